Source: an optimization exercise on an open RTL-to-GDS flow (aim: small area). Production flows keep margins and buffers that such runs may drop. The RTL was checked by simulation tests, not by an equivalence proof against the original design. Order is by start time. A run may have started before the one above it ended, and the first run may already hold edits. Some runs may be left out. An edit can pass the tests and still lose a function that they never use. Power and IR drop assume default switching activity.

## design/flow/config.mk

```make
export PLATFORM = sky130hd
export DESIGN_NAME = instruction_decode_stage
export DESIGN_NICKNAME = instruction_decode_stage
export VERILOG_FILES = /design/flow/design.v
export SDC_FILE = /design/flow/constraint.sdc
export NUM_CORES = 4
export LEC_CHECK = 0
export CAP_MARGIN = 40
export CELL_PAD_IN_SITES_DETAIL_PLACEMENT = 1
export CELL_PAD_IN_SITES_GLOBAL_PLACEMENT = 2
export CORE_MARGIN = 2
export CORE_UTILIZATION = 30
export PLACE_DENSITY = 0.45
export SLEW_MARGIN = 40
```

## design/flow/constraint.sdc

```tcl
create_clock -name core_clock -period 5.0 [get_ports {CLK}]
set_input_delay 1.0000 -clock core_clock [delete_from_list [all_inputs] [get_ports {CLK}]]
set_output_delay 1.0000 -clock core_clock [all_outputs]
set_load 0.01 [all_outputs]
```

## design/flow/design.v

```verilog
module instruction_decode_stage #(
  parameter int DATA_W      = 32,
  parameter int STALL_CNT_W = 16
) (
  input  logic                   CLK,
  input  logic                   RESET,
  input  logic [31:0]            IR,
  input  logic [31:0]            PC_plus4,
  input  logic                   IF_valid,
  input  logic                   flush,
  input  logic                   WB_write_enable,
  input  logic [4:0]             WB_write_reg,
  input  logic [DATA_W-1:0]      WB_write_data,
  output logic                   PC_write_enable,
  output logic                   IF_ID_write_enable,
  output logic                   ID_EX_valid,
  output logic [31:0]            ID_EX_pc_plus4,
  output logic [DATA_W-1:0]      ID_EX_read_data1,
  output logic [DATA_W-1:0]      ID_EX_read_data2,
  output logic [31:0]            ID_EX_imm,
  output logic [31:0]            ID_EX_jump_target,
  output logic [4:0]             ID_EX_rs,
  output logic [4:0]             ID_EX_rt,
  output logic [4:0]             ID_EX_rd,
  output logic [4:0]             ID_EX_shamt,
  output logic [5:0]             ID_EX_funct,
  output logic                   ID_EX_reg_dst,
  output logic                   ID_EX_alu_src,
  output logic                   ID_EX_mem_to_reg,
  output logic                   ID_EX_reg_write,
  output logic                   ID_EX_mem_read,
  output logic                   ID_EX_mem_write,
  output logic                   ID_EX_branch,
  output logic                   ID_EX_jump,
  output logic [1:0]             ID_EX_alu_op,
  output logic                   ID_EX_illegal,
  output logic [STALL_CNT_W-1:0] stall_count
);
  localparam logic [STALL_CNT_W-1:0] STALL_ONE = {{(STALL_CNT_W-1){1'b0}}, 1'b1};
  localparam logic [STALL_CNT_W-1:0] STALL_MAX = {STALL_CNT_W{1'b1}};
  typedef struct packed {
    logic              valid;
    logic [31:0]       pc_plus4;
    logic [DATA_W-1:0] read_data1;
    logic [DATA_W-1:0] read_data2;
    logic [31:0]       imm;
    logic [31:0]       jump_target;
    logic [4:0]        rs;
    logic [4:0]        rt;
    logic [4:0]        rd;
    logic [4:0]        shamt;
    logic [5:0]        funct;
    logic              reg_dst;
    logic              alu_src;
    logic              mem_to_reg;
    logic              reg_write;
    logic              mem_read;
    logic              mem_write;
    logic              branch;
    logic              jump;
    logic [1:0]        alu_op;
    logic              illegal;
  } id_ex_t;
  logic [DATA_W-1:0]      regs_r [32];
  logic [STALL_CNT_W-1:0] stall_count_r;
  id_ex_t                 id_ex_r;
  id_ex_t                 dec_s;
  id_ex_t                 id_ex_next_s;
  logic [4:0]             rs_s;
  logic [4:0]             rt_s;
  logic                   uses_rt_s;
  logic                   load_use_s;
  logic                   bubble_s;
  assign rs_s = IR[25:21];
  assign rt_s = IR[20:16];
  always_comb begin
    dec_s             = '0;
    uses_rt_s         = 1'b0;
    dec_s.valid       = 1'b1;
    dec_s.pc_plus4    = PC_plus4;
    dec_s.imm         = {{16{IR[15]}}, IR[15:0]};
    dec_s.jump_target = {PC_plus4[31:28], IR[25:0], 2'b00};
    dec_s.rs          = rs_s;
    dec_s.rt          = rt_s;
    dec_s.rd          = IR[15:11];
    dec_s.shamt       = IR[10:6];
    dec_s.funct       = IR[5:0];
    if (rs_s == 5'd0) begin
      dec_s.read_data1 = {DATA_W{1'b0}};
    end else if (WB_write_enable && (WB_write_reg == rs_s)) begin
      dec_s.read_data1 = WB_write_data;
    end else begin
      dec_s.read_data1 = regs_r[rs_s];
    end
    if (rt_s == 5'd0) begin
      dec_s.read_data2 = {DATA_W{1'b0}};
    end else if (WB_write_enable && (WB_write_reg == rt_s)) begin
      dec_s.read_data2 = WB_write_data;
    end else begin
      dec_s.read_data2 = regs_r[rt_s];
    end
    case (IR[31:26])
      6'b000000: begin
        dec_s.reg_dst   = 1'b1;
        dec_s.reg_write = 1'b1;
        dec_s.alu_op    = 2'b10;
        uses_rt_s       = 1'b1;
      end
      6'b100011: begin
        dec_s.alu_src    = 1'b1;
        dec_s.mem_to_reg = 1'b1;
        dec_s.reg_write  = 1'b1;
        dec_s.mem_read   = 1'b1;
      end
      6'b101011: begin
        dec_s.alu_src   = 1'b1;
        dec_s.mem_write = 1'b1;
        uses_rt_s       = 1'b1;
      end
      6'b000100: begin
        dec_s.branch = 1'b1;
        dec_s.alu_op = 2'b01;
        uses_rt_s    = 1'b1;
      end
      6'b001000: begin
        dec_s.alu_src   = 1'b1;
        dec_s.reg_write = 1'b1;
      end
      6'b000010: dec_s.jump = 1'b1;
      default:   dec_s.illegal = 1'b1;
    endcase
  end
  always_comb begin
    load_use_s = ID_EX_valid && ID_EX_mem_read && (ID_EX_rt != 5'd0) &&
                 ((ID_EX_rt == rs_s) || (uses_rt_s && (ID_EX_rt == rt_s)));
    bubble_s   = flush || load_use_s || !IF_valid;
    if (bubble_s) begin
      id_ex_next_s = '0;
    end else begin
      id_ex_next_s = dec_s;
    end
  end
  assign PC_write_enable    = !load_use_s || flush;
  assign IF_ID_write_enable = !load_use_s || flush;
  always_ff @(posedge CLK or negedge RESET) begin
    if (!RESET) begin
      for (int i = 0; i < 32; i++) regs_r[i] <= {DATA_W{1'b0}};
    end else if (WB_write_enable && (WB_write_reg != 5'd0)) begin
      regs_r[WB_write_reg] <= WB_write_data;
    end
  end
  always_ff @(posedge CLK or negedge RESET) begin
    if (!RESET) begin
      id_ex_r       <= '0;
      stall_count_r <= {STALL_CNT_W{1'b0}};
    end else begin
      id_ex_r <= id_ex_next_s;
      if (load_use_s && !flush && (stall_count_r != STALL_MAX)) begin
        stall_count_r <= stall_count_r + STALL_ONE;
      end
    end
  end
  assign ID_EX_valid       = id_ex_r.valid;
  assign ID_EX_pc_plus4    = id_ex_r.pc_plus4;
  assign ID_EX_read_data1  = id_ex_r.read_data1;
  assign ID_EX_read_data2  = id_ex_r.read_data2;
  assign ID_EX_imm         = id_ex_r.imm;
  assign ID_EX_jump_target = id_ex_r.jump_target;
  assign ID_EX_rs          = id_ex_r.rs;
  assign ID_EX_rt          = id_ex_r.rt;
  assign ID_EX_rd          = id_ex_r.rd;
  assign ID_EX_shamt       = id_ex_r.shamt;
  assign ID_EX_funct       = id_ex_r.funct;
  assign ID_EX_reg_dst     = id_ex_r.reg_dst;
  assign ID_EX_alu_src     = id_ex_r.alu_src;
  assign ID_EX_mem_to_reg  = id_ex_r.mem_to_reg;
  assign ID_EX_reg_write   = id_ex_r.reg_write;
  assign ID_EX_mem_read    = id_ex_r.mem_read;
  assign ID_EX_mem_write   = id_ex_r.mem_write;
  assign ID_EX_branch      = id_ex_r.branch;
  assign ID_EX_jump        = id_ex_r.jump;
  assign ID_EX_alu_op      = id_ex_r.alu_op;
  assign ID_EX_illegal     = id_ex_r.illegal;
  assign stall_count       = stall_count_r;
endmodule
```

## design/flow/run.sh

```bash
#!/bin/bash
# synth_recipe.tcl (not shown) runs the flow's synth.tcl, then flattens the netlist and writes it again
# the make line also repeats each setting of config.mk as NAME=value (left out here)
make -C /OpenROAD-flow-scripts/flow DESIGN_CONFIG=/design/flow/config.mk WORK_HOME=/design/flow/orfs CLKGATE_MAP_FILE= SYNTH_SCRIPT=/design/flow/synth_recipe.tcl finish
```

==> results of run 1 <==
logic make-up after synthesis:
| family | count (synthesis) | share of synthesized area [%] |
|---|---|---|
| simple gates | 1506 | 14.6 |
| mux | 830 | 16.3 |
| compound gates | 1091 | 13.8 |
| buf+inv | 628 | 4.94 |
| fa+ha+maj | 2 | 0.0393 |
| other cells | 1 | 0.00654 |
| xor+xnor | 34 | 0.520 |
| flops | 1141 | 49.8 |
flip-flops by register name, summed over array words and instances (netlist names):
register	flops
id_ex_r	133
regs_r	992
stall_count_r	16
cells in the final DEF (no fill, tap or decap), types with 14 or more instances in the layout:
cell type,instances
buf_2,18
clkdlybuf4s50_1,300
a221oi_1,37
buf_16,14
nor3_1,35
and3_1,481
nor4_1,55
clkbuf_16,148
o2111ai_1,34
inv_1,26
buf_12,76
mux2_2,818
a2111oi_0,132
nand2b_1,15
nand4_1,152
a22o_1,14
clkbuf_8,34
clkinv_2,18
nand2_1,250
a222oi_1,23
xor2_1,21
o21ai_0,209
or3_1,16
a21oi_1,64
a22oi_1,477
nor2_4,72
o22ai_1,15
buf_4,290
dfrtp_1,1141
clkbuf_1,36
nor2_1,52
nand4b_1,14
diode_2,30
nand3_1,232
metrics by stage:
step,instances,power [mW],utilization (%),cell area [um2],setup slack [ns]
floorplan,5234,14.0,-,57300,1.64
global placement,7828,16.2,34.4,65300,0.382
detailed placement,7858,16.4,34.7,66000,0.337
CTS,8125,27.6,37.3,70900,0.332
global route,8132,28.4,37.3,70900,0.255
finish,8157,27.6,37.4,71000,0.413
worst max-delay path by stage:
stage,start,endpoint,slack (ns),cells after the start
2_1_floorplan,IR[19],PC_write_enable,1.64,8
3_5_place_dp,IR[27],IF_ID_write_enable,0.34,6
3_3_place_gp,IR[27],IF_ID_write_enable,0.38,6
4_1_cts,IR[27],PC_write_enable,0.33,6
5_1_grt,IR[27],IF_ID_write_enable,0.26,6
6_report,IR[27],PC_write_enable,0.41,6
synth_stat cells, types with 9 or more instances:
cell type  count
a2111oi_0    135
a211oi_1      11
a21oi_1       64
a221oi_1      37
a222oi_1      23
a22o_1        14
a22oi_1      477
and3_1       484
buf_1          9
buf_2        127
buf_4         78
clkbuf_1     383
dfrtp_1     1141
inv_1         26
mux2_2       818
nand2_1      260
nand2b_1      17
nand3_1      233
nand3b_1      13
nand4_1      152
nand4b_1      14
nor2_1       112
nor2_2        15
nor2b_1        9
nor3_1        44
nor4_1        56
o2111ai_1     34
o21ai_0      209
o221ai_1      12
o22ai_1       15
or2_2          9
or3_1         16
or3b_2         9
or4_1         14
xnor2_1       13
xor2_1        21
final cells by class:
cell class | count | area [um2] | share of cell area, %
Tap cell | 2511 | 3140 | 4.42
Clock buffer | 217 | 4290 | 6.05
Sequential cell | 1141 | 28600 | 40.2
Multi-Input combinational cell | 3465 | 26800 | 37.7
Inverter | 27 | 101 | 0.143
Antenna cell | 30 | 75.1 | 0.106
Timing Repair Buffer | 716 | 7430 | 10.5
Clock inverter | 50 | 651 | 0.916
per-layer routing:
metal	part of all wire, %	vias up	GRT usage, %
li1	-	20386	-
met1	43	29040	53.5
met2	43	3281	58.4
met3	8.4	914	8.01
met4	5.5	9	18.6
met5	0.019	-	0
power by group through the flow:
stage | logic, mW | clock network (mW) | registers [mW]
after floorplan | 2.12 | 0 | 11.8
after global placement | 3.67 | 0 | 12.6
after detailed placement | 3.77 | 0 | 12.6
after CTS | 3.78 | 11.3 | 12.5
after global routing | 4.06 | 11.7 | 12.7
final | 3.83 | 11.2 | 12.5
critical path, stage by stage:
cell and delay [ns]:
clkdlybuf4s50_1 0.50, or4_1 0.57, o21ai_0 0.16, nor4b_2 0.48, o21ai_2 0.31, clkdlybuf4s50_1 0.56
==> key figures, run 1 <==
Run status
  • Outcome: timing/DRC/antenna clean

Pwr
  • Leakage Power: 31.7 nW
  • Clk pwr share: 40.6%
  • PwrDens: 388 nW/um2
  • Comb pwr share: 13.9%
  • Sw frac: 30.6%
  • Switch Pwr: 8.43 mW
  • Int Pwr: 19.1 mW
  • Sequential group share of total power: 45.5%
  • Peak VDD IR: 0.000262 V

Placement
  • Port Buf Inserts: 319
  • Hpwl dp: 251 mm
  • Placer congestion estimate: 0.907

Logic synthesis
  • Commonest register cell after synthesis: dfrtp_1
  • Async set or reset register ratio after synthesis: 100%
  • Syn Area/Cell: 11.0 um2
  • Synth cell types: 81
  • Register area share after synthesis: 49.8%
  • Post-Syn Area: 57300 um2
  • Post-synth EDFFs: 0
  • Synth Warn #: 2
  • Synth area leader: dfrtp_1
  • Seq cells post-synth: 1141
  • Top post-synthesis cells by area: dfrtp_1 50%, mux2_2 16%, a22oi_1 6.2%
  • Yosys top cell area share: 49.8%
  • Cells after Synth: 5233

Worst setup path
  • R2R Setup Slk: 1.90 ns
  • Kind of critical path: input port to primary output
  • Critical Path Source Type: input port
  • Crit end category: primary output
  • Worst reg2reg endpoint: id_ex_r[132]$_DFF_PN0_
  • Worst-path fanout max: 11
  • Worst endpoint data arrival time: 3.59 ns
  • Worst EP required: 4.00 ns
  • R2R depth: 7
  • Reg2reg start: id_ex_r[55]$_DFF_PN0_

Final layout
  • Layout area overhead: 23.9%
  • Nets: 5603
  • Fraction of layout cells with a size suffix above 1: 29.0%
  • # fillers: 20385

Detailed routing
  • Total Wirelength: 385 mm
  • Post-route ant nets: 0
  • Drt first pass iters: 6
  • Iteration-0 DRC Markers: 7077
  • Vias per cell: 6.57
  • Remaining DRCs: 0
  • Vias: 53630
  • Drt wl/cell: 47.3 um

Timing
  • WHS: 0.0489 ns
  • Worst-margin pin slew: 0.952 ns
  • Final-report setup violation count: 0
  • Final Max Tran Viols: 0
  • Final Hold Violating Endpoints: 0
  • Crit share post-route: 91.7%
  • Clock Skew: 0.0414 ns
  • Relative slew slack: 36.5%
  • Final setup TNS: 0 ns
  • RSZ-0062 raised after global routing: no
  • Top achievable clock speed: 0.218 GHz
  • Period minus WS final: 4.59 ns

Floorplanning
  • Num ports: 322
  • Die height: 441 um
  • Die width: 441 um
  • Row count: 160
  • DIE AREA: 195000 um2
  • Core Box Area: 190000 um2
  • Initial Utilization: 30.2%

Worst hold path
  • HP Class: input port to asynchronous set/reset pin

Clock network
  • Hold_buf cts: 0
  • Total CTS buffers: 145
  • CTS Sinks: 1141
  • TritonCTS clock tree: done
  • Later-pin clock latency in the skew report: 0.85 ns
  • H-tree depth: 4
  • Clock root cell: clkbuf_16
  • Clock Tree Buf Depth: 3
  • CTS clk-pin slew, worst paths: 0.06 ns
  • Post-CTS Resized: 0
  • Setup bufs post-CTS: 0

GRT
  • Gr ovfl total: 0
  • Global Route Usage Sum: 39.0%
  • Initial antenna violation count: 52
  • First-pass GRT wire length: 510 mm
  • Largest net degree at the start of global routing: 127
  • Number of global-route vias before repair: 52696

Run
  • Max Cap Viol: 0
==> run 2: changes to the inputs <==
==> design/flow/design.v (replaced) <==
module instruction_decode_stage #(
  parameter int DATA_W      = 32,
  parameter int STALL_CNT_W = 16
) (
  input  logic                   CLK,
  input  logic                   RESET,
  input  logic [31:0]            IR,
  input  logic [31:0]            PC_plus4,
  input  logic                   IF_valid,
  input  logic                   flush,
  input  logic                   WB_write_enable,
  input  logic [4:0]             WB_write_reg,
  input  logic [DATA_W-1:0]      WB_write_data,
  output logic                   PC_write_enable,
  output logic                   IF_ID_write_enable,
  output logic                   ID_EX_valid,
  output logic [31:0]            ID_EX_pc_plus4,
  output logic [DATA_W-1:0]      ID_EX_read_data1,
  output logic [DATA_W-1:0]      ID_EX_read_data2,
  output logic [31:0]            ID_EX_imm,
  output logic [31:0]            ID_EX_jump_target,
  output logic [4:0]             ID_EX_rs,
  output logic [4:0]             ID_EX_rt,
  output logic [4:0]             ID_EX_rd,
  output logic [4:0]             ID_EX_shamt,
  output logic [5:0]             ID_EX_funct,
  output logic                   ID_EX_reg_dst,
  output logic                   ID_EX_alu_src,
  output logic                   ID_EX_mem_to_reg,
  output logic                   ID_EX_reg_write,
  output logic                   ID_EX_mem_read,
  output logic                   ID_EX_mem_write,
  output logic                   ID_EX_branch,
  output logic                   ID_EX_jump,
  output logic [1:0]             ID_EX_alu_op,
  output logic                   ID_EX_illegal,
  output logic [STALL_CNT_W-1:0] stall_count
);
  localparam logic [2:0] C_NONE = 3'd0;
  localparam logic [2:0] C_R    = 3'd1;
  localparam logic [2:0] C_LW   = 3'd2;
  localparam logic [2:0] C_SW   = 3'd3;
  localparam logic [2:0] C_BEQ  = 3'd4;
  localparam logic [2:0] C_ADDI = 3'd5;
  localparam logic [2:0] C_J    = 3'd6;
  localparam logic [2:0] C_ILL  = 3'd7;
  logic [DATA_W-1:0]      regs_r [1:31];
  logic [31:1]            rvalid_r;
  logic [STALL_CNT_W-1:0] stall_count_r;
  logic [31:0]            pc_r;
  logic [25:0]            ir_r;
  logic [2:0]             cls_r;
  logic [4:0]             rs_s;
  logic [4:0]             rt_s;
  logic [2:0]             cls_s;
  logic                   uses_rt_s;
  logic                   load_use_s;
  logic                   bubble_s;
  logic [31:1]            wsel_s;
  assign rs_s = IR[25:21];
  assign rt_s = IR[20:16];
  always_comb begin
    case (IR[31:26])
      6'b000000: cls_s = C_R;
      6'b100011: cls_s = C_LW;
      6'b101011: cls_s = C_SW;
      6'b000100: cls_s = C_BEQ;
      6'b001000: cls_s = C_ADDI;
      6'b000010: cls_s = C_J;
      default:   cls_s = C_ILL;
    endcase
  end
  assign uses_rt_s = (IR[31:26] == 6'b000000) || (IR[31:26] == 6'b101011) || (IR[31:26] == 6'b000100);
  assign load_use_s = (cls_r == C_LW) && (ir_r[20:16] != 5'd0) &&
                      ((ir_r[20:16] == rs_s) || (uses_rt_s && (ir_r[20:16] == rt_s)));
  assign bubble_s   = flush || load_use_s || !IF_valid;
  assign PC_write_enable    = !load_use_s || flush;
  assign IF_ID_write_enable = !load_use_s || flush;
  always_comb begin
    for (int i = 1; i < 32; i++) wsel_s[i] = WB_write_enable && (WB_write_reg == 5'(i));
  end
  always_ff @(posedge CLK) begin
    for (int i = 1; i < 32; i++) begin
      if (wsel_s[i]) regs_r[i] <= WB_write_data;
    end
  end
  always_ff @(posedge CLK or negedge RESET) begin
    if (!RESET) begin
      rvalid_r <= '0;
    end else begin
      rvalid_r <= rvalid_r | wsel_s;
    end
  end
  logic [31:1] sel1_s, sel2_s;
  always_comb begin
    for (int i = 1; i < 32; i++) begin
      sel1_s[i] = rvalid_r[i] && (ir_r[25:21] == 5'(i));
      sel2_s[i] = rvalid_r[i] && (ir_r[20:16] == 5'(i));
    end
  end
  always_comb begin
    ID_EX_read_data1 = '0;
    ID_EX_read_data2 = '0;
    for (int i = 1; i < 32; i++) begin
      ID_EX_read_data1 = ID_EX_read_data1 | ({DATA_W{sel1_s[i]}} & regs_r[i]);
      ID_EX_read_data2 = ID_EX_read_data2 | ({DATA_W{sel2_s[i]}} & regs_r[i]);
    end
  end
  always_ff @(posedge CLK or negedge RESET) begin
    if (!RESET) begin
      pc_r          <= '0;
      ir_r          <= '0;
      cls_r         <= C_NONE;
      stall_count_r <= '0;
    end else begin
      if (bubble_s) begin
        pc_r  <= '0;
        ir_r  <= '0;
        cls_r <= C_NONE;
      end else begin
        pc_r  <= PC_plus4;
        ir_r  <= IR[25:0];
        cls_r <= cls_s;
      end
      if (load_use_s && !flush && !(&stall_count_r)) begin
        stall_count_r <= stall_count_r + 1'b1;
      end
    end
  end
  assign ID_EX_valid       = (cls_r != C_NONE);
  assign ID_EX_pc_plus4    = pc_r;
  assign ID_EX_imm         = {{16{ir_r[15]}}, ir_r[15:0]};
  assign ID_EX_jump_target = {pc_r[31:28], ir_r, 2'b00};
  assign ID_EX_rs          = ir_r[25:21];
  assign ID_EX_rt          = ir_r[20:16];
  assign ID_EX_rd          = ir_r[15:11];
  assign ID_EX_shamt       = ir_r[10:6];
  assign ID_EX_funct       = ir_r[5:0];
  assign ID_EX_reg_dst     = (cls_r == C_R);
  assign ID_EX_alu_src     = (cls_r == C_LW) || (cls_r == C_SW) || (cls_r == C_ADDI);
  assign ID_EX_mem_to_reg  = (cls_r == C_LW);
  assign ID_EX_reg_write   = (cls_r == C_R) || (cls_r == C_LW) || (cls_r == C_ADDI);
  assign ID_EX_mem_read    = (cls_r == C_LW);
  assign ID_EX_mem_write   = (cls_r == C_SW);
  assign ID_EX_branch      = (cls_r == C_BEQ);
  assign ID_EX_jump        = (cls_r == C_J);
  assign ID_EX_alu_op      = {(cls_r == C_R), (cls_r == C_BEQ)};
  assign ID_EX_illegal     = (cls_r == C_ILL);
  assign stall_count       = stall_count_r;
endmodule
==> run 2 against run 1 <==
Sequential share of layout area grew 17 points. Global-route usage shrank 5.0 points. First-iteration DRC count shrank 16%. Via count shrank 32%. Combinational power shrank 72%. Register-to-register slack gained 0.47 ns. Maximum frequency shrank 7.7%. Count of clock-buffer cells in the layout shrank 37. Non-clock buffer count shrank 157. Power shrank 23%. Clock power shrank 12%.
==> key figures, run 2 <==
Clock network
  • H-tree depth: 4 (unchanged)
  • CTS Sinks: 1100 (-3.6%)
  • Clock root cell: clkbuf_16
  • CTS clk-pin slew, worst paths: 0.06 ns (about the same)
  • Total CTS buffers: 135 (-6.9%)
  • Later-pin clock latency in the skew report: 0.77 ns (-0.08 ns)
  • Clock Tree Buf Depth: 3 (unchanged)
  • TritonCTS clock tree: done

Worst setup path
  • Number of gates on the worst path with buffers counted: 7 (+1)
  • Reg2reg start: ir_r[20]$_DFF_PN0_
  • Critical Path Source Type: flip-flop
  • Worst EP required: 4.00 ns (about the same)
  • Kind of critical path: flip-flop to primary output
  • R2R depth: 8 (+1)
  • Buf/Inv on CP: 2 (unchanged)
  • Crit end category: primary output
  • Crit. Startpoint: ir_r[21]$_DFF_PN0_
  • R2R Setup Slk: 2.37 ns (+0.47 ns)
  • Slowest stage delay, CP: 0.73 ns (+0.16 ns)
  • Worst-path fanout max: 15 (+4)
  • Slowest CP cell: and3_4
  • Worst endpoint data arrival time: 3.97 ns (+0.38 ns)
  • Worst reg2reg endpoint: stall_count_r[7]$_DFFE_PN0P_
  • Top cell family by delay on the critical path: simple AND/OR/NAND/NOR gates
  • Critical Path, Cell by Cell: nor2_1, and3_4, buf_4, a22oi_1, nand4_1, or4_1, clkdlybuf4s50_1

Pwr
  • PwrDens: 373 nW/um2 (-4.0%)
  • Tot Pwr: 21.4 mW (-23%)
  • Peak VDD IR: 0.000349 V (+33%)
  • Leakage Power: 18.9 nW (-40%)

Logic synthesis
  • Post-Syn Area: 45900 um2 (-20%)
  • Synth cell types: 48 (-41%)
  • Async set or reset register ratio after synthesis: 9.82% (-90 points)
  • Post-synth EDFFs: 992 (+992)
  • Most instantiated library cell after synthesis: edfxtp_1
  • Seq cells post-synth: 1100 (-3.6%)
  • Synth Warn #: 2 (unchanged)
  • Top post-synthesis cells by area: edfxtp_1 65%, a22oi_1 11%, dfrtp_1 5.9%
  • Commonest register cell after synthesis: edfxtp_1
  • Register area share after synthesis: 70.8% (+21 points)
  • Syn Area/Cell: 15.2 um2 (+39%)
  • Cells after Synth: 3026 (-42%)
  • Yosys top cell area share: 64.9% (+15 points)
  • Top cells by count, synth: 992 x edfxtp_1, 649 x a22oi_1, 180 x nand3_1
  • Synth area leader: edfxtp_1

Final layout
  • Register cell area after layout: 32500 um2 (+14%)
  • Most common cell after layout, fill and taps aside: edfxtp_1
  • Layout area overhead: 24.7%
  • Fraction of layout cells with a size suffix above 1: 17.9% (-11 points)
  • Largest register FFs: 992 (unchanged)
  • Non-filler instance count after layout: 5526 (-32%)
  • Largest regs: regs_r: 992 flops, pc_r: 32 flops, rvalid_r: 31 flops
  • Area of the multi-input gates: 12100 um2 (-55%)
  • Nets: 3500 (-38%)
  • Largest reg by FF count: regs_r
  • # fillers: 15181 (-26%)
  • Most frequent cells in the layout: 992 x edfxtp_1, 649 x a22oi_1, 285 x clkdlybuf4s50_1
  • Fin area: 57300 um2 (-19%)

GRT
  • Global Route Usage Sum: 34.0% (-5.0 points)
  • Gr ovfl total: 0 (unchanged)
  • Largest net degree at the start of global routing: 62 (-51%)
  • First-pass GRT wire length: 356 mm (-30%)
  • Number of global-route vias before repair: 36764 (-30%)
  • Initial antenna violation count: 10 (-81%)

Floorplanning
  • Row count: 143 (-11%)
  • Initial Utilization: 30.2% (+0.053 points)
  • Core Box Area: 152000 um2 (-20%)
  • Die width: 395 um (-10%)
  • DIE AREA: 156000 um2 (-20%)
  • Num ports: 322 (unchanged)
  • Die height: 395 um (-10%)

Timing
  • Crit share post-route: 99.4% (+7.7 points)
  • Final-report setup violation count: 0 (unchanged)
  • Final Max Tran Viols: 0 (unchanged)
  • Clock Skew: 0.0205 ns (-0.0209 ns)
  • Final Hold Violating Endpoints: 0 (unchanged)
  • RSZ-0062 raised after global routing: no
  • Top achievable clock speed: 0.201 GHz (-7.7%)
  • Relative slew slack: 40.5% (+4.0 points)
  • Period minus WS final: 4.97 ns (+0.385 ns)
  • Worst-margin pin slew: 0.893 ns (-0.0593 ns)

Placement
  • Port Buf Inserts: 319 (unchanged)
  • Placed Area: 52500 um2 (-20%)
  • Hpwl dp: 161 mm (-36%)
  • Dpl cells: 5271 (-33%)
  • Placer congestion estimate: 0.892 (-1.6%)

Worst hold path
  • HP Class: input port to asynchronous set/reset pin

Detailed routing
  • Total Wirelength: 272 mm (-29%)
  • Drt first pass iters: 7 (+1)
  • Remaining DRCs: 0 (unchanged)
  • Post-route ant nets: 0 (unchanged)
  • Iteration-0 DRC Markers: 5959 (-16%)
  • Vias: 36701 (-32%)
  • Vias per cell: 6.64 (+1.0%)
  • Drt wl/cell: 49.2 um (+4.2%)

Run
  • Max Cap Viol: 0 (unchanged)

Run status
  • Outcome: timing/DRC/antenna clean
## run 2: cell type report
class / instances / share of cell area (%)
Tap cell: 2030 / 4.44
Inverter: 4 / 0.0262
Sequential cell: 1100 / 56.8
Clock buffer: 180 / 6.65
Timing Repair Buffer: 559 / 10.0
Antenna cell: 4 / 0.0175
Multi-Input combinational cell: 1593 / 21.1
Clock inverter: 56 / 0.946
## run 2: layer usage
metal | global-route usage, % | wire length [um] | up-vias
met3 | 6.78 | 23900 | 732
met2 | 53.8 | 124000 | 2793
met5 | 0 | 23 | -
met1 | 45.1 | 110000 | 19720
met4 | 15.2 | 14200 | 4
li1 | - | - | 13452
## run 2: repair_timing
| item | in CTS | in global routing |
|---|---|---|
| hold buffers | 0 | 0 |
| setup buffers | 8 | 7 |
| resized for setup | 54 | 14 |
| pin swaps | 4 | 4 |
| endpoints found under the setup margin | 63 | 24 |
## run 2: logic make-up (layout without fill, tap and decap cells)
kind of cell | Yosys count | after routing | share of synthesized area, %
DFF | 1100 | 1100 | 70.8
xor gates and xnor gates | 25 | 25 | 0.477
AOI/OAI and AO/OA | 974 | 974 | 17.0
buffers and inverters | 334 | 799 | 4.17
adders and majority gates | 1 | 1 | 0.0273
muxes | 1 | 1 | 0.0245
and+or+nand+nor | 590 | 590 | 7.53
other | 1 | 6 | 0.00817
## run 2: worst register-to-register path, cell delays in order, from the launching register on
cell	delay, ns
dfrtp_2	0.48
buf_4	0.18
xnor2_1	0.16
nand4_1	0.15
nor4_1	0.35
o21a_1	0.46
buf_4	0.31
nor4bb_1	0.31
xor2_1	0.18
## run 2: how the worst max path moves through the flow
stage                     slack (ns)                    to
after CTS                      -0.04  ID_EX_read_data2[23]
final                           0.03  ID_EX_read_data1[13]
after detailed placement        0.47  ID_EX_read_data2[23]
after global routing           0.002  ID_EX_read_data2[23]
after global placement          0.40    IF_ID_write_enable
after floorplan                 1.69       PC_write_enable
## run 2: power by group
group | internal (mW) | switching (mW) | leakage (nW)
sequential | 10.2 | 0.148 | 10.3
clock | 5.84 | 4.07 | 2.13
combinational | 0.426 | 0.658 | 6.48
## run 2: metrics by stage
stage / setup TNS [ns] / worst slack [ns] / utilization, % / hold WS (ns)
global placement: 0 / 0.402 / 34.6 / 0.471
CTS: -0.0682 / -0.0404 / 37.6 / 0.229
floorplan: 0 / 1.69 / - / 0.446
detailed placement: 0 / 0.465 / 34.6 / 0.472
global route: 0 / 0.00185 / 37.7 / 0.262
finish: 0 / 0.0279 / 37.7 / 0.246
==> run 3: changes to the inputs <==
--- a/design/flow/config.mk
+++ b/design/flow/config.mk
@@ -10,5 +10,5 @@
 export CELL_PAD_IN_SITES_GLOBAL_PLACEMENT = 2
 export CORE_MARGIN = 2
-export CORE_UTILIZATION = 30
-export PLACE_DENSITY = 0.45
+export CORE_UTILIZATION = 60
+export PLACE_DENSITY = 0.7
 export SLEW_MARGIN = 40
==> run 3 against run 2 <==
Now fails the layout checks on setup timing. Critical endpoint is now ID_EX_read_data2[26]. First-iteration DRC count rose by 92%. Sequential share of layout area rose by 2.9 points. Synthesized cell count did not move. Largest cell class unchanged.
==> key figures, run 3 <==
Floorplanning
  • Die width: 281 um (-29%)
  • Die height: 281 um (-29%)
  • Core Box Area: 75800 um2 (-50%)
  • Initial Utilization: 60.5% (+30 points)
  • Row count: 101 (-29%)
  • DIE AREA: 78700 um2 (-50%)
  • Num ports: 322 (unchanged)

Timing
  • Worst-margin pin slew: 1.04 ns (+0.150 ns)
  • RSZ-0062 raised after global routing: yes
  • Relative slew slack: 30.3% (-10 points)
  • WHS: 0.335 ns (+0.0884 ns)
  • Final Hold Violating Endpoints: 0 (unchanged)
  • Clock Skew: 0.0262 ns (+0.00576 ns)
  • Final WS setup: -0.206 ns (-0.234 ns)
  • Top achievable clock speed: 0.192 GHz (-4.5%)
  • Crit share post-route: 104% (+4.7 points)
  • Final Max Tran Viols: 0 (unchanged)
  • Period minus WS final: 5.21 ns (+0.234 ns)
  • Final-report setup violation count: 24 (+24)
  • Final setup TNS: -1.65 ns (-1.65 ns)

Final layout
  • Largest register FFs: 992 (unchanged)
  • # fillers: 6539 (-57%)
  • Largest regs: regs_r: 992 flops, pc_r: 32 flops, rvalid_r: 31 flops
  • Layout area overhead: 18.6%
  • Fraction of layout cells with a size suffix above 1: 15.7% (-2.2 points)
  • Fin area: 54500 um2 (-4.9%)
  • Nets: 3427 (-2.1%)
  • Largest reg by FF count: regs_r
  • Most common cell after layout, fill and taps aside: edfxtp_1
  • Non-filler instance count after layout: 4399 (-20%)
  • Most frequent cells in the layout: 992 x edfxtp_1, 649 x a22oi_1, 286 x clkdlybuf4s50_1
  • Util after Layout: 71.8% (+34 points)

GRT
  • Initial antenna violation count: 20 (+10)
  • First-pass GRT wire length: 313 mm (-12%)
  • Number of global-route vias before repair: 39345 (+7.0%)
  • Largest net degree at the start of global routing: 78 (+26%)
  • Global Route Usage Sum: 58.5% (+25 points)
  • Gr ovfl total: 0 (unchanged)

Clock network
  • CTS clk-pin slew, worst paths: 0.07 ns (about the same)
  • TritonCTS clock tree: done
  • H-tree depth: 3 (-1)
  • Later-pin clock latency in the skew report: 0.72 ns (-0.05 ns)
  • Clock Tree Buf Depth: 3 (unchanged)
  • Hold_buf cts: 0 (unchanged)
  • CTS Sinks: 1100 (unchanged)
  • Clock root cell: clkbuf_16
  • Total CTS buffers: 109 (-19%)

Logic synthesis
  • Register area share after synthesis: 70.8% (unchanged)
  • Post-Syn Area: 45900 um2 (unchanged)
  • Syn Area/Cell: 15.2 um2 (unchanged)
  • Cells after Synth: 3026 (unchanged)
  • Synth cell types: 48 (unchanged)
  • Async set or reset register ratio after synthesis: 9.82% (unchanged)
  • Commonest register cell after synthesis: edfxtp_1
  • Yosys top cell area share: 64.9% (unchanged)
  • Most instantiated library cell after synthesis: edfxtp_1
  • Seq cells post-synth: 1100 (unchanged)
  • Top cells by count, synth: 992 x edfxtp_1, 649 x a22oi_1, 180 x nand3_1
  • Synth Warn #: 2 (unchanged)
  • Top post-synthesis cells by area: edfxtp_1 65%, a22oi_1 11%, dfrtp_1 5.9%
  • Post-synth EDFFs: 992 (unchanged)
  • Synth area leader: edfxtp_1

Placement
  • Post-Place Worst Slack: 0.507 ns (+0.0420 ns)
  • Placer congestion estimate: 1.01 (+13%)
  • Hpwl dp: 131 mm (-19%)
  • Dpl cells: 4175 (-21%)
  • Port Buf Inserts: 319 (unchanged)
  • Placed Area: 50600 um2 (-3.6%)

Worst setup path
  • Worst endpoint data arrival time: 4.21 ns (+0.24 ns)
  • Critical Path Source Type: flip-flop
  • Crit end category: primary output
  • Kind of critical path: flip-flop to primary output
  • Worst EP required: 4.00 ns (about the same)
  • Worst-path fanout max: 19 (+4)

Pwr
  • Tot Pwr: 20.1 mW (-5.9%)
  • PwrDens: 369 nW/um2 (-1.1%)
  • Peak VDD IR: 0.000383 V (+9.9%)
  • Leakage Power: 18.2 nW (-3.8%)

Run status
  • SO Faults: setup timing
  • Outcome: finished with violations

Detailed routing
  • Iteration-0 DRC Markers: 11456 (+92%)
  • Drt wl/cell: 53.6 um (+8.9%)
  • Post-route ant nets: 0 (unchanged)
  • Vias: 40704 (+11%)
  • Vias per cell: 9.25 (+39%)
  • Total Wirelength: 236 mm (-13%)
  • Drt first pass iters: 13 (+6)
  • Remaining DRCs: 0 (unchanged)

Worst hold path
  • HP Class: input port to asynchronous set/reset pin

Run
  • Max Cap Viol: 0 (unchanged)
==> run 3: cell counts after synthesis <==
Identical to the previous run, type by type.
==> run 3: area by class of cell <==
| cell class | count | area [um2] | share of cell area [%] |
|---|---|---|---|
| Timing Repair Buffer | 510 | 4990 | 9.16 |
| Inverter | 4 | 15.0 | 0.0276 |
| Clock buffer | 143 | 2920 | 5.36 |
| Antenna cell | 15 | 37.5 | 0.0689 |
| Sequential cell | 1100 | 32500 | 59.7 |
| Multi-Input combinational cell | 1595 | 12100 | 22.2 |
| Tap cell | 978 | 1220 | 2.25 |
| Clock inverter | 54 | 662 | 1.22 |
==> run 3: worst paths after layout <==
kind / from / end / slack (ns) / depth (start not counted)
setup / recovery: ir_r[20]$_DFF_PN0_ / ID_EX_read_data2[26] / -0.21 / 9
hold / removal: RESET / pc_r[24]$_DFF_PN0_ / 0.33 / 1
setup reg to reg: ir_r[20]$_DFF_PN0_ / stall_count_r[7]$_DFFE_PN0P_ / 2.13 / 8
hold reg to reg: stall_count_r[15]$_DFFE_PN0P_ / stall_count_r[15]$_DFFE_PN0P_ / 0.51 / 1
max in group asynchronous: RESET / rvalid_r[18]$_DFF_PN0_ / 3.56 / 2
min in group core_clock: stall_count_r[15]$_DFFE_PN0P_ / stall_count_r[15]$_DFFE_PN0P_ / 0.51 / 1
==> run 3: cell families (layout without fill, tap and decap cells) <==
family | count (synthesis) | count (layout) | synth area share, %
mux | 1 | 1 | 0.0245
fa+ha+maj | 1 | 1 | 0.0273
flops | 1100 | 1100 | 70.8
buf+inv | 334 | 711 | 4.17
compound gates | 974 | 974 | 17.0
simple gates | 590 | 592 | 7.53
other cells | 1 | 17 | 0.00817
xor+xnor | 25 | 25 | 0.477
==> run 3: power breakdown <==
| part | internal (mW) | switching [mW] |
|---|---|---|
| Combinational | 0.417 | 0.672 |
| Sequential | 10.2 | 0.193 |
| Clock | 4.87 | 3.74 |
==> run 3: per-layer routing <==
layer	vias to the layer above	wire length (um)	share of wire (%)	track usage, %
li1	13308	-	-	-
met1	19191	67800	29	68.4
met2	5902	93600	40	80.1
met3	2277	46700	20	31.6
met4	26	27400	12	45.6
met5	-	334	0.14	0.625
==> run 3: worst max-delay path, stage by stage (launching register included) <==
cell             delay [ns]
dfrtp_2                0.51
buf_4                  0.18
nor3b_2                0.50
and3_4                 0.49
buf_12                 0.34
buf_4                  0.26
a22oi_1                0.12
nand3_1                0.23
or4_4                  0.26
clkdlybuf4s50_1        0.57
==> run 3: repair_timing <==
item / in CTS / in global routing
setup endpoints to repair: 44 / 62
resized for setup: 19 / 37
setup buffers: 0 / 9
gates cloned: 0 / 2
pin swaps: 0 / 5
==> run 4: changes to the inputs <==
==> design/flow/flow/run.sh (new file) <==
#!/bin/bash
# Standard ORFS layout with three changes: port buffers use buf_1 (the default pick is a
# clkdlybuf4s50_1), CTS inserts no dummy loads, and CTS uses small clock buffers.
set -euo pipefail
cd "$(dirname "$0")/.."
CTS="-sink_clustering_enable -repair_clock_nets -dont_use_dummy_load"
CTS="$CTS -buf_list {sky130_fd_sc_hd__clkbuf_4 sky130_fd_sc_hd__clkbuf_8}"
bash standard.sh \
  BUFFER_PORTS_ARGS="-buffer_cell sky130_fd_sc_hd__buf_1" \
  CTS_ARGS="$CTS" \
  finish > flow_make.log 2>&1
==> design/flow/standard.sh (new file) <==
#!/bin/bash
# synth_recipe.tcl (not shown) runs the flow's synth.tcl, then flattens the netlist and writes it again
# the make line also repeats each setting of config.mk as NAME=value (left out here)
make -C /OpenROAD-flow-scripts/flow DESIGN_CONFIG=/design/flow/config.mk WORK_HOME=/design/flow/orfs CLKGATE_MAP_FILE= SYNTH_SCRIPT=/design/flow/synth_recipe.tcl "${@:-finish}"
==> design/flow/config.mk (replaced) <==
export PLATFORM = sky130hd
export DESIGN_NAME = instruction_decode_stage
export DESIGN_NICKNAME = instruction_decode_stage
export VERILOG_FILES = /design/flow/design.v
export SDC_FILE = /design/flow/constraint.sdc
export NUM_CORES = 4
export LEC_CHECK = 0
export CAP_MARGIN = 20
export CELL_PAD_IN_SITES_DETAIL_PLACEMENT = 0
export CELL_PAD_IN_SITES_GLOBAL_PLACEMENT = 0
export CORE_MARGIN = 2
export CORE_UTILIZATION = 45
export PLACE_DENSITY = 0.6
export SLEW_MARGIN = 20
removed: design/flow/run.sh
==> run 4 against run 3 <==
The layout still fails its checks (setup timing). Final cell count grew 7.5%. Power fell by 13%. Routed wire length shrank 6.0%. Maximum frequency rose by 1.8%. Register-to-register slack gained 0.31 ns. Via count is 8.2% lower. Worst setup slack improved by 0.090 ns. Synthesized cell count unchanged. Sequential share of layout area increased by 3.8 points. Count of clock-buffer cells in the layout up 32. Largest power group unchanged. Sequential power barely moved. Highest routed layer unchanged.
==> key figures, run 4 <==
GRT
  • First-pass GRT wire length: 296 mm (-5.4%)
  • Initial antenna violation count: 15 (-25%)
  • Largest net degree at the start of global routing: 70 (-10%)
  • Gr ovfl total: 0 (unchanged)
  • Met3 Use GR: 15.5% (-16 points)
  • Global Route Usage Sum: 41.8% (-17 points)
  • GR Util met2: 61.0% (-19 points)
  • Number of global-route vias before repair: 35616 (-9.5%)
  • Most Used Layer, Global Route: met2
  • Met1 Track Usage GR: 52.0% (-16 points)

Timing
  • Final WS setup: -0.115 ns (+0.0904 ns)
  • Final Hold Violating Endpoints: 0 (unchanged)
  • Final Max Tran Viols: 0 (unchanged)
  • Clock Skew: 0.0133 ns (-0.0129 ns)
  • WHS: 0.334 ns (-0.000113 ns)
  • Worst-margin pin slew: 1.26 ns (+0.220 ns)
  • Relative slew slack: 15.9% (-14 points)
  • Crit share post-route: 102% (-1.8 points)
  • Top achievable clock speed: 0.195 GHz (+1.8%)
  • RSZ-0062 raised after global routing: yes
  • Period minus WS final: 5.12 ns (-0.0904 ns)
  • Final-report setup violation count: 21 (-13%)
  • Final setup TNS: -0.969 ns (+0.683 ns)

Detailed routing
  • Post-route ant nets: 0 (unchanged)
  • Drt first pass iters: 10 (-3)
  • Iteration-0 DRC Markers: 9465 (-17%)
  • Drt wl/cell: 46.9 um (-13%)
  • Vias: 37356 (-8.2%)
  • Vias per cell: 7.90 (-15%)
  • Remaining DRCs: 0 (unchanged)
  • Total Wirelength: 222 mm (-6.0%)

Logic synthesis
  • Multiplexer share of the synthesized area: 0.0245% (unchanged)
  • Post-Syn Area: 45900 um2 (unchanged)
  • Top cells by count, synth: 992 x edfxtp_1, 649 x a22oi_1, 180 x nand3_1
  • Synth area leader: edfxtp_1
  • Adder-cell share of the synthesized area: 0.0273% (unchanged)
  • Post-synth EDFFs: 992 (unchanged)
  • Commonest register cell after synthesis: edfxtp_1
  • Most instantiated library cell after synthesis: edfxtp_1
  • Yosys top cell area share: 64.9% (unchanged)
  • Async set or reset register ratio after synthesis: 9.82% (unchanged)
  • Register area share after synthesis: 70.8% (unchanged)
  • Top post-synthesis cells by area: edfxtp_1 65%, a22oi_1 11%, dfrtp_1 5.9%
  • Simple-gate area share of the yosys netlist: 7.53% (unchanged)
  • Synth cell types: 48 (unchanged)
  • Cells after Synth: 3026 (unchanged)
  • Xor/xnor share of the synthesized area: 0.477% (unchanged)
  • Synth Warn #: 2 (unchanged)
  • Syn Area/Cell: 15.2 um2 (unchanged)
  • Post-synthesis compound-gate area fraction: 17.0% (unchanged)
  • Seq cells post-synth: 1100 (unchanged)
  • Largest family of logic cells by synthesized area: compound AO/OA/AOI/OAI gates

Floorplanning
  • Row count: 117 (+16%)
  • Initial Utilization: 45.3% (-15 points)
  • Num ports: 322 (unchanged)
  • Core Box Area: 101000 um2 (+34%)
  • DIE AREA: 105000 um2 (+33%)
  • Die height: 323 um (+15%)
  • Die width: 323 um (+15%)

Placement
  • Port Buf Inserts: 319 (unchanged)
  • Placer congestion estimate: 1.01 (about the same)
  • Hpwl dp: 125 mm (-4.6%)
  • Post-Place Worst Slack: 0.931 ns (+0.424 ns)

Clock network
  • Hold_buf cts: 0 (unchanged)
  • CTS clk-pin slew, worst paths: 0.06 ns (about the same)
  • Later-pin clock latency in the skew report: 0.84 ns (+0.12 ns)
  • CTS Sinks: 1100 (unchanged)
  • Clock root cell: clkbuf_8
  • Total CTS buffers: 175 (+61%)
  • H-tree depth: 4 (+1)
  • TritonCTS clock tree: done
  • Clock Tree Buf Depth: 3 (unchanged)

Worst setup path
  • Critical Path Source Type: flip-flop
  • Crit end category: primary output
  • Worst reg2reg endpoint: stall_count_r[1]$_DFFE_PN0P_
  • R2R depth: 6 (-2)
  • Reg2reg start: cls_r[2]$_DFF_PN0_
  • R2R Setup Slk: 2.44 ns (+0.31 ns)
  • Kind of critical path: flip-flop to primary output
  • Worst endpoint data arrival time: 4.12 ns (-0.09 ns)
  • Worst EP required: 4.00 ns (about the same)
  • Worst-path fanout max: 19 (unchanged)

Pwr
  • Leakage Power: 16.8 nW (-7.6%)
  • PwrDens: 343 nW/um2 (-7.0%)
  • Tot Pwr: 17.6 mW (-13%)
  • Peak VDD IR: 0.000181 V (-53%)

Final layout
  • Fraction of layout cells with a size suffix above 1: 14.9% (-0.78 points)
  • Most common cell after layout, fill and taps aside: edfxtp_1
  • Largest register FFs: 992 (unchanged)
  • Nets: 3459 (+0.93%)
  • Largest regs: regs_r: 992 flops, pc_r: 32 flops, rvalid_r: 31 flops
  • Most frequent cells in the layout: 992 x edfxtp_1, 649 x a22oi_1, 289 x buf_1
  • Largest reg by FF count: regs_r
  • Layout area overhead: 11.5%

Worst hold path
  • HP Class: input port to asynchronous set/reset pin

Run status
  • SO Faults: setup timing
  • Outcome: finished with violations

Run
  • Max Cap Viol: 0 (unchanged)
-- run 4: cell counts after synthesis --
Identical to the previous run, type by type.
-- run 4: layout make-up --
type	instances	area, um2
multi-input combinational	1593	11900
clock buffer	175	2410
timing repair buffer	478	2680
sequential	1100	32500
inverter	4	15.0
tap	1368	1710
antenna	11	27.5
fill	8495	50200
-- run 4: cell families (layout without fill, tap and decap cells) --
logic type	count (synthesis)	after routing
xor gates and xnor gates	25	25
adders and majority gates	1	1
AOI/OAI and AO/OA	974	974
muxes	1	1
and+or+nand+nor	590	590
DFF	1100	1100
other	1	13
buffers and inverters	334	657
-- run 4: worst max-delay path by stage --
stage                       start                  end  cells after the start
2_1_floorplan              IR[27]      PC_write_enable                      7
3_3_place_gp   ir_r[19]$_DFF_PN0_  ID_EX_read_data2[8]                      6
3_5_place_dp   ir_r[19]$_DFF_PN0_  ID_EX_read_data2[3]                      8
4_1_cts        ir_r[19]$_DFF_PN0_  ID_EX_read_data2[3]                      8
5_1_grt        ir_r[19]$_DFF_PN0_  ID_EX_read_data2[3]                      8
6_report       ir_r[20]$_DFF_PN0_  ID_EX_read_data2[6]                      8
-- run 4: metrics by stage --
stage	std cells	util (%)	area [um2]
4_1_cts	4717	50.3	51100
3_5_place_dp	4542	48.0	48700
3_3_place_gp	4540	47.9	48600
2_1_floorplan	3027	-	45900
5_1_grt	4724	50.5	51200
6_report	4729	50.5	51200
-- run 4: what timing repair did --
item                                    CTS  global route
setup buffers                             0             0
hold endpoints to repair                  0             0
endpoints found under the setup margin    0            16
resized for setup                         0            12
-- run 4: layer usage --
| metal | vias to the layer above | share of wire [%] | wire length [um] |
|---|---|---|---|
| li1 | 13235 | - | - |
| met1 | 18153 | 33 | 73100 |
| met2 | 4607 | 42 | 93800 |
| met3 | 1349 | 16 | 36300 |
| met4 | 12 | 8.3 | 18400 |
| met5 | - | 0.071 | 158 |
-- run 4: where the power goes --
part,internal [mW],switching (mW)
logic,0.239,0.616
clock network,3.07,3.29
registers,10.2,0.139
-- run 4: worst max-delay path, cell delays in order (launching register included) --
cell and delay, ns:
dfrtp_1 0.59, nor3b_1 0.52, and3_2 1.00, buf_4 0.43
a22o_1 0.18, a221oi_1 0.05, nand3_1 0.11, or4_1 0.18
buf_1 0.17
==> run 5: changes to the inputs <==
==> design/flow/flow/run.sh (replaced) <==
#!/bin/bash
# Standard ORFS layout with three changes: port buffers use buf_1 (the default pick is a
# clkdlybuf4s50_1), CTS inserts no dummy loads, and CTS uses larger sink clusters.
set -euo pipefail
cd "$(dirname "$0")/.."
CTS="-sink_clustering_enable -repair_clock_nets -dont_use_dummy_load"
CTS="$CTS -sink_clustering_size 20 -sink_clustering_max_diameter 80"
CTS="$CTS -buf_list {sky130_fd_sc_hd__clkbuf_4 sky130_fd_sc_hd__clkbuf_8 sky130_fd_sc_hd__clkbuf_16}"
bash standard.sh \
  BUFFER_PORTS_ARGS="-buffer_cell sky130_fd_sc_hd__buf_1" \
  CTS_ARGS="$CTS" \
  finish > flow_make.log 2>&1
==> design/flow/config.mk (replaced) <==
export PLATFORM = sky130hd
export DESIGN_NAME = instruction_decode_stage
export DESIGN_NICKNAME = instruction_decode_stage
export VERILOG_FILES = /design/flow/design.v
export SDC_FILE = /design/flow/constraint.sdc
export NUM_CORES = 4
export LEC_CHECK = 0
export CAP_MARGIN = 10
export CELL_PAD_IN_SITES_DETAIL_PLACEMENT = 1
export CELL_PAD_IN_SITES_GLOBAL_PLACEMENT = 2
export CORE_MARGIN = 2
export CORE_UTILIZATION = 35
export PLACE_DENSITY = 0.5
export SLEW_MARGIN = 10
==> run 5 against run 4 <==
Still fails the layout checks on setup timing. Highest routed layer unchanged. Global-route usage shrank 4.8 points. Critical path type unchanged. Routed wire length is 15% higher. Synthesized cell count unchanged. Critical path depth shrank 1. Combinational power is 3.6% higher. Sequential power barely moved. Worst setup slack gained 0.071 ns. Largest cell class unchanged. Area after synthesis stayed put. Count of clock-buffer cells in the layout decreased by 101. Power shrank 2.9%. Hold slack improved by 0.031 ns.
==> key figures, run 5 <==
Floorplanning
  • Core Box Area: 130000 um2 (+28%)
  • Initial Utilization: 35.4% (-9.9 points)
  • Die height: 366 um (+13%)
  • Die width: 366 um (+13%)
  • Num ports: 322 (unchanged)
  • DIE AREA: 134000 um2 (+28%)
  • Row count: 132 (+13%)

Detailed routing
  • Drt first pass iters: 7 (-3)
  • Drt wl/cell: 50.9 um (+8.5%)
  • Total Wirelength: 255 mm (+15%)
  • Vias per cell: 7.20 (-8.8%)
  • Vias: 36152 (-3.2%)
  • Post-route ant nets: 0 (unchanged)
  • Remaining DRCs: 0 (unchanged)
  • Iteration-0 DRC Markers: 7144 (-25%)

Clock network
  • Clock root cell: clkbuf_16
  • TritonCTS clock tree: done
  • CTS Sinks: 1100 (unchanged)
  • Hold_buf cts: 0 (unchanged)
  • Total CTS buffers: 74 (-58%)
  • H-tree depth: 3 (-1)
  • CTS clk-pin slew, worst paths: 0.08 ns (+0.02 ns)
  • Clock Tree Buf Depth: 3 (unchanged)
  • Setup bufs post-CTS: 0 (unchanged)
  • Later-pin clock latency in the skew report: 0.69 ns (-0.15 ns)

Timing
  • Final WS setup: -0.0447 ns (+0.0706 ns)
  • Final setup TNS: -0.0494 ns (+0.919 ns)
  • Relative slew slack: 5.30% (-11 points)
  • Final Hold Violating Endpoints: 0 (unchanged)
  • Crit share post-route: 101% (-1.4 points)
  • Final Max Tran Viols: 0 (unchanged)
  • Final-report setup violation count: 2 (-90%)
  • RSZ-0062 raised after global routing: yes
  • Clock Skew: 0.0374 ns (+0.0241 ns)
  • Period minus WS final: 5.04 ns (-0.0706 ns)
  • Worst-margin pin slew: 1.42 ns (+0.159 ns)
  • Top achievable clock speed: 0.198 GHz (+1.4%)

Worst setup path
  • Slowest stage delay, CP: 0.93 ns (-0.07 ns)
  • Worst endpoint data arrival time: 4.04 ns (-0.08 ns)
  • Top cell family by delay on the critical path: simple AND/OR/NAND/NOR gates
  • R2R Setup Slk: 2.23 ns (-0.21 ns)
  • Worst EP required: 4.00 ns (about the same)
  • R2R depth: 6 (unchanged)
  • Reg2reg start: ir_r[20]$_DFF_PN0_
  • Buf/Inv on CP: 2 (unchanged)
  • Kind of critical path: flip-flop to primary output
  • Critical Path Source Type: flip-flop
  • Slowest CP cell: and3_2
  • Worst-path fanout max: 13 (-6)
  • Worst reg2reg endpoint: cls_r[1]$_DFF_PN0_
  • Crit end category: primary output
  • Critical Path, Cell by Cell: nor3b_1, and3_2, buf_4, a222oi_1, nand3_1, or4_1, buf_1

Pwr
  • Leakage Power: 16.6 nW (-1.2%)
  • Clk pwr share: 34.2% (-2.0 points)
  • Comb pwr share: 5.2% (+0.3 points)
  • Int Pwr: 13.1 mW (-3.4%)
  • PwrDens: 332 nW/um2 (-3.3%)
  • Sw frac: 23.4% (+0.35 points)
  • Sequential group share of total power: 60.6% (+1.7 points)
  • Switch Pwr: 3.98 mW (-1.4%)
  • Peak VDD IR: 0.000242 V (+34%)

GRT
  • Largest net degree at the start of global routing: 50 (-29%)
  • First-pass GRT wire length: 335 mm (+13%)
  • Initial antenna violation count: 14 (-1)
  • Gr ovfl total: 0 (unchanged)
  • Number of global-route vias before repair: 35339 (-0.78%)
  • Global Route Usage Sum: 36.9% (-4.8 points)

Logic synthesis
  • Synth area leader: edfxtp_1
  • Top post-synthesis cells by area: edfxtp_1 65%, a22oi_1 11%, dfrtp_1 5.9%
  • Post-Syn Area: 45900 um2 (unchanged)
  • Syn Area/Cell: 15.2 um2 (unchanged)
  • Most instantiated library cell after synthesis: edfxtp_1
  • Top cells by count, synth: 992 x edfxtp_1, 649 x a22oi_1, 180 x nand3_1
  • Seq cells post-synth: 1100 (unchanged)
  • Async set or reset register ratio after synthesis: 9.82% (unchanged)
  • Yosys top cell area share: 64.9% (unchanged)
  • Commonest register cell after synthesis: edfxtp_1
  • Register area share after synthesis: 70.8% (unchanged)
  • Post-synth EDFFs: 992 (unchanged)
  • Synth cell types: 48 (unchanged)
  • Cells after Synth: 3026 (unchanged)
  • Synth Warn #: 2 (unchanged)

Run status
  • SO Faults: setup timing
  • Outcome: finished with violations

Final layout
  • Largest register FFs: 992 (unchanged)
  • Most frequent cells in the layout: 992 x edfxtp_1, 649 x a22oi_1, 299 x buf_1
  • Largest regs: regs_r: 992 flops, pc_r: 32 flops, rvalid_r: 31 flops
  • Layout area overhead: 11.9%
  • Fin area: 51400 um2 (+0.36%)
  • Largest reg by FF count: regs_r
  • # fillers: 13150 (+55%)
  • Fraction of layout cells with a size suffix above 1: 12.6% (-2.3 points)
  • Most common cell after layout, fill and taps aside: edfxtp_1
  • Nets: 3382 (-2.2%)

Worst hold path
  • HP Class: input port to asynchronous set/reset pin

Run
  • Max Cap Viol: 0 (unchanged)

Placement
  • Port Buf Inserts: 319 (unchanged)
  • Hpwl dp: 149 mm (+19%)
  • Placer congestion estimate: 0.894 (-12%)
  • Placed Area: 49400 um2 (+1.6%)
## run 5: worst max path at each step
| stage | startpoint | end | slack, ns | depth (start not counted) |
|---|---|---|---|---|
| floorplan | IR[27] | PC_write_enable | 1.69 | 7 |
| global placement | ir_r[20]$_DFF_PN0_ | ID_EX_read_data2[21] | 0.80 | 8 |
| detailed placement | ir_r[20]$_DFF_PN0_ | ID_EX_read_data2[27] | 0.80 | 8 |
| CTS | ir_r[20]$_DFF_PN0_ | ID_EX_read_data2[27] | 0.04 | 8 |
| global route | ir_r[16]$_DFF_PN0_ | ID_EX_read_data2[30] | -0.009 | 7 |
| finish | ir_r[24]$_DFF_PN0_ | ID_EX_read_data1[23] | -0.04 | 7 |
## run 5: what timing repair did
action / CTS / global route
resized for setup: 0 / 5
setup endpoints to repair: 0 / 17
hold endpoints to repair: 0 / 0
## run 5: metal layers
metal | global-route usage [%] | share of wire (%) | vias to the layer above | wire length (um)
met1 | 49.3 | 39 | 19169 | 98800
met2 | 57.5 | 45 | 3114 | 115000
li1 | - | - | 13088 | -
met3 | 7.57 | 11 | 771 | 26900
met5 | 0 | 0.024 | - | 61
met4 | 17.6 | 5.9 | 10 | 15000
## run 5: cell type report
type,count,area [um2],share of cell area [%]
sequential,1100,32500,63.2
multi-input combinational,1593,11800,23.0
timing repair buffer,502,3010,5.86
tap,1742,2180,4.24
clock buffer,74,1850,3.60
inverter,4,15.0,0.0292
antenna,4,10.0,0.0195
## run 5: metrics by stage
stage / instances / power, mW / util [%] / hold WS [ns] / worst slack [ns]
after detailed placement: 4937 / 11.4 / 38.1 / 0.476 / 0.800
after CTS: 5011 / 17.1 / 39.5 / 0.371 / 0.0427
after global placement: 4937 / 11.4 / 38.1 / 0.474 / 0.804
after global routing: 5015 / 17.4 / 39.6 / 0.407 / -0.00913
final: 5019 / 17.1 / 39.6 / 0.366 / -0.0447
after floorplan: 3027 / 10.8 / - / 0.446 / 1.69
## run 5: cells by family (layout without fill, tap and decap cells)
kind of cell / count (synthesis) / in the layout / share of synthesized area (%)
DFF: 1100 / 1100 / 70.8
AOI/OAI and AO/OA: 974 / 974 / 17.0
and+or+nand+nor: 590 / 590 / 7.53
buffers and inverters: 334 / 580 / 4.17
xor gates and xnor gates: 25 / 25 / 0.477
adders and majority gates: 1 / 1 / 0.0273
other: 1 / 6 / 0.00817
muxes: 1 / 1 / 0.0245
## run 5: power by group through the flow
stage | clock, mW | combinational (mW) | sequential [mW]
5_1_grt | 6.14 | 0.925 | 10.3
3_3_place_gp | 0 | 0.852 | 10.5
4_1_cts | 5.89 | 0.866 | 10.3
3_5_place_dp | 0 | 0.866 | 10.5
6_report | 5.83 | 0.886 | 10.3
2_1_floorplan | 0 | 0.362 | 10.5
==> run 6: changes to the inputs <==
==> design/flow/flow/run.sh (replaced) <==
#!/bin/bash
# Standard ORFS layout with four changes:
# - synthesis maps the logic with an area-oriented ABC script (flow/abc_area.script) in place of
#   ORFS's speed script; everything else in synthesis is the standard one (synth_recipe.tcl);
# - port buffers use buf_1 (the default pick is a clkdlybuf4s50_1);
# - CTS inserts no dummy loads and uses larger sink clusters.
set -euo pipefail
cd "$(dirname "$0")/.."
WORK=$(pwd)
# ORFS scripts folder whose speed ABC script is replaced
mkdir -p "$WORK/scripts_abc"
for f in "$FLOW_HOME"/scripts/*; do ln -sf "$f" "$WORK/scripts_abc/"; done
rm -f "$WORK/scripts_abc/abc_speed.script"
cp "$WORK/flow/abc_area.script" "$WORK/scripts_abc/abc_speed.script"
bash standard.sh SCRIPTS_DIR="$WORK/scripts_abc" synth > synth_make.log 2>&1
CTS="-sink_clustering_enable -repair_clock_nets -dont_use_dummy_load"
CTS="$CTS -sink_clustering_size 20 -sink_clustering_max_diameter 80"
CTS="$CTS -buf_list {sky130_fd_sc_hd__clkbuf_4 sky130_fd_sc_hd__clkbuf_8 sky130_fd_sc_hd__clkbuf_16}"
bash standard.sh \
  BUFFER_PORTS_ARGS="-buffer_cell sky130_fd_sc_hd__buf_1" \
  CTS_ARGS="$CTS" \
  finish > flow_make.log 2>&1
==> design/flow/flow/abc_area.script (new file) <==
&get -n
&st
&dch
&nf -R 20
&st
&syn2
&dch
&nf -a -R 20
&put
topo
stime -c
--- a/design/flow/config.mk
+++ b/design/flow/config.mk
@@ -12,3 +12,4 @@
 export CORE_UTILIZATION = 35
 export PLACE_DENSITY = 0.5
+export SETUP_SLACK_MARGIN = 0.15
 export SLEW_MARGIN = 10
==> run 6 against run 5 <==
Now clean on timing, DRC and antenna. Flip-flop and latch count is the same. Critical path depth grew 1. Area after synthesis shrank 4.2%. Synthesized cell count shrank 11%. Largest power group unchanged. Hold slack improved by 0.022 ns.
==> key figures, run 6 <==
Run status
  • Outcome: timing/DRC/antenna clean

GRT
  • Initial antenna violation count: 10 (-4)
  • Global Route Usage Sum: 38.0% (+1.0 points)
  • Largest net degree at the start of global routing: 51 (+2.0%)
  • Gr ovfl total: 0 (unchanged)
  • Number of global-route vias before repair: 35282 (-0.16%)
  • First-pass GRT wire length: 327 mm (-2.4%)

Pwr
  • Int Pwr: 13.0 mW (-0.62%)
  • Switch Pwr: 3.97 mW (-0.35%)
  • PwrDens: 333 nW/um2 (+0.28%)
  • Clk pwr share: 34.0% (-0.2 points)
  • Sw frac: 23.4% (+0.048 points)
  • Leakage Power: 16.3 nW (-2.0%)
  • Peak VDD IR: 0.000212 V (-12%)
  • Sequential group share of total power: 61.0% (+0.4 points)
  • Comb pwr share: 5.1% (about the same)

Placement
  • Dpl cells: 4791 (-3.0%)
  • Hpwl dp: 147 mm (-0.97%)
  • Port Buf Inserts: 319 (unchanged)
  • Placer congestion estimate: 0.914 (+2.2%)
  • Post-Place Worst Slack: 0.645 ns (-0.155 ns)

Worst setup path
  • Worst EP required: 4.00 ns (about the same)
  • Worst reg2reg endpoint: pc_r[18]$_DFF_PN0_
  • Worst-path fanout max: 22 (+9)
  • Worst endpoint data arrival time: 3.88 ns (-0.16 ns)
  • R2R Setup Slk: 2.12 ns (-0.11 ns)
  • R2R depth: 7 (+1)
  • Slowest CP cell: and3_2
  • Kind of critical path: flip-flop to primary output
  • Critical Path Source Type: flip-flop
  • Crit end category: primary output
  • Reg2reg start: ir_r[17]$_DFF_PN0_
  • Critical Path, Cell by Cell: nor3b_1, and3_2, buf_12, a222oi_1, nand3_1, a211oi_1, nand4_1, buf_1
  • Slowest stage delay, CP: 0.80 ns (-0.13 ns)

Floorplanning
  • Die height: 359 um (-2.1%)
  • Die width: 359 um (-2.1%)
  • DIE AREA: 129000 um2 (-4.1%)
  • Initial Utilization: 35.1% (-0.24 points)
  • Core Box Area: 125000 um2 (-3.5%)
  • Row count: 130 (-1.5%)
  • Num ports: 322 (unchanged)

Logic synthesis
  • Top cells by count, synth: 992 x edfxtp_1, 335 x a222oi_1, 318 x a22oi_1
  • Seq cells post-synth: 1100 (unchanged)
  • Synth Warn #: 2 (unchanged)
  • Post-synth EDFFs: 992 (unchanged)
  • Most instantiated library cell after synthesis: edfxtp_1
  • Synth area leader: edfxtp_1
  • Register area share after synthesis: 73.9% (+3.1 points)
  • Post-Syn Area: 44000 um2 (-4.2%)
  • Syn Area/Cell: 16.3 um2 (+7.4%)
  • Async set or reset register ratio after synthesis: 9.82% (unchanged)
  • Yosys top cell area share: 67.7% (+2.8 points)
  • Cells after Synth: 2701 (-11%)
  • Commonest register cell after synthesis: edfxtp_1
  • Synth cell types: 40 (-17%)
  • Top post-synthesis cells by area: edfxtp_1 68%, a222oi_1 7.6%, dfrtp_1 6.1%

Detailed routing
  • Total Wirelength: 249 mm (-2.7%)
  • M1 WL: 95.2 mm (-3.7%)
  • Vias per cell: 7.38 (+2.5%)
  • DR top layer: met4
  • Met2 wire length: 109 mm (-4.8%)
  • Iteration-0 DRC Markers: 9239 (+29%)
  • Post-route ant nets: 0 (unchanged)
  • Remaining DRCs: 0 (unchanged)
  • Drt wl/cell: 51.0 um (+0.22%)
  • Vias: 35987 (-0.46%)
  • Drt first pass iters: 8 (+1)
  • Met3 routed WL: 31.1 mm (+16%)

Worst hold path
  • HP Class: input port to asynchronous set/reset pin

Final layout
  • Most common cell after layout, fill and taps aside: edfxtp_1
  • Non-filler instance count after layout: 4874 (-2.9%)
  • Layout area overhead: 15.8%
  • Util after Layout: 40.7% (+1.1 points)
  • Largest reg by FF count: regs_r
  • Fraction of layout cells with a size suffix above 1: 11.8% (-0.84 points)
  • Largest regs: regs_r: 992 flops, pc_r: 32 flops, rvalid_r: 31 flops
  • Largest register FFs: 992 (unchanged)
  • Nets: 3326 (-1.7%)
  • Most frequent cells in the layout: 992 x edfxtp_1, 335 x a222oi_1, 318 x a22oi_1

Timing
  • Worst-margin pin slew: 1.33 ns (-0.0952 ns)
  • Final-report setup violation count: 0 (-2)
  • Clock Skew: 0.0303 ns (-0.00716 ns)
  • Final WS setup: 0.120 ns (+0.165 ns)
  • WHS: 0.388 ns (+0.0216 ns)
  • Top achievable clock speed: 0.205 GHz (+3.4%)
  • Crit share post-route: 97.6% (-3.3 points)
  • Period minus WS final: 4.88 ns (-0.165 ns)
  • Final Hold Violating Endpoints: 0 (unchanged)
  • Final setup TNS: 0 ns (+0.0494 ns)
  • RSZ-0062 raised after global routing: yes
  • Relative slew slack: 11.6% (+6.3 points)
  • Final Max Tran Viols: 0 (unchanged)

Run
  • Max Cap Viol: 0 (unchanged)

Clock network
  • CTS clk-pin slew, worst paths: 0.08 ns (about the same)
  • H-tree depth: 3 (unchanged)
  • Total CTS buffers: 72 (-2.7%)
  • Later-pin clock latency in the skew report: 0.68 ns (about the same)
  • CTS Sinks: 1100 (unchanged)
  • TritonCTS clock tree: done
  • Clock Tree Buf Depth: 3 (unchanged)
  • Setup bufs post-CTS: 0 (unchanged)
  • Clock root cell: clkbuf_16
[run 6: cell types whose count changed in the layout (fill, tap and decap cells not counted), sizes merged, moves of 13 or more]
cell    change
and4       +17
a222oi    +271
a22oi     -331
a211oi     +13
a22o       -73
a21oi      +22
nand2     +148
nand4      +44
a221oi     -70
nand3      -99
nor2       +19
or4        -38
[run 6: area by class of cell]
cell class	count	area, um2
fillers	12571	74300
flip-flops and latches	1100	32500
multi-input cells	1524	11400
repair buffers	511	3170
well taps	1650	2060
clock buffers	72	1800
inverters	10	37.5
diodes	7	17.5
[run 6: cell families (layout without fill, tap and decap cells)]
| logic type | Yosys count | in the layout | share of synthesized area [%] |
|---|---|---|---|
| mux | 1 | 1 | 0.0256 |
| simple gates | 693 | 693 | 8.59 |
| buf+inv | 78 | 593 | 1.25 |
| compound gates | 809 | 809 | 15.9 |
| other cells | 1 | 9 | 0.00852 |
| fa+ha+maj | 1 | 1 | 0.0284 |
| flops | 1100 | 1100 | 73.9 |
| xor+xnor | 18 | 18 | 0.358 |
[run 6: per-layer routing]
metal  up-vias  track usage [%]
met3       753             8.99
met2      3511             57.6
met4         0             17.1
met1     18721             51.8
met5         -                0
li1      13002                -
[run 6: stage by stage]
stage                     power (mW)  area [um2]
final                           17.0       51000
after global routing            17.3       51000
after CTS                       17.0       50800
after detailed placement        11.4       49000
after global placement          11.4       49000
after floorplan                 10.8       44000
[run 6: timing repair]
action / CTS / global route
gates resized for setup: 11 / 15
hold buffers: 0 / 0
endpoints found under the hold margin: 0 / 0
setup endpoints to repair: 31 / 26
[run 6: worst max-delay path: cells and delay by family, from the launching register on]
kind                   cells  cell delay, ns
and+or+nand+nor            4            1.87
buffers and inverters      2            0.57
DFF                        1            0.51
AOI/OAI and AO/OA          2            0.21
[run 6: worst max path at each step]
stage	start	to	slack, ns
global placement	ir_r[17]$_DFF_PN0_	ID_EX_read_data2[18]	0.72
finish	ir_r[22]$_DFF_PN0_	ID_EX_read_data1[30]	0.12
detailed placement	ir_r[17]$_DFF_PN0_	ID_EX_read_data2[18]	0.64
floorplan	IR[27]	cls_r[0]$_DFF_PN0_	0.78
CTS	ir_r[17]$_DFF_PN0_	ID_EX_read_data2[18]	0.12
global route	ir_r[22]$_DFF_PN0_	ID_EX_read_data1[5]	0.14
[run 6: power groups by stage]
stage	logic [mW]	clock network [mW]	registers, mW
after floorplan	0.333	0	10.5
after global placement	0.825	0	10.5
after detailed placement	0.836	0	10.5
after CTS	0.837	5.79	10.3
after global routing	0.901	6.06	10.3
final	0.859	5.76	10.3
==> run 7: changes to the inputs <==
--- a/design/flow/flow/run.sh
+++ b/design/flow/flow/run.sh
@@ -15,6 +15,6 @@
 bash standard.sh SCRIPTS_DIR="$WORK/scripts_abc" synth > synth_make.log 2>&1
 CTS="-sink_clustering_enable -repair_clock_nets -dont_use_dummy_load"
-CTS="$CTS -sink_clustering_size 20 -sink_clustering_max_diameter 80"
-CTS="$CTS -buf_list {sky130_fd_sc_hd__clkbuf_4 sky130_fd_sc_hd__clkbuf_8 sky130_fd_sc_hd__clkbuf_16}"
+CTS="$CTS -sink_clustering_size 16 -sink_clustering_max_diameter 60"
+CTS="$CTS -buf_list {sky130_fd_sc_hd__clkbuf_8}"
 bash standard.sh \
   BUFFER_PORTS_ARGS="-buffer_cell sky130_fd_sc_hd__buf_1" \
--- a/design/flow/config.mk
+++ b/design/flow/config.mk
@@ -6,10 +6,11 @@
 export NUM_CORES = 4
 export LEC_CHECK = 0
-export CAP_MARGIN = 10
+export CAP_MARGIN = 5
 export CELL_PAD_IN_SITES_DETAIL_PLACEMENT = 1
 export CELL_PAD_IN_SITES_GLOBAL_PLACEMENT = 2
 export CORE_MARGIN = 2
 export CORE_UTILIZATION = 35
+export GPL_TIMING_DRIVEN = 0
 export PLACE_DENSITY = 0.5
 export SETUP_SLACK_MARGIN = 0.15
-export SLEW_MARGIN = 10
+export SLEW_MARGIN = 5
==> run 7 against run 6 <==
Critical path type unchanged. Core utilization grew 1.4 points. Largest power group unchanged. Critical endpoint unchanged. Clock power down 8.9%. Flip-flop and latch count unchanged. Highest routed layer is now met5.
==> key figures, run 7 <==
Worst setup path
  • Critical Path Source Type: flip-flop
  • Worst endpoint data arrival time: 3.76 ns (-0.12 ns)
  • Worst EP required: 4.00 ns (about the same)
  • Kind of critical path: flip-flop to primary output
  • Crit end category: primary output
  • Worst-path fanout max: 26 (+18%)
  • R2R depth: 6 (-1)

Timing
  • Final-report setup violation count: 0 (unchanged)
  • Crit share post-route: 95.3% (-2.3 points)
  • RSZ-0062 raised after global routing: no
  • WHS: 0.323 ns (-0.0643 ns)
  • Final Hold Violating Endpoints: 0 (unchanged)
  • Final Max Tran Viols: 0 (unchanged)
  • Top achievable clock speed: 0.210 GHz (+2.5%)
  • Relative slew slack: 11.4% (-0.20 points)
  • Clock Skew: 0.0782 ns (+0.0479 ns)
  • Worst-margin pin slew: 1.33 ns (+0.00300 ns)
  • Period minus WS final: 4.76 ns (-0.117 ns)

GRT
  • First-pass GRT wire length: 322 mm (-1.5%)
  • Gr ovfl total: 0 (unchanged)
  • Initial antenna violation count: 8 (-2)
  • Largest net degree at the start of global routing: 38 (-25%)
  • Global Route Usage Sum: 37.4% (-0.57 points)
  • Number of global-route vias before repair: 35796 (+1.5%)

Worst hold path
  • Hold path cells: 2
  • HP Class: input port to flip-flop

Detailed routing
  • Vias per cell: 7.23 (-2.1%)
  • Remaining DRCs: 0 (unchanged)
  • Iteration-0 DRC Markers: 8223 (-11%)
  • Vias: 35732 (-0.71%)
  • Total Wirelength: 245 mm (-1.2%)
  • Post-route ant nets: 0 (unchanged)
  • Drt wl/cell: 49.7 um (-2.6%)
  • Drt first pass iters: 9 (+1)

Clock network
  • Clock root cell: clkbuf_8
  • Total CTS buffers: 117 (+63%)
  • H-tree depth: 3 (unchanged)
  • CTS clk-pin slew, worst paths: 0.07 ns (about the same)
  • TritonCTS clock tree: done
  • Later-pin clock latency in the skew report: 0.88 ns (+0.20 ns)
  • Clock Tree Buf Depth: 3 (unchanged)
  • CTS Sinks: 1100 (unchanged)

Pwr
  • Tot Pwr: 16.5 mW (-2.7%)
  • Peak VDD IR: 0.000203 V (-4.4%)
  • PwrDens: 313 nW/um2 (-5.9%)
  • Leakage Power: 16.7 nW (+2.5%)

Final layout
  • Layout area overhead: 19.8%
  • Largest regs: regs_r: 992 flops, pc_r: 32 flops, rvalid_r: 31 flops
  • Nets: 3394 (+2.0%)
  • Most common cell after layout, fill and taps aside: edfxtp_1
  • Largest register FFs: 992 (unchanged)
  • Area of the multi-input gates: 11500 um2 (+1.4%)
  • Fraction of layout cells with a size suffix above 1: 13.4% (+1.6 points)
  • Largest reg by FF count: regs_r
  • # fillers: 12413 (-1.3%)
  • Non-filler instance count after layout: 4941 (+1.4%)
  • Most frequent cells in the layout: 992 x edfxtp_1, 335 x a222oi_1, 318 x a22oi_1
  • Register cell area after layout: 32500 um2 (about the same)

Logic synthesis
  • Syn Area/Cell: 16.3 um2 (unchanged)
  • Synth area leader: edfxtp_1
  • Most instantiated library cell after synthesis: edfxtp_1
  • Top cells by count, synth: 992 x edfxtp_1, 335 x a222oi_1, 318 x a22oi_1
  • Commonest register cell after synthesis: edfxtp_1
  • Yosys top cell area share: 67.7% (unchanged)
  • Register area share after synthesis: 73.9% (unchanged)
  • Synth cell types: 40 (unchanged)
  • Async set or reset register ratio after synthesis: 9.82% (unchanged)
  • Post-Syn Area: 44000 um2 (unchanged)
  • Synth Warn #: 2 (unchanged)
  • Post-synth EDFFs: 992 (unchanged)
  • Cells after Synth: 2701 (unchanged)
  • Seq cells post-synth: 1100 (unchanged)
  • Top post-synthesis cells by area: edfxtp_1 68%, a222oi_1 7.6%, dfrtp_1 6.1%

Placement
  • Hpwl dp: 149 mm (+1.3%)
  • Port Buf Inserts: 319 (unchanged)
  • Dpl cells: 4810 (+0.40%)
  • Placer congestion estimate: 0.800 (-13%)

Floorplanning
  • Initial Utilization: 35.1% (unchanged)
  • DIE AREA: 129000 um2 (unchanged)
  • Row count: 130 (unchanged)
  • Die width: 359 um (unchanged)
  • Die height: 359 um (unchanged)
  • Num ports: 322 (unchanged)
  • Core Box Area: 125000 um2 (unchanged)

Run status
  • Outcome: timing/DRC/antenna clean

Run
  • Max Cap Viol: 0 (unchanged)
run 7: power by group:
group / internal, mW / total (mW) / leakage, nW / switching (mW)
logic: 0.283 / 0.921 / 5.54 / 0.639
registers: 10.2 / 10.3 / 10.3 / 0.133
clock network: 2.06 / 5.25 / 0.841 / 3.19
run 7: cell type report:
type / count / share of cell area, %
Antenna cell: 6 / 0.0285
Timing Repair Buffer: 466 / 8.43
Buffer: 68 / 0.968
Tap cell: 1650 / 3.92
Multi-Input combinational cell: 1524 / 21.9
Sequential cell: 1100 / 61.6
Inverter: 10 / 0.0712
Clock buffer: 117 / 3.05
run 7: timing repair:
action / in CTS / in global routing
hold endpoints to repair: 5 / 0
gates cloned: 0 / 0
hold buffers: 1 / 0
setup buffers: 2 / 2
setup endpoints to repair: 19 / 12
gates resized for setup: 9 / 4
pin swaps: 1 / 3
run 7: per-layer routing:
metal  vias up  global-route usage, %  part of all wire, %
met2      3267                   56.2                   44
met1     18654                   50.1                   38
li1      13103                      -                    -
met5         -                      0               0.0049
met4         2                   18.0                  5.7
met3       706                   10.3                   13
run 7: cells by family (layout without fill, tap and decap cells):
kind of cell | count (synthesis) | after routing | share of synthesized area, %
DFF | 1100 | 1100 | 73.9
AOI/OAI and AO/OA | 809 | 809 | 15.9
and+or+nand+nor | 693 | 693 | 8.59
buffers and inverters | 78 | 661 | 1.25
xor gates and xnor gates | 18 | 18 | 0.358
adders and majority gates | 1 | 1 | 0.0284
other | 1 | 8 | 0.00852
muxes | 1 | 1 | 0.0256
run 7: final timing paths:
path / endpoint / startpoint / slack, ns
hold / removal: pc_r[29]$_DFF_PN0_ / PC_plus4[29] / 0.32
min in group asynchronous: pc_r[29]$_DFF_PN0_ / RESET / 0.48
hold reg to reg: stall_count_r[8]$_DFFE_PN0P_ / stall_count_r[8]$_DFFE_PN0P_ / 0.51
max in group asynchronous: stall_count_r[11]$_DFFE_PN0P_ / RESET / 3.47
setup / recovery: ID_EX_read_data1[30] / ir_r[23]$_DFF_PN0_ / 0.24
setup reg to reg: stall_count_r[1]$_DFFE_PN0P_ / ir_r[17]$_DFF_PN0_ / 2.03
run 7: critical path, cell delays in order, from the launching register on:
cell and delay, ns:
dfrtp_1 0.49, and3b_1 0.32, and3_4 0.31, buf_16 0.25
a222oi_1 0.48, nand3_1 0.13, a211oi_1 0.32, nand4_1 0.37
buf_1 0.24
run 7: through the flow:
stage,util [%],TNS [ns],area (um2),setup WS [ns]
after CTS,42.0,0,52600,0.164
after detailed placement,40.7,0,51000,0.874
after global placement,37.7,-2613.19,47300,-2.77
after global routing,42.1,0,52700,0.151
after floorplan,-,0,44000,0.776
final,42.1,0,52700,0.237
==> run 8: changes to the inputs <==
--- a/design/flow/flow/run.sh
+++ b/design/flow/flow/run.sh
@@ -15,6 +15,6 @@
 bash standard.sh SCRIPTS_DIR="$WORK/scripts_abc" synth > synth_make.log 2>&1
 CTS="-sink_clustering_enable -repair_clock_nets -dont_use_dummy_load"
-CTS="$CTS -sink_clustering_size 16 -sink_clustering_max_diameter 60"
-CTS="$CTS -buf_list {sky130_fd_sc_hd__clkbuf_8}"
+CTS="$CTS -sink_clustering_size 28 -sink_clustering_max_diameter 80"
+CTS="$CTS -buf_list {sky130_fd_sc_hd__clkbuf_16}"
 bash standard.sh \
   BUFFER_PORTS_ARGS="-buffer_cell sky130_fd_sc_hd__buf_1" \
--- a/design/flow/config.mk
+++ b/design/flow/config.mk
@@ -6,11 +6,10 @@
 export NUM_CORES = 4
 export LEC_CHECK = 0
-export CAP_MARGIN = 5
+export CAP_MARGIN = 10
 export CELL_PAD_IN_SITES_DETAIL_PLACEMENT = 1
 export CELL_PAD_IN_SITES_GLOBAL_PLACEMENT = 2
 export CORE_MARGIN = 2
 export CORE_UTILIZATION = 35
-export GPL_TIMING_DRIVEN = 0
 export PLACE_DENSITY = 0.5
 export SETUP_SLACK_MARGIN = 0.15
-export SLEW_MARGIN = 5
+export SLEW_MARGIN = 10
==> run 8 against run 7 <==
Register-to-register slack improved by 0.09 ns. Largest cell class unchanged. Non-clock buffer count is 20 lower. Via count increased by 0.60%. Worst setup slack got worse by 0.11 ns. Die area unchanged. Highest routed layer unchanged.
==> key figures, run 8 <==
Detailed routing
  • Post-route ant nets: 0 (unchanged)
  • Total Wirelength: 248 mm (+1.0%)
  • Vias: 35947 (+0.60%)
  • Vias per cell: 7.38 (+2.1%)
  • Iteration-0 DRC Markers: 8877 (+8.0%)
  • Drt wl/cell: 50.9 um (+2.5%)
  • Remaining DRCs: 0 (unchanged)
  • Drt first pass iters: 11 (+2)

Run status
  • Outcome: timing/DRC/antenna clean

Timing
  • Worst-margin pin slew: 1.32 ns (-0.0126 ns)
  • Final setup TNS: 0 ns (unchanged)
  • WHS: 0.400 ns (+0.0767 ns)
  • RSZ-0062 raised after global routing: yes
  • Final Max Tran Viols: 0 (unchanged)
  • Period minus WS final: 4.87 ns (+0.110 ns)
  • Clock Skew: 0.0419 ns (-0.0364 ns)
  • Crit share post-route: 97.5% (+2.2 points)
  • Top achievable clock speed: 0.205 GHz (-2.3%)
  • Final Hold Violating Endpoints: 0 (unchanged)
  • Relative slew slack: 12.3% (+0.84 points)
  • Final-report setup violation count: 0 (unchanged)

Pwr
  • Int Pwr: 12.8 mW (+2.0%)
  • PwrDens: 328 nW/um2 (+4.7%)
  • Peak VDD IR: 0.000219 V (+8.1%)
  • Clk pwr share: 32.8% (+1.0 points)
  • Comb pwr share: 5.2% (-0.4 points)
  • Sw frac: 23.2% (-0.76 points)
  • Leakage Power: 16.2 nW (-2.8%)
  • Switch Pwr: 3.87 mW (-2.3%)
  • Sequential group share of total power: 62.1% (-0.5 points)

GRT
  • Largest net degree at the start of global routing: 51 (+34%)
  • Gr ovfl total: 0 (unchanged)
  • Initial antenna violation count: 9 (+1)
  • Global Route Usage Sum: 37.9% (+0.50 points)
  • First-pass GRT wire length: 326 mm (+1.3%)
  • Number of global-route vias before repair: 35311 (-1.4%)

Worst setup path
  • Worst endpoint data arrival time: 3.87 ns (+0.11 ns)
  • Kind of critical path: flip-flop to primary output
  • Crit end category: primary output
  • Critical Path Source Type: flip-flop
  • Worst-path fanout max: 19 (-27%)
  • Worst EP required: 4.00 ns (about the same)

Logic synthesis
  • Syn Area/Cell: 16.3 um2 (unchanged)
  • Post-Syn Area: 44000 um2 (unchanged)
  • Post-synth EDFFs: 992 (unchanged)
  • Seq cells post-synth: 1100 (unchanged)
  • Synth area leader: edfxtp_1
  • Top cells by count, synth: 992 x edfxtp_1, 335 x a222oi_1, 318 x a22oi_1
  • Cells after Synth: 2701 (unchanged)
  • Top post-synthesis cells by area: edfxtp_1 68%, a222oi_1 7.6%, dfrtp_1 6.1%
  • Register area share after synthesis: 73.9% (unchanged)
  • Most instantiated library cell after synthesis: edfxtp_1
  • Commonest register cell after synthesis: edfxtp_1
  • Synth cell types: 40 (unchanged)
  • Yosys top cell area share: 67.7% (unchanged)
  • Async set or reset register ratio after synthesis: 9.82% (unchanged)
  • Synth Warn #: 2 (unchanged)

Final layout
  • Largest register FFs: 992 (unchanged)
  • Largest regs: regs_r: 992 flops, pc_r: 32 flops, rvalid_r: 31 flops
  • Most frequent cells in the layout: 992 x edfxtp_1, 335 x a222oi_1, 318 x a22oi_1
  • Fraction of layout cells with a size suffix above 1: 11.7% (-1.8 points)
  • Layout area overhead: 15.5%
  • Nets: 3323 (-2.1%)
  • Largest reg by FF count: regs_r
  • Most common cell after layout, fill and taps aside: edfxtp_1

Placement
  • Port Buf Inserts: 319 (unchanged)
  • Hpwl dp: 147 mm (-1.3%)
  • Placer congestion estimate: 0.914 (+14%)

Clock network
  • Later-pin clock latency in the skew report: 0.67 ns (-0.21 ns)
  • H-tree depth: 3 (unchanged)
  • Total CTS buffers: 66 (-44%)
  • Hold_buf cts: 0 (-1)
  • Clock root cell: clkbuf_16
  • CTS clk-pin slew, worst paths: 0.07 ns (about the same)
  • CTS Sinks: 1100 (unchanged)
  • TritonCTS clock tree: done
  • Clock Tree Buf Depth: 3 (unchanged)

Floorplanning
  • Core Box Area: 125000 um2 (unchanged)
  • DIE AREA: 129000 um2 (unchanged)
  • Initial Utilization: 35.1% (unchanged)
  • Row count: 130 (unchanged)
  • Die height: 359 um (unchanged)
  • Num ports: 322 (unchanged)
  • Die width: 359 um (unchanged)

Run
  • Max Cap Viol: 0 (unchanged)

Worst hold path
  • HP Class: input port to asynchronous set/reset pin
==> run 8: cell count changes in the layout (fill, tap and decap cells not counted), moves of 15 or more <==
cell	before	now
and3_2	0	40
and3_4	62	22
buf_1	316	301
buf_12	81	40
buf_16	55	0
buf_4	73	151
clkbuf_16	0	66
clkbuf_2	2	17
clkbuf_8	117	0
==> run 8: path summary, 6_finish.rpt <==
| check | cells past startpoint | to | from | slack, ns |
|---|---|---|---|---|
| min | 1 | cls_r[2]$_DFF_PN0_ | RESET | 0.40 |
| min reg2reg | 1 | rvalid_r[24]$_DFF_PN0_ | rvalid_r[24]$_DFF_PN0_ | 0.51 |
| max | 8 | ID_EX_read_data2[30] | ir_r[18]$_DFF_PN0_ | 0.13 |
| max in group asynchronous | 2 | stall_count_r[6]$_DFFE_PN0P_ | RESET | 3.60 |
| min in group core_clock | 1 | rvalid_r[24]$_DFF_PN0_ | rvalid_r[24]$_DFF_PN0_ | 0.51 |
| max reg2reg | 7 | ir_r[1]$_DFF_PN0_ | ir_r[18]$_DFF_PN0_ | 2.12 |
==> run 8: per-stage QoR <==
stage	setup slack, ns	area (um2)	total power, mW	cells	utilization, %
floorplan	0.776	44000	10.8	2702	-
global placement	0.719	49000	11.4	4791	39.1
detailed placement	0.645	49000	11.4	4791	39.1
CTS	0.150	50700	16.7	4857	40.5
global route	0.144	50800	17.0	4865	40.6
finish	0.127	50800	16.7	4870	40.6
==> run 8: power by group through the flow <==
stage | clock network, mW | registers (mW) | logic, mW
final | 5.46 | 10.3 | 0.861
after global routing | 5.77 | 10.3 | 0.904
after CTS | 5.51 | 10.3 | 0.837
after detailed placement | 0 | 10.5 | 0.836
after global placement | 0 | 10.5 | 0.825
after floorplan | 0 | 10.5 | 0.333
==> run 8: cells by family after synthesis <==
family                   after synthesis  share of synthesized area (%)
flip-flops                          1100                           73.9
AO/OA/AOI/OAI                        809                           15.9
AND/OR/NAND/NOR                      693                           8.59
buffers and inverters                 78                           1.25
XOR/XNOR                              18                          0.358
adder cells (fa/ha/maj)                1                         0.0284
other                                  1                        0.00852
multiplexers                           1                         0.0256
==> run 8: worst max-delay path, stage by stage (launching register included) <==
cell	delay, ns
dfrtp_1	0.65
nor2_1	0.18
and3_2	0.64
buf_12	0.37
a222oi_1	0.34
nand4_1	0.16
nor2_1	0.18
nand4_1	0.38
buf_1	0.25
==> run 8: repair_timing <==
action                                  CTS  global route
pin swaps                                 0             1
resized for setup                        10            12
setup buffers                             0             3
endpoints found under the setup margin   24            22
==> run 8: cell type report <==
class                      count  area, um2
antenna                        6       15.0
clock buffer                  66       1650
fill                       12581      74400
inverter                      10       37.5
multi-input combinational   1524      11400
sequential                  1100      32500
tap                         1650       2060
timing repair buffer         514       3210
==> run 8: layer usage <==
| layer | global-route usage, % | vias to the layer above | part of all wire [%] |
|---|---|---|---|
| met2 | 57.7 | 3542 | 44 |
| met1 | 51.8 | 18657 | 38 |
| met5 | 0 | - | 0.017 |
| met3 | 9.20 | 739 | 12 |
| li1 | - | 13003 | - |
| met4 | 16.1 | 6 | 5.2 |
==> run 9: changes to the inputs <==
--- a/design/flow/flow/run.sh
+++ b/design/flow/flow/run.sh
@@ -15,6 +15,6 @@
 bash standard.sh SCRIPTS_DIR="$WORK/scripts_abc" synth > synth_make.log 2>&1
 CTS="-sink_clustering_enable -repair_clock_nets -dont_use_dummy_load"
-CTS="$CTS -sink_clustering_size 28 -sink_clustering_max_diameter 80"
-CTS="$CTS -buf_list {sky130_fd_sc_hd__clkbuf_16}"
+CTS="$CTS -sink_clustering_size 20 -sink_clustering_max_diameter 80"
+CTS="$CTS -buf_list {sky130_fd_sc_hd__clkbuf_4 sky130_fd_sc_hd__clkbuf_8 sky130_fd_sc_hd__clkbuf_16}"
 bash standard.sh \
   BUFFER_PORTS_ARGS="-buffer_cell sky130_fd_sc_hd__buf_1" \
--- a/design/flow/config.mk
+++ b/design/flow/config.mk
@@ -6,5 +6,5 @@
 export NUM_CORES = 4
 export LEC_CHECK = 0
-export CAP_MARGIN = 10
+export CAP_MARGIN = 0
 export CELL_PAD_IN_SITES_DETAIL_PLACEMENT = 1
 export CELL_PAD_IN_SITES_GLOBAL_PLACEMENT = 2
@@ -12,4 +12,4 @@
 export CORE_UTILIZATION = 35
 export PLACE_DENSITY = 0.5
-export SETUP_SLACK_MARGIN = 0.15
-export SLEW_MARGIN = 10
+export SETUP_SLACK_MARGIN = 0.1
+export SLEW_MARGIN = 0
==> run 9 against run 8 <==
Worst setup slack worse by 0.058 ns. Sequential power hardly changed. Count of clock-buffer cells in the layout is 6 higher. Power is 1.8% higher. Area after synthesis stayed put. Synthesized cell count stayed put. Core utilization hardly changed. Global-route usage is 0.068 points higher. Non-clock buffer count is 6 lower. Flip-flop and latch count stayed put. Critical path type unchanged. Largest cell class unchanged.
==> key figures, run 9 <==
Run status
  • Outcome: timing/DRC/antenna clean

Logic synthesis
  • Cells after Synth: 2701 (unchanged)
  • Most instantiated library cell after synthesis: edfxtp_1
  • Syn Area/Cell: 16.3 um2 (unchanged)
  • Seq cells post-synth: 1100 (unchanged)
  • Commonest register cell after synthesis: edfxtp_1
  • Synth cell types: 40 (unchanged)
  • Top post-synthesis cells by area: edfxtp_1 68%, a222oi_1 7.6%, dfrtp_1 6.1%
  • Synth area leader: edfxtp_1
  • Async set or reset register ratio after synthesis: 9.82% (unchanged)
  • Post-Syn Area: 44000 um2 (unchanged)
  • Yosys top cell area share: 67.7% (unchanged)
  • Synth Warn #: 2 (unchanged)
  • Post-synth EDFFs: 992 (unchanged)
  • Register area share after synthesis: 73.9% (unchanged)
  • Top cells by count, synth: 992 x edfxtp_1, 335 x a222oi_1, 318 x a22oi_1

Timing
  • Clock Skew: 0.0310 ns (-0.0109 ns)
  • Period minus WS final: 4.93 ns (+0.0576 ns)
  • Final setup TNS: 0 ns (unchanged)
  • Final Hold Violating Endpoints: 0 (unchanged)
  • Relative slew slack: 6.57% (-5.7 points)
  • Final Max Tran Viols: 0 (unchanged)
  • Top achievable clock speed: 0.203 GHz (-1.2%)
  • Final-report setup violation count: 0 (unchanged)
  • Worst-margin pin slew: 1.40 ns (+0.0858 ns)
  • RSZ-0062 raised after global routing: yes
  • Crit share post-route: 98.6% (+1.2 points)
  • Final WS setup: 0.0690 ns (-0.0576 ns)

Worst setup path
  • Critical path endpoint: ID_EX_read_data2[24]
  • Worst endpoint data arrival time: 3.93 ns (+0.06 ns)
  • Worst EP required: 4.00 ns (about the same)
  • Worst-path fanout max: 16 (-3)
  • Critical Path Source Type: flip-flop
  • Reg2reg start: ir_r[18]$_DFF_PN0_
  • R2R Setup Slk: 2.16 ns (+0.04 ns)
  • Crit. Startpoint: ir_r[18]$_DFF_PN0_
  • Kind of critical path: flip-flop to primary output
  • R2R depth: 7 (unchanged)
  • Worst reg2reg endpoint: pc_r[18]$_DFF_PN0_
  • Crit end category: primary output

Final layout
  • Most frequent cells in the layout: 992 x edfxtp_1, 335 x a222oi_1, 318 x a22oi_1, 318 x buf_1, 162 x nand2_1
  • Nets: 3323 (unchanged)
  • Fraction of layout cells with a size suffix above 1: 11.2% (-0.50 points)
  • # fillers: 12582 (+0.0079%)
  • Largest register FFs: 992 (unchanged)
  • Most common cell after layout, fill and taps aside: edfxtp_1
  • Register cell area after layout: 32500 um2 (about the same)
  • Layout area overhead: 15.6% (about the same)
  • Area of the multi-input gates: 11300 um2 (-0.20%)
  • Largest reg by FF count: regs_r
  • Fin area: 50900 um2 (about the same)
  • Largest regs: regs_r: 992 flops, pc_r: 32 flops, rvalid_r: 31 flops

Placement
  • Hpwl dp: 147 mm (unchanged)
  • Placer congestion estimate: 0.914 (unchanged)
  • Placed Area: 49000 um2 (unchanged)
  • Port Buf Inserts: 319 (unchanged)
  • Post-Place Worst Slack: 0.645 ns (unchanged)

Pwr
  • Leakage Power: 16.2 nW (about the same)
  • Switch Pwr: 3.98 mW (+2.8%)
  • Sequential group share of total power: 61.0% (-1.1 points)
  • Tot Pwr: 17.0 mW (+1.8%)
  • PwrDens: 333 nW/um2 (+1.8%)
  • Sw frac: 23.4% (+0.22 points)
  • Clk pwr share: 34.0% (+1.2 points)
  • Peak VDD IR: 0.000215 V (-1.8%)
  • Int Pwr: 13.0 mW (+1.5%)
  • Comb pwr share: 5.0% (-0.2 points)

Clock network
  • Later-pin clock latency in the skew report: 0.68 ns (about the same)
  • Post-CTS Resized: 9 (-1)
  • Clock Tree Buf Depth: 3 (unchanged)
  • Setup bufs post-CTS: 0 (unchanged)
  • CTS clk-pin slew, worst paths: 0.08 ns (about the same)
  • Clock root cell: clkbuf_16
  • CTS Sinks: 1100 (unchanged)
  • Total CTS buffers: 72 (+9.1%)
  • Hold_buf cts: 0 (unchanged)
  • H-tree depth: 3 (unchanged)
  • TritonCTS clock tree: done

Floorplanning
  • DIE AREA: 129000 um2 (unchanged)
  • Die width: 359 um (unchanged)
  • Die height: 359 um (unchanged)
  • Num ports: 322 (unchanged)
  • Initial Utilization: 35.1% (unchanged)
  • Core Box Area: 125000 um2 (unchanged)
  • Row count: 130 (unchanged)

GRT
  • Gr ovfl total: 0 (unchanged)
  • Global Route Usage Sum: 38.0% (+0.068 points)
  • First-pass GRT wire length: 327 mm (+0.15%)
  • Largest net degree at the start of global routing: 51 (unchanged)
  • Number of global-route vias before repair: 35273 (-0.11%)
  • Initial antenna violation count: 11 (+2)

Detailed routing
  • Total Wirelength: 249 mm (+0.31%)
  • Vias: 36161 (+0.60%)
  • Post-route ant nets: 0 (unchanged)
  • Drt wl/cell: 51.1 um (+0.33%)
  • Drt first pass iters: 10 (-1)
  • Remaining DRCs: 0 (unchanged)
  • Iteration-0 DRC Markers: 8620 (-2.9%)
  • Vias per cell: 7.43 (+0.62%)

Run
  • Max Cap Viol: 0 (unchanged)

Worst hold path
  • HP Class: input port to asynchronous set/reset pin
-- run 9: worst max-delay path, cell delays in order (launching register included) --
cell      delay [ns]
dfrtp_1         0.55
nor3_1          0.46
and3_2          0.87
buf_4           0.46
a222oi_1        0.15
and3_1          0.27
nand4_1         0.08
or3_1           0.22
buf_1           0.18
-- run 9: cells by family (layout without fill, tap and decap cells) --
kind of cell	after synthesis	after routing	synth area share (%)
DFF	1100	1100	73.9
adders and majority gates	1	1	0.0284
muxes	1	1	0.0256
AOI/OAI and AO/OA	809	809	15.9
buffers and inverters	78	590	1.25
xor gates and xnor gates	18	18	0.358
and+or+nand+nor	693	693	8.59
other	1	7	0.00852
-- run 9: cell type report --
cell class              count  share of cell area (%)
multi-input cells        1524                    22.3
flip-flops and latches   1100                    63.9
diodes                      5                  0.0246
clock buffers              72                    3.54
well taps                1650                    4.06
repair buffers            508                    6.12
inverters                  10                  0.0738
-- run 9: how the worst min path moves through the flow --
stage	start	endpoint	cells after the start
6_report	RESET	cls_r[2]$_DFF_PN0_	1
3_5_place_dp	rvalid_r[2]$_DFF_PN0_	rvalid_r[2]$_DFF_PN0_	1
5_1_grt	RESET	cls_r[2]$_DFF_PN0_	1
4_1_cts	RESET	cls_r[2]$_DFF_PN0_	1
3_3_place_gp	rvalid_r[31]$_DFF_PN0_	rvalid_r[31]$_DFF_PN0_	1
2_1_floorplan	rvalid_r[10]$_DFF_PN0_	rvalid_r[10]$_DFF_PN0_	1
-- run 9: per-stage QoR --
| stage | util (%) | hold slack (ns) | std cells |
|---|---|---|---|
| global placement | 39.1 | 0.465 | 4791 |
| detailed placement | 39.1 | 0.484 | 4791 |
| finish | 40.6 | 0.385 | 4869 |
| global route | 40.6 | 0.426 | 4865 |
| CTS | 40.6 | 0.389 | 4863 |
| floorplan | - | 0.449 | 2702 |
-- run 9: power by group through the flow --
stage          sequential, mW  combinational [mW]  clock, mW
2_1_floorplan            10.5               0.333          0
3_3_place_gp             10.5               0.825          0
3_5_place_dp             10.5               0.836          0
4_1_cts                  10.3               0.837       5.79
5_1_grt                  10.4               0.894       6.06
6_report                 10.3               0.853       5.77
-- run 9: layer usage --
layer	global-route usage [%]	up-vias	part of all wire, %
met5	0	-	0.016
met4	17.4	6	5.2
met3	8.96	725	12
met2	57.5	3579	44
met1	51.8	18850	38
li1	-	13001	-
==> run 10: changes to the inputs <==
--- a/design/flow/flow/run.sh
+++ b/design/flow/flow/run.sh
@@ -4,5 +4,5 @@
 #   ORFS's speed script; everything else in synthesis is the standard one (synth_recipe.tcl);
 # - port buffers use buf_1 (the default pick is a clkdlybuf4s50_1);
-# - CTS inserts no dummy loads and uses larger sink clusters.
+# - CTS inserts no dummy loads and uses larger sink clusters of clkbuf_16 only.
 set -euo pipefail
 cd "$(dirname "$0")/.."
@@ -15,6 +15,6 @@
 bash standard.sh SCRIPTS_DIR="$WORK/scripts_abc" synth > synth_make.log 2>&1
 CTS="-sink_clustering_enable -repair_clock_nets -dont_use_dummy_load"
-CTS="$CTS -sink_clustering_size 20 -sink_clustering_max_diameter 80"
-CTS="$CTS -buf_list {sky130_fd_sc_hd__clkbuf_4 sky130_fd_sc_hd__clkbuf_8 sky130_fd_sc_hd__clkbuf_16}"
+CTS="$CTS -sink_clustering_size 24 -sink_clustering_max_diameter 80"
+CTS="$CTS -buf_list {sky130_fd_sc_hd__clkbuf_16}"
 bash standard.sh \
   BUFFER_PORTS_ARGS="-buffer_cell sky130_fd_sc_hd__buf_1" \
--- a/design/flow/config.mk
+++ b/design/flow/config.mk
@@ -6,10 +6,10 @@
 export NUM_CORES = 4
 export LEC_CHECK = 0
-export CAP_MARGIN = 0
+export CAP_MARGIN = 15
 export CELL_PAD_IN_SITES_DETAIL_PLACEMENT = 1
 export CELL_PAD_IN_SITES_GLOBAL_PLACEMENT = 2
 export CORE_MARGIN = 2
 export CORE_UTILIZATION = 35
-export PLACE_DENSITY = 0.5
-export SETUP_SLACK_MARGIN = 0.1
-export SLEW_MARGIN = 0
+export PLACE_DENSITY = 0.55
+export SETUP_SLACK_MARGIN = 0.15
+export SLEW_MARGIN = 10
==> run 10 against run 9 <==
Still clean on timing, DRC and antenna. Combinational power up 3.5%. Via count up 0.42%. Design area down 0.43%. Routed wire length about the same. Flip-flop and latch count unchanged. Hold slack worse by 0.056 ns. Core utilization down 0.18 points. Non-clock buffer count up 12. Global-route usage down 0.25 points. Final cell count about the same. Worst setup slack worse by 0.0097 ns. Sequential share of layout area up 0.28 points. Critical endpoint is now ID_EX_read_data1[20].
==> key figures, run 10 <==
Logic synthesis
  • Xor/xnor share of the synthesized area: 0.358% (unchanged)
  • Simple-gate area share of the yosys netlist: 8.59% (unchanged)
  • Post-Syn Area: 44000 um2 (unchanged)
  • Post-synth EDFFs: 992 (unchanged)
  • Yosys top cell area share: 67.7% (unchanged)
  • Synth Warn #: 2 (unchanged)
  • Multiplexer share of the synthesized area: 0.0256% (unchanged)
  • Async set or reset register ratio after synthesis: 9.82% (unchanged)
  • Seq cells post-synth: 1100 (unchanged)
  • Synth cell types: 40 (unchanged)
  • Commonest register cell after synthesis: edfxtp_1
  • Syn Area/Cell: 16.3 um2 (unchanged)
  • Cells after Synth: 2701 (unchanged)
  • Post-synthesis compound-gate area fraction: 15.9% (unchanged)
  • Top post-synthesis cells by area: edfxtp_1 68%, a222oi_1 7.6%, dfrtp_1 6.1%
  • Top cells by count, synth: 992 x edfxtp_1, 335 x a222oi_1, 318 x a22oi_1
  • Most instantiated library cell after synthesis: edfxtp_1
  • Largest family of logic cells by synthesized area: compound AO/OA/AOI/OAI gates
  • Adder-cell share of the synthesized area: 0.0284% (unchanged)
  • Synth area leader: edfxtp_1
  • Register area share after synthesis: 73.9% (unchanged)

Clock network
  • Clock root cell: clkbuf_16
  • Clock Tree Buf Depth: 3 (unchanged)
  • H-tree depth: 2 (-1)
  • Total CTS buffers: 60 (-17%)
  • TritonCTS clock tree: done
  • Setup bufs post-CTS: 0 (unchanged)
  • Later-pin clock latency in the skew report: 0.72 ns (+0.04 ns)
  • Hold_buf cts: 0 (unchanged)
  • CTS clk-pin slew, worst paths: 0.10 ns (+0.02 ns)
  • CTS Sinks: 1100 (unchanged)

Floorplanning
  • Row count: 130 (unchanged)
  • Num ports: 322 (unchanged)
  • DIE AREA: 129000 um2 (unchanged)
  • Initial Utilization: 35.1% (unchanged)
  • Core Box Area: 125000 um2 (unchanged)
  • Die width: 359 um (unchanged)
  • Die height: 359 um (unchanged)

Timing
  • Top achievable clock speed: 0.202 GHz (-0.20%)
  • Final Hold Violating Endpoints: 0 (unchanged)
  • WHS: 0.330 ns (-0.0556 ns)
  • Period minus WS final: 4.94 ns (+0.00972 ns)
  • Crit share post-route: 98.8% (+0.19 points)
  • RSZ-0062 raised after global routing: yes
  • Relative slew slack: 13.1% (+6.6 points)
  • Worst-margin pin slew: 1.30 ns (-0.0986 ns)
  • Final-report setup violation count: 0 (unchanged)
  • Clock Skew: 0.0386 ns (+0.00768 ns)
  • Final Max Tran Viols: 0 (unchanged)
  • Final setup TNS: 0 ns (unchanged)

Final layout
  • Non-filler instance count after layout: 4866 (-0.062%)
  • Largest regs: regs_r: 992 flops, pc_r: 32 flops, rvalid_r: 31 flops
  • Layout area overhead: 15.1%
  • Nets: 3323 (unchanged)
  • Largest reg by FF count: regs_r
  • Most frequent cells in the layout: 992 x edfxtp_1, 335 x a222oi_1, 318 x a22oi_1
  • Most common cell after layout, fill and taps aside: edfxtp_1
  • Largest register FFs: 992 (unchanged)
  • Fraction of layout cells with a size suffix above 1: 11.6% (+0.40 points)

Run status
  • Outcome: timing/DRC/antenna clean

Detailed routing
  • Iteration-0 DRC Markers: 10089 (+17%)
  • Drt wl/cell: 51.1 um (about the same)
  • Post-route ant nets: 0 (unchanged)
  • Drt first pass iters: 13 (+3)
  • Remaining DRCs: 0 (unchanged)
  • Total Wirelength: 249 mm (about the same)
  • Vias per cell: 7.46 (+0.49%)
  • Vias: 36314 (+0.42%)

Placement
  • Placer congestion estimate: 0.927 (+1.4%)
  • Hpwl dp: 145 mm (-1.9%)
  • Port Buf Inserts: 319 (unchanged)
  • Dpl cells: 4791 (unchanged)

Worst hold path
  • HP Class: input port to asynchronous set/reset pin

GRT
  • Met3 Use GR: 12.4% (+3.4 points)
  • First-pass GRT wire length: 325 mm (-0.55%)
  • Met1 Track Usage GR: 50.8% (-1.0 points)
  • Number of global-route vias before repair: 35105 (-0.48%)
  • Largest net degree at the start of global routing: 49 (-3.9%)
  • GR Util met2: 56.0% (-1.6 points)
  • Gr ovfl total: 0 (unchanged)
  • Most Used Layer, Global Route: met2
  • Initial antenna violation count: 8 (-3)
  • Global Route Usage Sum: 37.7% (-0.25 points)

Worst setup path
  • Critical Path Source Type: flip-flop
  • Worst EP required: 4.00 ns (about the same)
  • Kind of critical path: flip-flop to primary output
  • Worst-path fanout max: 14 (-2)
  • Crit end category: primary output
  • R2R Setup Slk: 2.02 ns (-0.14 ns)
  • R2R depth: 8 (+1)
  • Reg2reg start: ir_r[17]$_DFF_PN0_
  • Worst endpoint data arrival time: 3.94 ns (about the same)
  • Worst reg2reg endpoint: stall_count_r[4]$_DFFE_PN0P_

Pwr
  • Leakage Power: 16.2 nW (-0.38%)
  • Peak VDD IR: 0.000300 V (+39%)
  • PwrDens: 324 nW/um2 (-2.9%)

Run
  • Max Cap Viol: 0 (unchanged)
## run 10: cell counts after synthesis
Identical to the previous run, type by type.
## run 10: kinds of logic (layout without fill, tap and decap cells)
family / count (synthesis) / in the layout
other: 1 / 4
AOI/OAI and AO/OA: 809 / 809
and+or+nand+nor: 693 / 693
adders and majority gates: 1 / 1
buffers and inverters: 78 / 590
muxes: 1 / 1
xor gates and xnor gates: 18 / 18
DFF: 1100 / 1100
## run 10: layout make-up
cell class | count | area [um2]
Timing Repair Buffer | 520 | 3180
Multi-Input combinational cell | 1524 | 11400
Fill cell | 12572 | 74600
Clock buffer | 60 | 1500
Antenna cell | 2 | 5.00
Sequential cell | 1100 | 32500
Tap cell | 1650 | 2060
Inverter | 10 | 37.5
## run 10: metrics by stage
step           worst slack, ns  instance area [um2]  power [mW]  utilization, %
6_report                0.0593                50600        16.4            40.4
5_1_grt                 0.0914                50600        16.7            40.4
4_1_cts                 0.0750                50400        16.4            40.2
3_5_place_dp             0.750                48900        11.4            39.0
3_3_place_gp             0.848                48800        11.4            39.0
2_1_floorplan            0.776                44000        10.8               -
## run 10: worst max path at each step
stage | startpoint | slack [ns] | cells after the start | end
after floorplan | IR[27] | 0.78 | 6 | cls_r[0]$_DFF_PN0_
after global placement | ir_r[18]$_DFF_PN0_ | 0.85 | 8 | ID_EX_read_data2[3]
after detailed placement | ir_r[18]$_DFF_PN0_ | 0.75 | 8 | ID_EX_read_data2[3]
after CTS | ir_r[18]$_DFF_PN0_ | 0.07 | 7 | ID_EX_read_data2[17]
after global routing | ir_r[22]$_DFF_PN0_ | 0.09 | 8 | ID_EX_read_data1[30]
final | ir_r[22]$_DFF_PN0_ | 0.06 | 7 | ID_EX_read_data1[20]
## run 10: worst max-delay path: stages (launching register included)
cell and delay (ns):
dfrtp_1 0.50, nor3b_1 0.59, and3_2 0.86, buf_4 0.44, a222oi_1 0.17, and4_1 0.23, nand4_1 0.22, buf_1 0.19
## run 10: where the power goes
part / internal (mW) / switching (mW) / leakage, nW
Clock: 2.12 / 3.05 / 0.739
Sequential: 10.2 / 0.156 / 10.3
Combinational: 0.238 / 0.645 / 5.10
## run 10: repair_timing
| action | in CTS | in global routing |
|---|---|---|
| setup endpoints to repair | 18 | 38 |
| pin swaps | 0 | 0 |
| gates resized for setup | 6 | 17 |
## run 10: routing by layer
layer / wire length, um / part of all wire (%)
met1: 92900 / 37
met2: 106000 / 43
met3: 36100 / 15
met4: 13500 / 5.4
met5: 67 / 0.027
==> run 11: changes to the inputs <==
--- a/design/flow/config.mk
+++ b/design/flow/config.mk
@@ -6,10 +6,10 @@
 export NUM_CORES = 4
 export LEC_CHECK = 0
-export CAP_MARGIN = 15
+export CAP_MARGIN = 20
 export CELL_PAD_IN_SITES_DETAIL_PLACEMENT = 1
 export CELL_PAD_IN_SITES_GLOBAL_PLACEMENT = 2
 export CORE_MARGIN = 2
 export CORE_UTILIZATION = 35
-export PLACE_DENSITY = 0.55
+export PLACE_DENSITY = 0.6
 export SETUP_SLACK_MARGIN = 0.15
 export SLEW_MARGIN = 10
==> run 11 against run 10 <==
First-iteration DRC count grew 3.8%. Critical path depth grew 1. Core utilization is essentially flat. Sequential share of layout area shrank 0.069 points. Count of clock-buffer cells in the layout grew 1. Still clean. Clock skew shrank 0.0078 ns. Non-clock buffer count grew 2. Worst setup slack gained 0.032 ns.
==> key figures, run 11 <==
Final layout
  • Layout area overhead: 15.2%
  • Largest regs: regs_r: 992 flops, pc_r: 32 flops, rvalid_r: 31 flops
  • Fraction of layout cells with a size suffix above 1: 11.5% (-0.10 points)
  • Non-filler instance count after layout: 4871 (+0.10%)
  • Nets: 3326 (+0.090%)
  • Most frequent cells in the layout: 992 x edfxtp_1, 335 x a222oi_1, 318 x a22oi_1
  • Largest reg by FF count: regs_r
  • Most common cell after layout, fill and taps aside: edfxtp_1
  • Largest register FFs: 992 (unchanged)
  • # fillers: 12573 (+0.0080%)

Detailed routing
  • Iteration-0 DRC Markers: 10477 (+3.8%)
  • Remaining DRCs: 0 (unchanged)
  • Post-route ant nets: 0 (unchanged)
  • Total Wirelength: 240 mm (-3.5%)
  • Drt wl/cell: 49.3 um (-3.6%)
  • Vias per cell: 7.50 (+0.54%)
  • Vias: 36548 (+0.64%)
  • Drt first pass iters: 13 (unchanged)

Logic synthesis
  • Post-Syn Area: 44000 um2 (unchanged)
  • Synth Warn #: 2 (unchanged)
  • Post-synth EDFFs: 992 (unchanged)
  • Commonest register cell after synthesis: edfxtp_1
  • Syn Area/Cell: 16.3 um2 (unchanged)
  • Cells after Synth: 2701 (unchanged)
  • Async set or reset register ratio after synthesis: 9.82% (unchanged)
  • Seq cells post-synth: 1100 (unchanged)
  • Top cells by count, synth: 992 x edfxtp_1, 335 x a222oi_1, 318 x a22oi_1
  • Most instantiated library cell after synthesis: edfxtp_1
  • Synth area leader: edfxtp_1
  • Register area share after synthesis: 73.9% (unchanged)
  • Synth cell types: 40 (unchanged)
  • Top post-synthesis cells by area: edfxtp_1 68%, a222oi_1 7.6%, dfrtp_1 6.1%
  • Yosys top cell area share: 67.7% (unchanged)

Floorplanning
  • Die height: 359 um (unchanged)
  • DIE AREA: 129000 um2 (unchanged)
  • Num ports: 322 (unchanged)
  • Row count: 130 (unchanged)
  • Die width: 359 um (unchanged)
  • Initial Utilization: 35.1% (unchanged)
  • Core Box Area: 125000 um2 (unchanged)

Timing
  • Final setup TNS: 0 ns (unchanged)
  • Relative slew slack: 19.6% (+6.4 points)
  • Final Max Tran Viols: 0 (unchanged)
  • Final WS setup: 0.0916 ns (+0.0323 ns)
  • Worst-margin pin slew: 1.21 ns (-0.0966 ns)
  • Period minus WS final: 4.91 ns (-0.0323 ns)
  • Crit share post-route: 98.2% (-0.65 points)
  • WHS: 0.205 ns (-0.124 ns)
  • Top achievable clock speed: 0.204 GHz (+0.66%)
  • Final Hold Violating Endpoints: 0 (unchanged)
  • Clock Skew: 0.0309 ns (-0.00779 ns)
  • RSZ-0062 raised after global routing: yes
  • Final-report setup violation count: 0 (unchanged)

Worst setup path
  • Worst-path fanout max: 18 (+4)
  • Crit end category: primary output
  • Worst endpoint data arrival time: 3.91 ns (-0.03 ns)
  • Critical Path Source Type: flip-flop
  • Kind of critical path: flip-flop to primary output
  • R2R depth: 7 (-1)
  • Worst EP required: 4.00 ns (about the same)

Placement
  • Post-Place Worst Slack: 0.860 ns (+0.111 ns)
  • Port Buf Inserts: 319 (unchanged)
  • Hpwl dp: 138 mm (-4.6%)
  • Placer congestion estimate: 0.953 (+2.8%)
  • Dpl cells: 4784 (-0.15%)

Pwr
  • PwrDens: 324 nW/um2 (about the same)
  • Leakage Power: 16.2 nW (about the same)
  • Peak VDD IR: 0.000278 V (-7.4%)
  • Tot Pwr: 16.4 mW (about the same)

GRT
  • First-pass GRT wire length: 315 mm (-3.1%)
  • Global Route Usage Sum: 36.3% (-1.4 points)
  • Number of global-route vias before repair: 35058 (-0.13%)
  • Initial antenna violation count: 11 (+3)
  • Largest net degree at the start of global routing: 73 (+49%)
  • Gr ovfl total: 0 (unchanged)

Run
  • Max Cap Viol: 0 (unchanged)

Run status
  • Outcome: timing/DRC/antenna clean

Clock network
  • CTS clk-pin slew, worst paths: 0.07 ns (-0.03 ns)
  • Total CTS buffers: 61 (+1.7%)
  • Hold_buf cts: 0 (unchanged)
  • H-tree depth: 2 (unchanged)
  • TritonCTS clock tree: done
  • Later-pin clock latency in the skew report: 0.72 ns (about the same)
  • Clock Tree Buf Depth: 3 (unchanged)
  • Clock root cell: clkbuf_16
  • CTS Sinks: 1100 (unchanged)

Worst hold path
  • HP Class: input port to asynchronous set/reset pin
==> run 11: cell counts after synthesis <==
Identical to the previous run, type by type.
==> run 11: final timing paths <==
path,from,to,slack (ns)
min in group core_clock,IR[1],ir_r[1]$_DFF_PN0_,0.47
hold reg to reg,stall_count_r[10]$_DFFE_PN0P_,stall_count_r[10]$_DFFE_PN0P_,0.50
setup reg to reg,ir_r[19]$_DFF_PN0_,stall_count_r[15]$_DFFE_PN0P_,2.10
hold / removal,RESET,stall_count_r[5]$_DFFE_PN0P_,0.21
setup / recovery,ir_r[23]$_DFF_PN0_,ID_EX_read_data1[18],0.09
max in group asynchronous,RESET,ir_r[19]$_DFF_PN0_,3.66
==> run 11: logic make-up (layout without fill, tap and decap cells) <==
| kind of cell | after synthesis | after routing | share of synthesized area (%) |
|---|---|---|---|
| fa+ha+maj | 1 | 1 | 0.0284 |
| flops | 1100 | 1100 | 73.9 |
| other cells | 1 | 6 | 0.00852 |
| simple gates | 693 | 693 | 8.59 |
| compound gates | 809 | 809 | 15.9 |
| mux | 1 | 1 | 0.0256 |
| xor+xnor | 18 | 18 | 0.358 |
| buf+inv | 78 | 593 | 1.25 |
==> run 11: where the power goes <==
group	switching, mW	internal (mW)	total, mW
clock	3.03	2.15	5.19
combinational	0.641	0.246	0.888
sequential	0.147	10.2	10.3
==> run 11: metrics by stage <==
step	utilization (%)	cell area, um2
2_1_floorplan	-	44000
3_3_place_gp	38.9	48800
3_5_place_dp	38.9	48800
4_1_cts	40.2	50300
5_1_grt	40.5	50700
6_report	40.5	50700
==> run 11: cell type report <==
| class | count | area (um2) | area share, % |
|---|---|---|---|
| Inverter | 10 | 37.5 | 0.0740 |
| Antenna cell | 4 | 10.0 | 0.0197 |
| Clock buffer | 61 | 1530 | 3.01 |
| Multi-Input combinational cell | 1524 | 11400 | 22.4 |
| Tap cell | 1650 | 2060 | 4.07 |
| Timing Repair Buffer | 522 | 3220 | 6.34 |
| Sequential cell | 1100 | 32500 | 64.1 |
==> run 11: routing by layer <==
| layer | GRT usage (%) | wire [um] |
|---|---|---|
| met3 | 10.8 | 35700 |
| met5 | 0 | 110 |
| met2 | 53.9 | 104000 |
| met1 | 48.7 | 86500 |
| met4 | 17.5 | 14000 |
==> run 11: what timing repair did <==
| item | 4_1_cts | 5_1_grt |
|---|---|---|
| resized for setup | 3 | 18 |
| setup buffers | 0 | 0 |
| setup endpoints to repair | 3 | 47 |
==> run 11: worst max-delay path, cell delays in order (launching register included) <==
cell and delay (ns):
dfrtp_1 0.51, nor3b_1 0.55, and3_2 0.90, buf_12 0.30, a222oi_1 0.17, nand4_1 0.17
nor2_1 0.06, nand4_1 0.22, buf_1 0.19
==> run 12: changes to the inputs <==
--- a/design/flow/config.mk
+++ b/design/flow/config.mk
@@ -10,5 +10,5 @@
 export CELL_PAD_IN_SITES_GLOBAL_PLACEMENT = 2
 export CORE_MARGIN = 2
-export CORE_UTILIZATION = 35
+export CORE_UTILIZATION = 40
 export PLACE_DENSITY = 0.6
 export SETUP_SLACK_MARGIN = 0.15
==> run 12 against run 11 <==
Largest power group unchanged. Power shrank 0.50%. Sequential share of layout area rose by 0.27 points. Routed wire length up 0.41%.
==> key figures, run 12 <==
Worst setup path
  • Top cell family by delay on the critical path: simple AND/OR/NAND/NOR gates
  • Worst endpoint data arrival time: 3.99 ns (+0.08 ns)
  • R2R Setup Slk: 2.29 ns (+0.19 ns)
  • Critical Path Source Type: flip-flop
  • Buf/Inv on CP: 2 (unchanged)
  • R2R depth: 7 (unchanged)
  • Worst reg2reg endpoint: stall_count_r[1]$_DFFE_PN0P_
  • Critical Path, Cell by Cell: and2_0, and3_2, buf_4, a222oi_1, nand4_1, or3_1, buf_1
  • Slowest stage delay, CP: 0.66 ns (-0.24 ns)
  • Slowest CP cell: and3_2
  • Crit. Startpoint: ir_r[25]$_DFF_PN0_
  • Worst-path fanout max: 17 (-1)
  • Kind of critical path: flip-flop to primary output
  • Worst EP required: 4.00 ns (about the same)
  • Reg2reg start: ir_r[17]$_DFF_PN0_
  • Crit end category: primary output

Timing
  • RSZ-0062 raised after global routing: yes
  • Final Hold Violating Endpoints: 0 (unchanged)
  • Period minus WS final: 4.99 ns (+0.0785 ns)
  • Clock Skew: 0.0431 ns (+0.0122 ns)
  • Final setup TNS: 0 ns (unchanged)
  • Crit share post-route: 99.7% (+1.6 points)
  • Worst-margin pin slew: 1.22 ns (+0.0100 ns)
  • Final-report setup violation count: 0 (unchanged)
  • Top achievable clock speed: 0.201 GHz (-1.6%)
  • Final Max Tran Viols: 0 (unchanged)
  • Relative slew slack: 18.9% (-0.67 points)

Final layout
  • Most common cell after layout, fill and taps aside: edfxtp_1
  • Most frequent cells in the layout: 992 x edfxtp_1, 335 x a222oi_1, 318 x a22oi_1
  • # fillers: 10696 (-15%)
  • Layout area overhead: 14.8%
  • Nets: 3321 (-0.15%)
  • Largest register FFs: 992 (unchanged)
  • Area of the multi-input gates: 11300 um2 (about the same)
  • Register cell area after layout: 32500 um2 (about the same)
  • Fraction of layout cells with a size suffix above 1: 11.3% (-0.20 points)
  • Non-filler instance count after layout: 4632 (-4.9%)
  • Largest regs: regs_r: 992 flops, pc_r: 32 flops, rvalid_r: 31 flops
  • Largest reg by FF count: regs_r

Detailed routing
  • Total Wirelength: 241 mm (+0.41%)
  • Drt first pass iters: 13 (unchanged)
  • Vias: 36712 (+0.45%)
  • Drt wl/cell: 52.1 um (+5.6%)
  • Vias per cell: 7.93 (+5.6%)
  • Iteration-0 DRC Markers: 9613 (-8.2%)
  • Remaining DRCs: 0 (unchanged)
  • Post-route ant nets: 0 (unchanged)

Placement
  • Hpwl dp: 139 mm (+0.64%)
  • Port Buf Inserts: 319 (unchanged)
  • Dpl cells: 4544 (-5.0%)
  • Placer congestion estimate: 0.977 (+2.6%)

Floorplanning
  • Core Box Area: 109000 um2 (-13%)
  • DIE AREA: 113000 um2 (-12%)
  • Initial Utilization: 40.4% (+5.2 points)
  • Die width: 336 um (-6.4%)
  • Row count: 121 (-6.9%)
  • Die height: 336 um (-6.4%)
  • Num ports: 322 (unchanged)

Clock network
  • CTS Sinks: 1100 (unchanged)
  • TritonCTS clock tree: done
  • Total CTS buffers: 59 (-3.3%)
  • CTS clk-pin slew, worst paths: 0.10 ns (+0.03 ns)
  • Later-pin clock latency in the skew report: 0.72 ns (about the same)
  • H-tree depth: 2 (unchanged)
  • Hold_buf cts: 0 (unchanged)
  • Clock Tree Buf Depth: 3 (unchanged)
  • Clock root cell: clkbuf_16

Worst hold path
  • HP Class: input port to asynchronous set/reset pin

Logic synthesis
  • Synth area leader: edfxtp_1
  • Cells after Synth: 2701 (unchanged)
  • Post-synth EDFFs: 992 (unchanged)
  • Top cells by count, synth: 992 x edfxtp_1, 335 x a222oi_1, 318 x a22oi_1
  • Commonest register cell after synthesis: edfxtp_1
  • Async set or reset register ratio after synthesis: 9.82% (unchanged)
  • Yosys top cell area share: 67.7% (unchanged)
  • Top post-synthesis cells by area: edfxtp_1 68%, a222oi_1 7.6%, dfrtp_1 6.1%
  • Seq cells post-synth: 1100 (unchanged)
  • Synth cell types: 40 (unchanged)
  • Post-Syn Area: 44000 um2 (unchanged)
  • Register area share after synthesis: 73.9% (unchanged)
  • Most instantiated library cell after synthesis: edfxtp_1
  • Syn Area/Cell: 16.3 um2 (unchanged)
  • Synth Warn #: 2 (unchanged)

GRT
  • Largest net degree at the start of global routing: 57 (-22%)
  • Global Route Usage Sum: 41.8% (+5.5 points)
  • Initial antenna violation count: 10 (-1)
  • Gr ovfl total: 0 (unchanged)
  • First-pass GRT wire length: 317 mm (+0.73%)
  • Number of global-route vias before repair: 35611 (+1.6%)

Pwr
  • Leakage Power: 16.2 nW (about the same)
  • PwrDens: 324 nW/um2 (about the same)
  • Peak VDD IR: 0.000287 V (+3.2%)

Run
  • Max Cap Viol: 0 (unchanged)

Run status
  • Outcome: timing/DRC/antenna clean
==> run 12: per-stage QoR <==
step / hold slack, ns / power, mW / setup slack (ns) / utilization (%) / instance area [um2]
floorplan: 0.449 / 10.8 / 0.776 / - / 44000
global placement: 0.476 / 11.3 / 0.924 / 44.6 / 48600
detailed placement: 0.488 / 11.4 / 0.863 / 44.6 / 48600
CTS: 0.370 / 16.3 / 0.158 / 46.0 / 50100
global route: 0.421 / 16.6 / 0.126 / 46.3 / 50500
finish: 0.367 / 16.3 / 0.0131 / 46.3 / 50500
==> run 12: worst max path at each step <==
stage / slack (ns) / to / cells after the start
floorplan: 0.78 / cls_r[0]$_DFF_PN0_ / 6
global placement: 0.92 / ID_EX_read_data2[23] / 7
detailed placement: 0.86 / ID_EX_read_data2[29] / 7
CTS: 0.16 / ID_EX_read_data2[11] / 7
global route: 0.13 / ID_EX_read_data1[5] / 7
finish: 0.01 / ID_EX_read_data1[15] / 7
==> run 12: final cells by class <==
| cell class | instances | area share (%) |
|---|---|---|
| multi-input cells | 1524 | 22.5 |
| well taps | 1414 | 3.50 |
| inverters | 10 | 0.0744 |
| repair buffers | 519 | 6.64 |
| clock buffers | 59 | 2.92 |
| diodes | 6 | 0.0297 |
| flip-flops and latches | 1100 | 64.4 |
==> run 12: kinds of logic after synthesis <==
family | count (synthesis) | synth area share [%]
adder cells (fa/ha/maj) | 1 | 0.0284
flip-flops | 1100 | 73.9
AO/OA/AOI/OAI | 809 | 15.9
multiplexers | 1 | 0.0256
buffers and inverters | 78 | 1.25
XOR/XNOR | 18 | 0.358
AND/OR/NAND/NOR | 693 | 8.59
other | 1 | 0.00852
==> run 12: per-layer routing <==
metal / vias up / part of all wire, % / track usage (%)
met5: - / 0.026 / 0
met4: 8 / 6.2 / 20.9
met3: 935 / 15 / 12.7
met2: 4042 / 43 / 62.7
met1: 18757 / 36 / 55.1
li1: 12970 / - / -
==> run 12: worst register-to-register path: cells and delay by family, from the launching register on <==
kind	cells	cell delay [ns]
AOI/OAI and AO/OA	3	1.11
buffers and inverters	2	0.36
DFF	1	0.60
muxes	1	0.38
and+or+nand+nor	1	0.16
==> run 12: repair_timing <==
item,in CTS,in global routing
setup endpoints to repair,3,22
setup buffers,0,0
resized for setup,3,15
==> run 12: where the power goes <==
part / switching (mW) / internal, mW
sequential: 0.148 / 10.2
combinational: 0.637 / 0.247
clock: 3.02 / 2.09

-- static timing again, ports no longer ideal --
In the flow no input, the clock included, has a driving cell. The finished layouts below were timed again as built, in two steps.
Step 1 assumes that a clkbuf_16 drives the clock port and a buf_2 every other input.
Step 2 moves the port delays by t, midway between the first and last clock arrival at a register: inputs arrive t later, outputs are due t later. That takes back most of the time a late clock gives input paths.
Slacks: ideal / step 1 / step 2; pairs: ideal / step 1.
run | t, ns | setup WS [ns] | worst slew at a driven data input, ns
run 1 | 0.922 | 0.413 / 0.385 / 0.304 | 0.16
run 2 | 0.840 | 0.028 / -0.050 / 0.603 | 0.16
run 3 | 0.787 | -0.206 / -0.285 / 0.330 | 0.15
run 4 | 0.887 | -0.115 / -0.167 / 0.720 | 0.16
run 5 | 0.755 | -0.045 / -0.120 / 0.635 | 0.16
run 6 | 0.744 | 0.120 / 0.041 / 0.785 | 0.13
run 7 | 0.931 | 0.237 / 0.157 / 1.024 | 0.14
run 8 | 0.748 | 0.127 / 0.043 / 0.791 | 0.13
run 9 | 0.748 | 0.069 / -0.011 / 0.737 | 0.13
run 10 | 0.803 | 0.059 / -0.024 / 0.779 | 0.13
run 11 | 0.799 | 0.092 / 0.011 / 0.810 | 0.24
run 12 | 0.797 | 0.013 / -0.072 / 0.725 | 0.13
The setup slack of run 1, which loses most, moves by -0.028 ns with the drivers and by -0.109 ns with both steps.
